Context: an optimization exercise on an open-source flow, tuned for small area. The choices shown serve that exercise and are no tape-out recipe. Only simulation tests tie the RTL to the original design; equivalence was not proved. Order is by start time. A run may have started before the one above it ended, and the first run may already hold edits. Not every run is shown, and edits may drop behaviour that the tests do not exercise. Power is estimated from default activity; no workload was simulated.

===== design/flow/design.v =====
package cnn_io_pkg;
  localparam int DATA_W     = 16;
  localparam int NUM_PIXELS = 64;
  localparam int FRAME_W    = DATA_W * NUM_PIXELS;
  localparam int PIX_CNT_W  = $clog2(NUM_PIXELS);
  typedef enum logic [1:0] {IDLE, START, WAIT_DONE} state_t;
  function automatic int pix_lo(input int k);
    pix_lo = FRAME_W - (k + 1) * DATA_W;
  endfunction
endpackage
import cnn_io_pkg::*;
module cnn_frame_fill
(
  input  logic               clk,
  input  logic               rst_n,
  input  logic [DATA_W-1:0]  s_data,
  input  logic               s_valid,
  input  logic               s_last,
  input  logic               take,
  output logic               s_ready,
  output logic               fill_full,
  output logic [FRAME_W-1:0] fill_data,
  output logic               err_pulse
);
  logic [PIX_CNT_W-1:0] cnt_reg;
  logic                 full_reg;
  logic [FRAME_W-1:0]   buf_reg;
  logic                 accept;
  logic                 at_end;
  assign s_ready   = rst_n && !full_reg;
  assign accept    = s_valid && s_ready;
  assign at_end    = (cnt_reg == PIX_CNT_W'(NUM_PIXELS - 1));
  assign err_pulse = accept && (at_end ? !s_last : s_last);
  assign fill_full = full_reg;
  assign fill_data = buf_reg;
  always_ff @(posedge clk or negedge rst_n) begin
    if (!rst_n) begin
      cnt_reg  <= '0;
      full_reg <= 1'b0;
      buf_reg  <= '0;
    end else begin
      if (take)
        full_reg <= 1'b0;
      if (accept) begin
        buf_reg[FRAME_W - (int'(cnt_reg) + 1) * DATA_W +: DATA_W] <= s_data;
        if (at_end) begin
          cnt_reg  <= '0;
          full_reg <= 1'b1;
        end else if (s_last) begin
          cnt_reg <= '0;
        end else begin
          cnt_reg <= cnt_reg + 1'b1;
        end
      end
    end
  end
endmodule
import cnn_io_pkg::*;
module cnn_input_loader
#(
  parameter int CNT_W = 16
) (
  input  logic               ap_clk,
  input  logic               ap_rst_n,
  input  logic [DATA_W-1:0]  s_data,
  input  logic               s_valid,
  output logic               s_ready,
  input  logic               s_last,
  input  logic               err_clr,
  output logic               ap_start,
  input  logic               ap_ready,
  input  logic               ap_done,
  output logic [FRAME_W-1:0] conv2d_1_input_V,
  output logic               conv2d_1_input_V_ap_vld,
  output logic               busy,
  output logic [CNT_W-1:0]   frame_count,
  output logic               frame_err
);
  logic               fill_full;
  logic               err_pulse;
  logic [FRAME_W-1:0] fill_data;
  logic               transfer;
  logic               rel_hold;
  logic [FRAME_W-1:0] hold_reg;
  logic               hold_valid_reg;
  logic               start_reg;
  logic               err_reg;
  logic [CNT_W-1:0]   count_reg;
  cnn_io_pkg::state_t state_reg;
  cnn_io_pkg::state_t state_next;
  cnn_frame_fill u_fill (
    .clk       (ap_clk),
    .rst_n     (ap_rst_n),
    .s_data    (s_data),
    .s_valid   (s_valid),
    .s_last    (s_last),
    .take      (transfer),
    .s_ready   (s_ready),
    .fill_full (fill_full),
    .fill_data (fill_data),
    .err_pulse (err_pulse)
  );
  assign transfer = fill_full && (!hold_valid_reg || rel_hold);
  always_comb begin
    state_next = state_reg;
    rel_hold   = 1'b0;
    case (state_reg)
      IDLE: begin
        if (hold_valid_reg)
          state_next = START;
      end
      START: begin
        if (ap_ready) begin
          state_next = ap_done ? IDLE : WAIT_DONE;
          rel_hold   = ap_done;
        end
      end
      WAIT_DONE: begin
        if (ap_done) begin
          state_next = IDLE;
          rel_hold   = 1'b1;
        end
      end
      default: state_next = IDLE;
    endcase
  end
  always_ff @(posedge ap_clk or negedge ap_rst_n) begin
    if (!ap_rst_n) begin
      state_reg      <= IDLE;
      start_reg      <= 1'b0;
      hold_reg       <= '0;
      hold_valid_reg <= 1'b0;
      count_reg      <= '0;
      err_reg        <= 1'b0;
    end else begin
      state_reg <= state_next;
      start_reg <= (state_next == START);
      if (transfer) begin
        hold_reg       <= fill_data;
        hold_valid_reg <= 1'b1;
      end else if (rel_hold) begin
        hold_valid_reg <= 1'b0;
      end
      if (rel_hold)
        count_reg <= count_reg + 1'b1;
      if (err_pulse)
        err_reg <= 1'b1;
      else if (err_clr)
        err_reg <= 1'b0;
    end
  end
  assign ap_start                = start_reg;
  assign conv2d_1_input_V_ap_vld = start_reg;
  assign conv2d_1_input_V        = hold_reg;
  assign busy                    = hold_valid_reg;
  assign frame_count             = count_reg;
  assign frame_err               = err_reg;
endmodule

===== design/flow/run.sh =====
#!/bin/bash
# synth_recipe.tcl (not shown) runs the flow's synth.tcl, then flattens the netlist and writes it again
# the make line also repeats each setting of config.mk as NAME=value (left out here)
make -C /OpenROAD-flow-scripts/flow DESIGN_CONFIG=/design/flow/config.mk WORK_HOME=/design/flow/orfs CLKGATE_MAP_FILE= SYNTH_SCRIPT=/design/flow/synth_recipe.tcl finish

===== design/flow/config.mk =====
export PLATFORM = sky130hd
export DESIGN_NAME = cnn_input_loader
export DESIGN_NICKNAME = cnn_input_loader
export VERILOG_FILES = /design/flow/design.v
export SDC_FILE = /design/flow/constraint.sdc
export NUM_CORES = 4
export LEC_CHECK = 0
export CAP_MARGIN = 20
export CORE_MARGIN = 2
export CORE_UTILIZATION = 40
export SLEW_MARGIN = 20

===== design/flow/constraint.sdc =====
create_clock -name core_clock -period 5.0 [get_ports {ap_clk}]
set_input_delay 1.0000 -clock core_clock [delete_from_list [all_inputs] [get_ports {ap_clk}]]
set_output_delay 1.0000 -clock core_clock [all_outputs]
set_load 0.01 [all_outputs]

==> metrics.yaml, run 1 <==
start_util: 0.403
ctsHtreeMaxLevel: 4
clock_latency_ns: 0.87
yosysTopAreaCell: "dfrtp_1"
power_leakage_nw: 49.6
boundaryPins: 1068
design.core.area_um2: 195000
power_density_nw_per_um2: 362
async_flop_share: 1.00
antenna_left: 0
avgViaCountPerCell: 5.10
relSlewSlack: 0.274
drt-initial-drc-count: 2231
wl_um: 239000
ctsResizeCount: 0
antenna_found_initial: 22
end_kind: "flop"
synth.net_count: 4743
layout_commonest_cell: "dfrtp_1"
nFillCells: 16486
placed_cell_area_um2: 92300
yosysWarningCount: 2
synth-seq-cells: 2076
numCtsBuffers: 217
synth_area_per_cell_um2: 16.7
hold_class: "in2async"
first_pass_iters: 5
grt_pass1_vias: 46030
postCtsSetupBuffers: 0
setup_viol: 0
detail_route.wl_per_cell_um: 27.8
vias: 43826
finClkSkew_ns: 0.0402
cpPeakStageDelay_ns: 0.92
cts.path.max_buffers: 3
crit_arrival_ns: 5.08
reg2reg_slack_ns: 0.64
synthTopCellsByArea: "dfrtp_1, mux2_2, mux2_1"
grt_max_degree: 173
routabilityCongestion: 0.809
synth.distinct_cells: 61
grt_pass1_wl_um: 341000
irDropWorstVdd_uv: 369
post-route-min-period_ns: 4.36
hold_viol_final: 0
critPathTopFamily: "simple AND/OR/NAND/NOR gates"
ys_seq_area_frac: 0.661
crit_chain: "ha_1, xnor2_2, and2_1, nand2_1, ha_1, nand2_1, o311ai_4, buf_4, and3_1, mux2_2"
timing.final.crit_share: 0.872
crit_path_start_kind: "flop"
die-area_um2: 200000
clkSinkCount: 2076
worst_ep_required_time_ns: 5.72
rsz0062_at_grt: "no"
clkTransAtPathRegs_ns: 0.06
status: "finished clean"
critPathMaxFanout: 24
drive_above_1_share: 0.389
fin_tns_setup_ns: 0
final-max-slew-violation-count: 0
worstMarginPinSlew_ns: 1.09
slowest_stage: "and3_1"
dpl.cell_count: 8191
route.detailed.drc: 0
layout_common_cells: "dfrtp_1, mux2_2, clkdlybuf4s50_1"
layout.cells.non_filler: 8587
syn2layout_area_growth_pct: 26.2
nNetsFinal: 5817
num_rows: 162
dieHeight_um: 447
synth_edf_count: 0
synthFlopType: "dfrtp_1"
grt-ovfl-total: 0
port_buffers: 1067
total_power_mw: 35.9
final_area_um2: 99300
max_cap_viol_count: 0
post-dp-hpwl_um: 158000
yosys.area.top_type_share: 0.661
netlist_area_um2: 78600
gr-usage-all-layers: 0.237
die_w_um: 447
worstSetupPathType: "reg2reg"
critPathBufInv: 1
fmax_mhz: 229
syn_inst: 4712
cts_tree: "built"
cts_root_buf: "clkbuf_16"
holdBufCountCts: 0
## worst paths after layout
kind	start	endpoint	cells after the start
worst max-delay path	u_fill.cnt_reg[1]$_DFFE_PN0P_	u_fill.buf_reg[852]$_DFFE_PN0P_	10
worst min-delay path	ap_rst_n	u_fill.buf_reg[231]$_DFFE_PN0P_	1
worst max register to register	u_fill.cnt_reg[1]$_DFFE_PN0P_	u_fill.buf_reg[852]$_DFFE_PN0P_	10
worst min register to register	u_fill.buf_reg[854]$_DFFE_PN0P_	u_fill.buf_reg[854]$_DFFE_PN0P_	1
max in group asynchronous	ap_rst_n	hold_reg[907]$_DFFE_PN0P_	3
min in group core_clock	u_fill.buf_reg[854]$_DFFE_PN0P_	u_fill.buf_reg[854]$_DFFE_PN0P_	1
## per-layer routing
metal / track usage / vias up / wire (um)
met5: 0 / - / 0
met4: 0.104 / 0 / 11500
met3: 0.0489 / 367 / 11800
met2: 0.418 / 980 / 124000
met1: 0.279 / 23737 / 91700
li1: - / 18742 / -
## logic make-up after synthesis
family / synth area share
AOI/OAI and AO/OA: 0.00396
xor gates and xnor gates: 0.00277
adders and majority gates: 0.00127
buffers and inverters: 0.0204
DFF: 0.661
muxes: 0.295
and+or+nand+nor: 0.0159
## cell type report
type,instances,area (um2),area share
clock buffer,346,6490,0.0653
tap,2624,3280,0.0331
sequential,2076,51900,0.523
timing repair buffer,1184,11900,0.120
clock inverter,43,440,0.00444
inverter,9,33.8,0.000340
antenna,7,17.5,0.000176
multi-input combinational,2298,25100,0.253
## where the power goes
group          switching (mW)  total [mW]  leakage [nW]  internal (mW)
clock network            6.65        15.7          3.41           9.01
registers               0.492        18.2          28.8           17.8
logic                    1.14        2.01          17.4          0.874
## metrics by stage
| stage | utilization | hold slack, ns | setup WS (ns) |
|---|---|---|---|
| 2_1_floorplan | - | 0.454 | 1.64 |
| 5_1_grt | 0.509 | 0.0284 | 0.339 |
| 6_report | 0.509 | 0.0625 | 0.639 |
| 3_5_place_dp | 0.473 | 0.471 | 0.627 |
| 3_3_place_gp | 0.473 | 0.458 | 0.648 |
| 4_1_cts | 0.508 | 0.00601 | 0.584 |
## synthesized netlist by cell type (2+ instances only)
master	number
o21ai_1	2
and2_1	9
nand4b_1	3
a21oi_1	5
and3_4	2
buf_2	51
mux2_2	1770
nor3_1	4
xor2_1	4
dfrtp_1	2076
nand3b_1	2
a31oi_1	2
inv_1	9
nand2_1	37
nand2b_1	5
ha_1	8
clkbuf_1	210
mux2_1	246
o21ai_2	2
buf_1	21
buf_4	23
nand2_4	10
nor3_4	3
o21ai_0	12
xnor2_2	2
o22ai_1	4
nor2_2	4
nor2_1	20
nand3_4	10
and3_1	18
mux2_4	34
nand3_1	14
nand3_2	15
buf_6	23
a211o_1	2
nor3_2	2
nor2b_1	5
xnor2_1	14
nand4_1	6
and4_1	2
==> run 2: changes to the inputs <==
--- a/design/flow/design.v
+++ b/design/flow/design.v
@@ -24,9 +24,12 @@
 );
   logic [PIX_CNT_W-1:0] cnt_reg;
   logic                 full_reg;
-  logic [FRAME_W-1:0]   buf_reg;
   logic                 accept;
   logic                 at_end;
+  logic [DATA_W-1:0]    pix_reg;
+  logic                 shift_reg;
+  logic                 keep_reg;
+  logic [FRAME_W-1:0]   buf_reg;
   assign s_ready   = rst_n && !full_reg;
   assign accept    = s_valid && s_ready;
   assign at_end    = (cnt_reg == PIX_CNT_W'(NUM_PIXELS - 1));
@@ -35,14 +38,16 @@
   assign fill_data = buf_reg;
   always_ff @(posedge clk or negedge rst_n) begin
     if (!rst_n) begin
-      cnt_reg  <= '0;
-      full_reg <= 1'b0;
-      buf_reg  <= '0;
+      cnt_reg   <= '0;
+      full_reg  <= 1'b0;
+      shift_reg <= 1'b0;
+      keep_reg  <= 1'b1;
     end else begin
+      shift_reg <= accept;
+      keep_reg  <= !accept;
       if (take)
         full_reg <= 1'b0;
       if (accept) begin
-        buf_reg[FRAME_W - (int'(cnt_reg) + 1) * DATA_W +: DATA_W] <= s_data;
         if (at_end) begin
           cnt_reg  <= '0;
           full_reg <= 1'b1;
@@ -53,6 +58,11 @@
         end
       end
     end
+  end
+  always_ff @(posedge clk) begin
+    pix_reg <= s_data;
+    buf_reg <= ({FRAME_W{shift_reg}} & {buf_reg[FRAME_W-DATA_W-1:0], pix_reg})
+             | ({FRAME_W{keep_reg}}  & buf_reg);
   end
 endmodule
 import cnn_io_pkg::*;
@@ -84,10 +94,11 @@
   logic [FRAME_W-1:0] hold_reg;
   logic               hold_valid_reg;
   logic               start_reg;
+  logic               wait_reg;
   logic               err_reg;
   logic [CNT_W-1:0]   count_reg;
-  cnn_io_pkg::state_t state_reg;
-  cnn_io_pkg::state_t state_next;
+  logic               load_reg;
+  logic               keep_reg;
   cnn_frame_fill u_fill (
     .clk       (ap_clk),
     .rst_n     (ap_rst_n),
@@ -100,47 +111,26 @@
     .fill_data (fill_data),
     .err_pulse (err_pulse)
   );
+  assign rel_hold = (start_reg && ap_ready && ap_done) || (wait_reg && ap_done);
   assign transfer = fill_full && (!hold_valid_reg || rel_hold);
-  always_comb begin
-    state_next = state_reg;
-    rel_hold   = 1'b0;
-    case (state_reg)
-      IDLE: begin
-        if (hold_valid_reg)
-          state_next = START;
-      end
-      START: begin
-        if (ap_ready) begin
-          state_next = ap_done ? IDLE : WAIT_DONE;
-          rel_hold   = ap_done;
-        end
-      end
-      WAIT_DONE: begin
-        if (ap_done) begin
-          state_next = IDLE;
-          rel_hold   = 1'b1;
-        end
-      end
-      default: state_next = IDLE;
-    endcase
-  end
   always_ff @(posedge ap_clk or negedge ap_rst_n) begin
     if (!ap_rst_n) begin
-      state_reg      <= IDLE;
       start_reg      <= 1'b0;
-      hold_reg       <= '0;
+      wait_reg       <= 1'b0;
       hold_valid_reg <= 1'b0;
       count_reg      <= '0;
       err_reg        <= 1'b0;
+      load_reg       <= 1'b0;
+      keep_reg       <= 1'b1;
     end else begin
-      state_reg <= state_next;
-      start_reg <= (state_next == START);
-      if (transfer) begin
-        hold_reg       <= fill_data;
+      start_reg <= start_reg ? !ap_ready : (!wait_reg && hold_valid_reg);
+      wait_reg  <= start_reg ? (ap_ready && !ap_done) : (wait_reg && !ap_done);
+      load_reg  <= transfer;
+      keep_reg  <= !transfer;
+      if (transfer)
         hold_valid_reg <= 1'b1;
-      end else if (rel_hold) begin
+      else if (rel_hold)
         hold_valid_reg <= 1'b0;
-      end
       if (rel_hold)
         count_reg <= count_reg + 1'b1;
       if (err_pulse)
@@ -149,6 +139,9 @@
         err_reg <= 1'b0;
     end
   end
+  always_ff @(posedge ap_clk) begin
+    hold_reg <= ({FRAME_W{load_reg}} & fill_data) | ({FRAME_W{keep_reg}} & hold_reg);
+  end
   assign ap_start                = start_reg;
   assign conv2d_1_input_V_ap_vld = start_reg;
   assign conv2d_1_input_V        = hold_reg;
==> run 2 against run 1 <==
  * Still clean on timing, DRC and antenna
  * Sequential power is 2% lower
  * Flip-flop and latch count is 19 higher
  * Via count is 0.94% lower
  * Design area is 18% lower
  * Routed wire length is 14% lower
  * Synthesized cell count is 0.34% lower
  * Core utilization is 1.5 points higher
  * Critical path depth is 7 lower
  * Register-to-register slack better by 2.0 ns
  * Final cell count is 9.2% lower
  * Maximum frequency is 38% higher
  * Area after synthesis is 20% lower
  * Critical path type is now in2out
  * Critical endpoint is now s_ready
==> metrics.yaml, run 2 <==
crit_arrival_ns: 2.16  # -2.92 ns
grt_pass1_vias: 41320  # -10%
postCtsSetupBuffers: 0  # unchanged
async_flop_share: 0.0148  # -0.985
synthMostInstantiatedCell: "dfxtp_1"
yosysWarningCount: 2  # unchanged
route.detailed.drc: 0  # unchanged
r2r_end: "hold_reg[663]$_DFF_P_"
drt-initial-drc-count: 3594  # +61%
cts.path.max_buffers: 3  # unchanged
boundaryPins: 1068  # unchanged
first_pass_iters: 5  # unchanged
synthFlopType: "dfxtp_1"
post-route-min-period_ns: 3.16  # -1.20 ns
irDropWorstVdd_uv: 324  # -12%
r2r-start: "keep_reg$_DFF_PN1_"
cts_tree: "built"
crit_path_start_kind: "primary input"
fin_tns_setup_ns: 0  # unchanged
final-max-slew-violation-count: 0  # unchanged
status: "finished clean"
final_area_um2: 81600  # -18%
worstSetupPathType: "in2out"
worst_ep_required_time_ns: 4.00  # -1.72 ns
synthTopCellsByCount: "dfxtp_1, a22o_1, clkbuf_1"
avgViaCountPerCell: 5.57  # +9.1%
ys_seq_area_frac: 0.672  # +0.0119
power_density_nw_per_um2: 423  # +17%
top_layer_used: "met4"
design.core.area_um2: 156000  # -20%
worstSetupEndpoint: "s_ready"
cpPeakStageDelay_ns: 0.55  # -0.37 ns
holdBufCountCts: 0  # unchanged
synth-seq-cells: 2095  # +0.92%
ctsResizeCount: 0  # unchanged
layout_common_cells: "dfxtp_1, a22o_1, clkdlybuf4s50_1"
route.met3.wl_um: 17000  # +45%
gr-usage-all-layers: 0.245  # +0.00777
clock_latency_ns: 0.83  # -0.04 ns
dpl.cell_count: 7418  # -9.4%
place_ws_ns: 1.85  # +1.23 ns
met1_length_um: 88600  # -3.5%
synth.net_count: 4721  # -0.46%
hold_viol_final: 0  # unchanged
cts_root_buf: "clkbuf_16"
hold_class: "reg2reg"
grt_pass1_wl_um: 294000  # -14%
synthTopCellsByArea: "dfxtp_1, a22o_1, buf_2"
grt-ovfl-total: 0  # unchanged
syn2layout_area_growth_pct: 30.3
reg2reg_slack_ns: 2.67  # +2.03 ns
critPathMaxFanout: 2  # -92%
total_power_mw: 34.5  # -4.0%
antenna_found_initial: 6  # -73%
num_rows: 145  # -10%
syn_inst: 4696  # -0.34%
fmax_mhz: 317  # +38%
post-dp-hpwl_um: 139000  # -12%
relSlewSlack: 0.306  # +0.0324
worstRegToRegCells: 2  # -8
antenna_left: 0  # unchanged
setup_viol: 0  # unchanged
finalHoldWorstSlack_ns: 0.437  # +0.374 ns
dieHeight_um: 400  # -11%
power_leakage_nw: 31.3  # -37%
start_util: 0.402  # -0.00122
port_buffers: 1067  # unchanged
synth.distinct_cells: 37  # -39%
max_cap_viol_count: 0  # unchanged
netlist_area_um2: 62600  # -20%
clkTransAtPathRegs_ns: 0.06  # about the same
ctsHtreeMaxLevel: 4  # unchanged
timing.final.crit_share: 0.631  # -0.241
grt_max_degree: 186  # +7.5%
routabilityCongestion: 0.851  # +5.1%
synth_area_per_cell_um2: 13.3  # -20%
wl_um: 206000  # -14%
die_w_um: 400  # -11%
startpoint: "ap_rst_n"
nNetsFinal: 5591  # -3.9%
slowest_stage: "clkdlybuf4s50_1"
die-area_um2: 160000  # -20%
yosys.area.top_type_share: 0.660  # about the same
crit_chain: "clkdlybuf4s50_1, nor2b_1, clkdlybuf4s50_1"
layout_commonest_cell: "dfxtp_1"
placed_cell_area_um2: 74600  # -19%
path_common_cell: "clkdlybuf4s50_1"
wl_met2_um: 92500  # -25%
finClkSkew_ns: 0.0441  # +0.00392 ns
detail_route.wl_per_cell_um: 26.4  # -5.2%
synth_edf_count: 0  # unchanged
rsz0062_at_grt: "no"
layout_setup_ws_ns: 1.84  # +1.20 ns
drive_above_1_share: 0.0684  # -0.321
vias: 43412  # -0.94%
numCtsBuffers: 204  # -6.0%
layout.cells.non_filler: 7794  # -9.2%
clkSinkCount: 2095  # +0.92%
yosysTopAreaCell: "dfxtp_1"
worstMarginPinSlew_ns: 1.04  # -0.0456 ns
end_kind: "output pin"
utilization: 0.523  # +0.0148
==> run 2: cell types whose count changed after synthesis, sizes merged, moves of 9 or more <==
cell,previous run,this run
a22o,0,2048
and2,10,1
and3,20,0
buf,119,248
dfrtp,2076,29
dfxtp,0,2064
mux2,2050,1
nand2,47,17
nand3,39,9
nor2,24,11
o21ai,16,5
==> run 2: area by class of cell <==
cell class              instances  area, um2
diodes                          4       10.0
clock buffers                 312       6160
clock inverters                60        790
fillers                     13309      74300
inverters                       5       18.8
multi-input cells            2138      18500
flip-flops and latches       2095      42100
well taps                    2058       2570
repair buffers               1122      11400
==> run 2: worst max-delay path: cells and delay by family <==
family	cells	cell delay [ns]
buffers and inverters	2	1.02
AND/OR/NAND/NOR	1	0.14
==> run 2: kinds of logic after synthesis <==
group	count (synthesis)	share of synthesized area
mux	3	0.000500
flops	2095	0.672
fa+ha+maj	2	0.000400
compound gates	2061	0.288
simple gates	56	0.00488
buf+inv	463	0.0317
xor+xnor	16	0.00224
==> run 2: routing by layer <==
layer	up-vias	track usage
met2	1426	0.373
met4	0	0.0944
met3	310	0.0785
met5	-	0
li1	19958	-
met1	21718	0.323
==> run 2: worst min-delay path by stage <==
stage / startpoint / end / slack [ns] / cells past startpoint
6_report: u_fill.pix_reg[15]$_DFF_P_ / u_fill.buf_reg[15]$_DFF_P_ / 0.44 / 1
2_1_floorplan: u_fill.pix_reg[0]$_DFF_P_ / u_fill.buf_reg[0]$_DFF_P_ / 0.42 / 1
3_5_place_dp: u_fill.pix_reg[15]$_DFF_P_ / u_fill.buf_reg[15]$_DFF_P_ / 0.42 / 1
4_1_cts: u_fill.pix_reg[15]$_DFF_P_ / u_fill.buf_reg[15]$_DFF_P_ / 0.44 / 1
5_1_grt: u_fill.pix_reg[3]$_DFF_P_ / u_fill.buf_reg[3]$_DFF_P_ / 0.45 / 1
3_3_place_gp: u_fill.pix_reg[3]$_DFF_P_ / u_fill.buf_reg[3]$_DFF_P_ / 0.42 / 1
==> run 2: power breakdown <==
group / total [mW] / internal [mW] / leakage, nW / switching [mW]
Combinational: 1.04 / 0.534 / 10.8 / 0.502
Clock: 15.7 / 9.08 / 3.42 / 6.59
Sequential: 17.8 / 17.2 / 17.1 / 0.560
==> run 3: changes to the inputs <==
==> design/flow/flow/run.sh (new file) <==
#!/bin/bash
# Standard layout, with the smallest buffer on the ports and a clock tree of
# small buffers without dummy loads. Each make run's output goes to its own log.
set -euo pipefail
export BUFFER_PORTS_ARGS="-buffer_cell sky130_fd_sc_hd__buf_1"
export CTS_ARGS="-sink_clustering_enable -repair_clock_nets -buf_list sky130_fd_sc_hd__clkbuf_4 -dont_use_dummy_load"
bash standard.sh finish > make_finish.log 2>&1
==> design/flow/standard.sh (new file) <==
#!/bin/bash
# synth_recipe.tcl (not shown) runs the flow's synth.tcl, then flattens the netlist and writes it again
# the make line also repeats each setting of config.mk as NAME=value (left out here)
make -C /OpenROAD-flow-scripts/flow DESIGN_CONFIG=/design/flow/config.mk WORK_HOME=/design/flow/orfs CLKGATE_MAP_FILE= SYNTH_SCRIPT=/design/flow/synth_recipe.tcl "${@:-finish}"
--- a/design/flow/config.mk
+++ b/design/flow/config.mk
@@ -7,5 +7,5 @@
 export LEC_CHECK = 0
 export CAP_MARGIN = 20
 export CORE_MARGIN = 2
-export CORE_UTILIZATION = 40
+export CORE_UTILIZATION = 70
 export SLEW_MARGIN = 20
removed: design/flow/run.sh
==> run 3 against run 2 <==
  * Worst setup slack got worse by 0.16 ns
  * Final cell count decreased by 9.8%
  * Clock power decreased by 36%
  * Via count increased by 5.8%
  * Sequential power about the same
  * Global-route usage increased by 16 points
  * Hold slack got worse by 0.33 ns
==> metrics.yaml, run 3 <==
worstMarginPinSlew_ns: 1.05  # +0.0127 ns
start_util: 0.707  # +0.306
route.detailed.drc: 0  # unchanged
crit_chain: "dlygate4sd3_1, clkbuf_2, nor2b_1, buf_1"
avgViaCountPerCell: 6.54  # +17%
synth_edf_count: 0  # unchanged
design.core.area_um2: 88500  # -43%
worstRegToRegCells: 2  # unchanged
wl_um: 194000  # -5.4%
layout_setup_ws_ns: 1.69  # -0.158 ns
status: "finished clean"
final-max-slew-violation-count: 0  # unchanged
netlist_area_um2: 62600  # unchanged
relSlewSlack: 0.298  # -0.00846
grt_max_degree: 175  # -5.9%
antenna_left: 0  # unchanged
grt-ovfl-total: 0  # unchanged
routabilityCongestion: 0.923  # +8.5%
rsz0062_at_grt: "no"
timing.final.crit_share: 0.663  # +0.0317
hold_path_depth: 2  # +1
irDropWorstVdd_uv: 253  # -22%
clkSinkCount: 2095  # unchanged
synthTopCellsByCount: "dfxtp_1, a22o_1, clkbuf_1"
post-route-min-period_ns: 3.31  # +0.158 ns
syn2layout_area_growth_pct: 12.9
max_cap_viol_count: 0  # unchanged
clkTransAtPathRegs_ns: 0.06  # about the same
gr-usage-all-layers: 0.402  # +0.157
die_w_um: 303  # -24%
first_pass_iters: 6  # +1
cts_root_buf: "clkbuf_4"
layout_commonest_cell: "dfxtp_1"
synth-seq-cells: 2095  # unchanged
hold_class: "in2reg"
slowest_stage: "dlygate4sd3_1"
synthFlopType: "dfxtp_1"
finClkSkew_ns: 0.0895  # +0.0454 ns
worstSetupPathType: "in2out"
ys_seq_area_frac: 0.672  # unchanged
numCtsBuffers: 489  # +140%
cpPeakStageDelay_ns: 0.53  # -0.02 ns
grt_pass1_wl_um: 278000  # -5.4%
postCtsSetupBuffers: 0  # unchanged
cts.path.max_buffers: 4  # +1
critPathMaxFanout: 16  # +14
crit_arrival_ns: 2.31  # +0.15 ns
yosysWarningCount: 2  # unchanged
detail_route.wl_per_cell_um: 27.7  # +4.8%
layout_common_cells: "dfxtp_1, a22o_1, buf_1"
syn_inst: 4696  # unchanged
clock_latency_ns: 1.28  # +0.45 ns
port_buffers: 1067  # unchanged
synth.net_count: 4721  # unchanged
fmax_mhz: 302  # -4.8%
yosysTopAreaCell: "dfxtp_1"
cts_tree: "built"
yosys.area.top_type_share: 0.660  # unchanged
synthTopCellsByArea: "dfxtp_1, a22o_1, buf_2"
power_leakage_nw: 27.8  # -11%
nNetsFinal: 5878  # +5.1%
async_flop_share: 0.0148  # unchanged
grt_pass1_vias: 42991  # +4.0%
die-area_um2: 91800  # -42%
crit_path_start_kind: "primary input"
end_kind: "output pin"
power_density_nw_per_um2: 406  # -3.8%
num_rows: 109  # -25%
post-dp-hpwl_um: 132000  # -4.5%
ctsHtreeMaxLevel: 5  # +1
worst_ep_required_time_ns: 4.00  # about the same
setup_viol: 0  # unchanged
ctsResizeCount: 0  # unchanged
synthMostInstantiatedCell: "dfxtp_1"
antenna_found_initial: 10  # +4
drive_above_1_share: 0.0923  # +0.0239
drt-initial-drc-count: 5483  # +53%
boundaryPins: 1068  # unchanged
fin_tns_setup_ns: 0  # unchanged
hold_viol_final: 0  # unchanged
synth_area_per_cell_um2: 13.3  # unchanged
place_ws_ns: 2.23  # +0.375 ns
vias: 45945  # +5.8%
dieHeight_um: 303  # -24%
synth.distinct_cells: 37  # unchanged
## run 3: where the power goes
part	leakage, nW	switching (mW)	internal [mW]
clock network	2.25	5.59	4.42
registers	17.1	0.528	17.2
logic	8.51	0.518	0.466
## run 3: layout make-up
class,instances,area [um2]
well taps,1165,1460
repair buffers,1124,4870
flip-flops and latches,2095,42100
inverters,5,18.8
clock buffers,489,3670
multi-input cells,2138,18500
diodes,14,35.0
fillers,5522,17800
## run 3: path summary, 6_finish.rpt
path | from | endpoint | slack (ns)
worst max-delay path | ap_rst_n | s_ready | 1.69
worst min register to register | u_fill.pix_reg[6]$_DFF_P_ | u_fill.buf_reg[6]$_DFF_P_ | 0.36
worst min-delay path | ap_done | wait_reg$_DFF_PN0_ | 0.10
max in group asynchronous | ap_rst_n | count_reg[5]$_DFFE_PN0P_ | 4.05
worst max register to register | u_fill.shift_reg$_DFF_PN0_ | u_fill.buf_reg[1012]$_DFF_P_ | 2.62
min in group asynchronous | ap_rst_n | hold_valid_reg$_DFFE_PN0P_ | 0.28
## run 3: metrics by stage
stage	area (um2)	hold slack [ns]	std cells	power, mW	utilization
2_1_floorplan	62600	0.416	4696	18.6	-
3_3_place_gp	66800	0.419	6508	19.0	0.754
3_5_place_dp	66800	0.424	6508	19.0	0.754
4_1_cts	70600	0.0144	7015	28.8	0.798
5_1_grt	70700	0.0725	7028	29.8	0.799
6_report	70700	0.102	7030	28.7	0.799
## run 3: critical path: cells and delay by family
| family | cells | cell delay [ns] |
|---|---|---|
| buf+inv | 3 | 1.11 |
| simple gates | 1 | 0.19 |
## run 3: cell families after synthesis
logic type	share of synthesized area
AO/OA/AOI/OAI	0.288
XOR/XNOR	0.00224
adder cells (fa/ha/maj)	0.000400
buffers and inverters	0.0317
flip-flops	0.672
multiplexers	0.000500
AND/OR/NAND/NOR	0.00488
## run 3: layer usage
layer  track usage  part of all wire
met1         0.485              0.37
met4         0.275             0.068
met5             0           0.00020
met2         0.606              0.46
met3         0.143              0.10
## run 3: timing repair
item | CTS | global route
hold buffers | 18 | 0
setup endpoints to repair | 0 | 0
hold endpoints to repair | 28 | 0
==> run 4: changes to the inputs <==
==> design/flow/run.sh (new file) <==
#!/bin/bash
# synth_recipe.tcl (not shown) runs the flow's synth.tcl, then flattens the netlist and writes it again
# the make line also repeats each setting of config.mk as NAME=value (left out here)
make -C /OpenROAD-flow-scripts/flow DESIGN_CONFIG=/design/flow/config.mk WORK_HOME=/design/flow/orfs CLKGATE_MAP_FILE= SYNTH_SCRIPT=/design/flow/synth_recipe.tcl finish
--- a/design/flow/config.mk
+++ b/design/flow/config.mk
@@ -8,4 +8,5 @@
 export CAP_MARGIN = 20
 export CORE_MARGIN = 2
 export CORE_UTILIZATION = 70
+export CTS_BUF_LIST = sky130_fd_sc_hd__clkbuf_4
 export SLEW_MARGIN = 20
removed: design/flow/flow/run.sh
removed: design/flow/standard.sh
==> run 4 against run 3 <==
  * Core utilization increased by 9.7 points
  * Count of clock-buffer cells in the layout increased by 212
  * Highest routed layer unchanged
  * Routed wire length increased by 13%
  * Critical path type is now reg2out
==> metrics.yaml, run 4 <==
first_pass_iters: 12  # +6
worstSetupPathType: "reg2out"
crit_path_start_kind: "flop"
ys_seq_area_frac: 0.672  # unchanged
dieHeight_um: 303  # unchanged
cpPeakStageDelay_ns: 0.88  # +0.35 ns
cts.path.max_buffers: 4  # unchanged
timing.final.crit_share: 0.712  # +0.0490
post-dp-hpwl_um: 138000  # +4.1%
die-area_um2: 91800  # unchanged
antenna_left: 0  # unchanged
relSlewSlack: 0.174  # -0.124
holdBufCountCts: 0  # -18
slowest_stage: "clkdlybuf4s50_1"
routabilityCongestion: 0.949  # +2.8%
ctsResizeCount: 0  # unchanged
boundaryPins: 1068  # unchanged
synth.distinct_cells: 37  # unchanged
post-route-min-period_ns: 3.56  # +0.245 ns
final-max-slew-violation-count: 0  # unchanged
setup_viol: 0  # unchanged
placed_cell_area_um2: 73300  # +9.8%
power_density_nw_per_um2: 405  # -0.26%
detail_route.wl_per_cell_um: 29.9  # +8.1%
worst_ep_required_time_ns: 4.00  # about the same
design.core.area_um2: 88500  # unchanged
place_ws_ns: 1.65  # -0.578 ns
end_kind: "output pin"
fmax_mhz: 281  # -6.9%
critPathTopFamily: "buffers and inverters"
gr-usage-all-layers: 0.458  # +0.0553
cts_root_buf: "clkbuf_4"
worstMarginPinSlew_ns: 1.24  # +0.186 ns
status: "finished clean"
antenna_found_initial: 15  # +5
syn_inst: 4696  # unchanged
synthTopCellsByArea: "dfxtp_1, a22o_1, buf_2"
yosysWarningCount: 2  # unchanged
finClkSkew_ns: 0.0804  # -0.00913 ns
ctsHtreeMaxLevel: 5  # unchanged
synthMostInstantiatedCell: "dfxtp_1"
grt-ovfl-total: 0  # unchanged
clkSinkCount: 2095  # unchanged
num_rows: 109  # unchanged
synthFlopType: "dfxtp_1"
r2r-start: "u_fill.keep_reg$_DFF_PN1_"
synthAdderAreaFrac: 0.000400  # unchanged
min_from: "s_data[2]"
crit_arrival_ns: 2.56  # +0.25 ns
layout_commonest_cell: "dfxtp_1"
route.detailed.drc: 0  # unchanged
wl_um: 220000  # +13%
synth-seq-cells: 2095  # unchanged
port_buffers: 1067  # unchanged
synth_xor_area_frac: 0.00224  # unchanged
max_cap_viol_count: 0  # unchanged
final_area_um2: 79300  # +12%
crit_chain: "clkdlybuf4s50_1"
cts_tree: "built"
vias: 49339  # +7.4%
drt-initial-drc-count: 6182  # +13%
synth.net_count: 4721  # unchanged
synth_compound_gate_area_share: 0.288  # unchanged
fin_tns_setup_ns: 0  # unchanged
synth_area_per_cell_um2: 13.3  # unchanged
synth_comb_area_leader: "compound AO/OA/AOI/OAI gates"
start_util: 0.707  # unchanged
layout_setup_ws_ns: 1.44  # -0.245 ns
clock_latency_ns: 1.33  # +0.05 ns
synthSimpleGateAreaFrac: 0.00488  # unchanged
synthTopCellsByCount: "dfxtp_1, a22o_1, clkbuf_1"
grt_max_degree: 229  # +31%
syn2layout_area_growth_pct: 26.6
power_leakage_nw: 31.3  # +13%
clkTransAtPathRegs_ns: 0.06  # about the same
layout_common_cells: "dfxtp_1, a22o_1, clkdlybuf4s50_1"
die_w_um: 303  # unchanged
async_flop_share: 0.0148  # unchanged
critPathMaxFanout: 2  # -14
grt_pass1_vias: 48143  # +12%
utilization: 0.895  # +0.0968
irDropWorstVdd_uv: 298  # +18%
avgViaCountPerCell: 6.71  # +2.6%
synthMuxAreaShare: 0.000500  # unchanged
drive_above_1_share: 0.126  # +0.0335
hold_class: "in2reg"
yosysTopAreaCell: "dfxtp_1"
synth_edf_count: 0  # unchanged
critPathBufInv: 1  # -2
netlist_area_um2: 62600  # unchanged
grt_pass1_wl_um: 316000  # +14%
numCtsBuffers: 486  # -0.61%
yosys.area.top_type_share: 0.660  # unchanged
startpoint: "hold_reg[509]$_DFF_P_"
postCtsSetupBuffers: 0  # unchanged
hold_viol_final: 0  # unchanged
rsz0062_at_grt: "no"
nNetsFinal: 5854  # -0.41%
-- run 4: final cells by class --
cell class	instances	area, um2
Sequential cell	2095	42100
Multi-Input combinational cell	2138	18500
Timing Repair Buffer	1103	11200
Fill cell	3657	9260
Clock buffer	701	5260
Tap cell	1165	1460
Clock inverter	135	632
Antenna cell	15	37.5
Inverter	5	18.8
-- run 4: worst reg2reg max path, cell delays in order, from the launching register on --
cell and delay (ns):
dfstp_4 1.17, buf_12 0.59, a22o_1 0.56
-- run 4: where the power goes --
group          internal (mW)  switching (mW)  leakage [nW]  total (mW)
logic                  0.531           0.520          10.8        1.05
clock network           6.56            6.77          3.53        13.3
registers               17.2           0.556          17.1        17.7
total                   24.3            7.85          31.3        32.1
-- run 4: cell families (layout without fill, tap and decap cells) --
| group | count (synthesis) | in the layout |
|---|---|---|
| AOI/OAI and AO/OA | 2061 | 2061 |
| xor gates and xnor gates | 16 | 16 |
| adders and majority gates | 2 | 2 |
| buffers and inverters | 463 | 1944 |
| DFF | 2095 | 2095 |
| muxes | 3 | 3 |
| other | 0 | 15 |
| and+or+nand+nor | 56 | 56 |
-- run 4: worst paths after layout --
path | end | slack, ns | cells after the start
hold / removal | u_fill.pix_reg[2]$_DFF_P_ | 0.15 | 1
hold reg to reg | u_fill.buf_reg[12]$_DFF_P_ | 0.43 | 1
max in group asynchronous | u_fill.shift_reg$_DFF_PN0_ | 4.14 | 2
setup reg to reg | u_fill.buf_reg[398]$_DFF_P_ | 2.59 | 2
setup / recovery | conv2d_1_input_V[509] | 1.44 | 1
min in group asynchronous | u_fill.cnt_reg[4]$_DFFE_PN0P_ | 0.42 | 2
-- run 4: stage by stage --
stage / std cells / power [mW] / hold slack [ns]
after floorplan: 4696 / 18.6 / 0.416
after global placement: 6506 / 19.1 / 0.418
after detailed placement: 6506 / 19.1 / 0.422
after CTS: 7342 / 32.1 / 0.0828
after global routing: 7352 / 33.1 / 0.119
final: 7357 / 32.1 / 0.154
-- run 4: routing by layer --
layer | track usage | wire length (um) | vias up
met5 | 0 | 45 | -
li1 | - | - | 20687
met1 | 0.523 | 74900 | 24372
met2 | 0.689 | 99200 | 3446
met3 | 0.169 | 26600 | 828
met4 | 0.376 | 19300 | 6
==> run 5: changes to the inputs <==
--- a/design/flow/design.v
+++ b/design/flow/design.v
@@ -26,7 +26,6 @@
   logic                 full_reg;
   logic                 accept;
   logic                 at_end;
-  logic [DATA_W-1:0]    pix_reg;
   logic                 shift_reg;
   logic                 keep_reg;
   logic [FRAME_W-1:0]   buf_reg;
@@ -38,13 +37,9 @@
   assign fill_data = buf_reg;
   always_ff @(posedge clk or negedge rst_n) begin
     if (!rst_n) begin
-      cnt_reg   <= '0;
-      full_reg  <= 1'b0;
-      shift_reg <= 1'b0;
-      keep_reg  <= 1'b1;
+      cnt_reg  <= '0;
+      full_reg <= 1'b0;
     end else begin
-      shift_reg <= accept;
-      keep_reg  <= !accept;
       if (take)
         full_reg <= 1'b0;
       if (accept) begin
@@ -60,9 +55,12 @@
     end
   end
   always_ff @(posedge clk) begin
-    pix_reg <= s_data;
-    buf_reg <= ({FRAME_W{shift_reg}} & {buf_reg[FRAME_W-DATA_W-1:0], pix_reg})
-             | ({FRAME_W{keep_reg}}  & buf_reg);
+    shift_reg <= accept && !at_end;
+    keep_reg  <= !(accept && !at_end);
+    if (accept)
+      buf_reg[DATA_W-1:0] <= s_data;
+    buf_reg[FRAME_W-1:DATA_W] <= ({(FRAME_W-DATA_W){shift_reg}} & buf_reg[FRAME_W-DATA_W-1:0])
+                               | ({(FRAME_W-DATA_W){keep_reg}}  & buf_reg[FRAME_W-1:DATA_W]);
   end
 endmodule
 import cnn_io_pkg::*;
@@ -120,13 +118,9 @@
       hold_valid_reg <= 1'b0;
       count_reg      <= '0;
       err_reg        <= 1'b0;
-      load_reg       <= 1'b0;
-      keep_reg       <= 1'b1;
     end else begin
       start_reg <= start_reg ? !ap_ready : (!wait_reg && hold_valid_reg);
       wait_reg  <= start_reg ? (ap_ready && !ap_done) : (wait_reg && !ap_done);
-      load_reg  <= transfer;
-      keep_reg  <= !transfer;
       if (transfer)
         hold_valid_reg <= 1'b1;
       else if (rel_hold)
@@ -140,6 +134,8 @@
     end
   end
   always_ff @(posedge ap_clk) begin
+    load_reg <= transfer;
+    keep_reg <= !transfer;
     hold_reg <= ({FRAME_W{load_reg}} & fill_data) | ({FRAME_W{keep_reg}} & hold_reg);
   end
   assign ap_start                = start_reg;
==> design/flow/flow/run.sh (new file) <==
#!/bin/bash
# Standard layout, with the smallest buffer on the ports and a clock tree of
# small buffers in larger clusters, without dummy loads. The make run's full
# output goes to its own log.
set -euo pipefail
export BUFFER_PORTS_ARGS="-buffer_cell sky130_fd_sc_hd__buf_1"
export CTS_ARGS="-sink_clustering_enable -repair_clock_nets -buf_list sky130_fd_sc_hd__clkbuf_4 -dont_use_dummy_load -sink_clustering_size 8 -sink_clustering_max_diameter 40"
bash standard.sh finish > make_finish.log 2>&1
==> design/flow/standard.sh (new file) <==
#!/bin/bash
# synth_recipe.tcl (not shown) runs the flow's synth.tcl, then flattens the netlist and writes it again
# the make line also repeats each setting of config.mk as NAME=value (left out here)
make -C /OpenROAD-flow-scripts/flow DESIGN_CONFIG=/design/flow/config.mk WORK_HOME=/design/flow/orfs CLKGATE_MAP_FILE= SYNTH_SCRIPT=/design/flow/synth_recipe.tcl "${@:-finish}"
--- a/design/flow/config.mk
+++ b/design/flow/config.mk
@@ -7,6 +7,5 @@
 export LEC_CHECK = 0
 export CAP_MARGIN = 20
 export CORE_MARGIN = 2
-export CORE_UTILIZATION = 70
-export CTS_BUF_LIST = sky130_fd_sc_hd__clkbuf_4
+export CORE_UTILIZATION = 75
 export SLEW_MARGIN = 20
removed: design/flow/run.sh
==> run 5 against run 4 <==
  * The flow now stops in I/O pin placement (3_2_place_iop)
  * Synthesized cell count decreased by 0.77%
  * Area after synthesis decreased by 0.34%
==> metrics.yaml, run 5 <==
synthMostInstantiatedCell: "dfxtp_1"
synthTopCellsByArea: "dfxtp_1, a22o_1, buf_2"
synth_area_per_cell_um2: 13.4  # +0.43%
yosysWarningCount: 2  # unchanged
die_w_um: 292  # -3.5%
error: "[ERROR PPL-0024] Number of IO pins (1068) exceeds maximum number of available positions (1054). Increase the die perimeter from 1169.70um to 1452.48um."
synth-seq-cells: 2079  # -0.76%
synth.distinct_cells: 32  # -14%
synthAdderAreaFrac: 0.000401  # +0.00000135
yosys.area.top_type_share: 0.653  # -0.00676
netlist_area_um2: 62400  # -0.34%
yosysTopAreaCell: "dfxtp_1"
syn_inst: 4660  # -0.77%
synth_xor_area_frac: 0.00225  # +0.00000754
synth_comb_area_leader: "compound AO/OA/AOI/OAI gates"
stop_stage: "I/O pin placement (3_2_place_iop)"
synthTopCellsByCount: "dfxtp_1, a22o_1, buf_2"
async_flop_share: 0.0130  # -0.00181
synth_compound_gate_area_share: 0.286  # -0.00154
num_rows: 105  # -3.7%
ys_seq_area_frac: 0.672  # about the same
synth_edf_count: 16  # +16
start_util: 0.759  # +0.0514
synthSimpleGateAreaFrac: 0.00501  # +0.000137
dieHeight_um: 292  # -3.5%
synthMuxAreaShare: 0.000842  # +0.000343
synth.net_count: 4685  # -0.76%
status: "did not finish"
synthFlopType: "dfxtp_1"
[run 5: cell types whose count changed after synthesis, sizes merged, moves of 3 or more]
cell | previous run | this run
clkbuf | 210 | 126
buf | 248 | 328
dfxtp | 2064 | 2036
a22o | 2048 | 2032
edfxtp | 0 | 16
and3 | 0 | 5
a21oi | 3 | 0
nand2 | 17 | 14
nor2 | 11 | 8
[run 5: logic make-up after synthesis]
kind of cell | count (synthesis)
flops | 2079
compound gates | 2043
buf+inv | 461
simple gates | 54
xor+xnor | 16
mux | 5
fa+ha+maj | 2
==> run 6: changes to the inputs <==
--- a/design/flow/config.mk
+++ b/design/flow/config.mk
@@ -7,5 +7,5 @@
 export LEC_CHECK = 0
 export CAP_MARGIN = 20
 export CORE_MARGIN = 2
-export CORE_UTILIZATION = 75
+export CORE_UTILIZATION = 70
 export SLEW_MARGIN = 20
==> run 6 against run 5 <==
  * The run now finishes clean
  * Synthesized cell count unchanged
  * Area after synthesis is the same
==> metrics.yaml, run 6 <==
clkSinkCount: 2079
power_leakage_nw: 26.8
irDropWorstVdd_uv: 298
numCtsBuffers: 311
yosysWarningCount: 2  # unchanged
worst_ep_required_time_ns: 4.00
fin_tns_setup_ns: 0
synth.distinct_cells: 32  # unchanged
drive_above_1_share: 0.0630
yosys.area.top_type_share: 0.653  # unchanged
worstMarginPinSlew_ns: 1.07
ctsResizeCount: 0
cts_root_buf: "clkbuf_4"
design.core.area_um2: 88400
post-route-min-period_ns: 3.06
relSlewSlack: 0.287
post-dp-hpwl_um: 132000
ys_seq_area_frac: 0.672  # unchanged
final-max-slew-violation-count: 0
critPathBufInv: 1
wl_um: 191000
cts_tree: "built"
clkTransAtPathRegs_ns: 0.09
avgViaCountPerCell: 6.57
status: "finished clean"
syn_inst: 4660  # unchanged
synth-seq-cells: 2079  # unchanged
hold_class: "in2reg"
final_area_um2: 68900
die_w_um: 303  # +3.5%
power_density_nw_per_um2: 384
dieHeight_um: 303  # +3.5%
yosysTopAreaCell: "dfxtp_1"
synthFlopType: "dfxtp_1"
rsz0062_at_grt: "no"
gr-usage-all-layers: 0.398
crit_chain: "buf_1"
drt-initial-drc-count: 5394
fmax_mhz: 327
vias: 44763
nNetsFinal: 5662
critPathTopFamily: "buffers and inverters"
total_power_mw: 26.4
cts.path.max_buffers: 4
worstSetupPathType: "reg2out"
dpl.cell_count: 6472
grt_max_degree: 210
synth_area_per_cell_um2: 13.4  # unchanged
slowest_stage: "buf_1"
cpPeakStageDelay_ns: 0.48
synth_edf_count: 16  # unchanged
grt-ovfl-total: 0
setup_viol: 0
routabilityCongestion: 0.950
die-area_um2: 91500
first_pass_iters: 8
port_buffers: 1067
antenna_found_initial: 12
route.detailed.drc: 0
start_util: 0.706  # -0.0527
layout.cells.non_filler: 6816
synth.net_count: 4685  # unchanged
netlist_area_um2: 62400  # unchanged
postCtsSetupBuffers: 0
critPathMaxFanout: 2
num_rows: 109  # +3.8%
layout_setup_ws_ns: 1.94
ctsHtreeMaxLevel: 5
crit_path_start_kind: "flop"
max_cap_viol_count: 0
detail_route.wl_per_cell_um: 28.1
syn2layout_area_growth_pct: 10.5
antenna_left: 0
end_kind: "output pin"
placed_cell_area_um2: 66400
async_flop_share: 0.0130  # unchanged
finClkSkew_ns: 0.0584
grt_pass1_vias: 41628
timing.final.crit_share: 0.611
layout_common_cells: "a22o_1, dfxtp_1, buf_1"
synthMostInstantiatedCell: "dfxtp_1"
place_ws_ns: 1.95
clock_latency_ns: 1.21
hold_viol_final: 0
synthTopCellsByArea: "dfxtp_1, a22o_1, buf_2"
grt_pass1_wl_um: 275000
synthTopCellsByCount: "dfxtp_1, a22o_1, buf_2"
boundaryPins: 1068
holdBufCountCts: 17
crit_arrival_ns: 2.06
==> run 6: cell counts after synthesis <==
No cell type changed its count.
==> run 6: layer usage <==
metal | GRT usage | wire length (um) | part of all wire | up-vias
li1 | - | - | - | 19900
met1 | 0.493 | 71700 | 0.37 | 22137
met2 | 0.602 | 86800 | 0.45 | 2236
met3 | 0.136 | 20000 | 0.10 | 490
met4 | 0.248 | 12900 | 0.067 | 0
met5 | 0 | 0 | 0 | -
==> run 6: stage by stage <==
| step | util | hold WS (ns) |
|---|---|---|
| final | 0.780 | 0.0914 |
| after global routing | 0.780 | 0.0327 |
| after CTS | 0.780 | 0.0107 |
| after detailed placement | 0.751 | 0.452 |
| after global placement | 0.751 | 0.452 |
| after floorplan | - | 0.440 |
==> run 6: path summary, 6_finish.rpt <==
check	start	endpoint	slack, ns	cells past startpoint
worst max-delay path	hold_reg[20]$_DFF_P_	conv2d_1_input_V[20]	1.94	1
worst min-delay path	ap_ready	start_reg$_DFF_PN0_	0.09	2
worst max register to register	u_fill.full_reg$_DFF_PN0_	u_fill.cnt_reg[2]$_DFFE_PN0N_	2.52	5
worst min register to register	u_fill.buf_reg[276]$_DFF_P_	u_fill.buf_reg[292]$_DFF_P_	0.47	1
max in group asynchronous	ap_rst_n	u_fill.cnt_reg[0]$_DFFE_PN0N_	4.23	3
min in group asynchronous	ap_rst_n	count_reg[6]$_DFFE_PN0P_	0.45	3
==> run 6: layout make-up <==
type | count | area [um2]
Inverter | 7 | 26.3
Sequential cell | 2079 | 41900
Timing Repair Buffer | 1118 | 4760
Multi-Input combinational cell | 2120 | 18400
Tap cell | 1165 | 1460
Fill cell | 5822 | 19400
Clock buffer | 311 | 2330
Antenna cell | 16 | 40.0
==> run 6: where the power goes <==
group	internal, mW	switching (mW)
Clock	2.87	5.17
Combinational	0.425	0.436
Sequential	17.0	0.511
Total	20.3	6.12
==> run 6: logic make-up after synthesis <==
group,after synthesis,share of synthesized area
flops,2079,0.672
compound gates,2043,0.286
buf+inv,461,0.0334
simple gates,54,0.00501
xor+xnor,16,0.00225
mux,5,0.000842
fa+ha+maj,2,0.000401
==> run 7: changes to the inputs <==
==> design/flow/flow/run.sh (replaced) <==
#!/bin/bash
# Standard layout, with the smallest buffer on the ports and a clock tree of
# small buffers in larger clusters, without dummy loads. The make run's full
# output goes to its own log.
set -euo pipefail
export BUFFER_PORTS_ARGS="-buffer_cell sky130_fd_sc_hd__buf_1"
export CTS_ARGS="-sink_clustering_enable -repair_clock_nets -buf_list sky130_fd_sc_hd__clkbuf_8 -dont_use_dummy_load -sink_clustering_size 15 -sink_clustering_max_diameter 50"
bash standard.sh finish > make_finish.log 2>&1
--- a/design/flow/config.mk
+++ b/design/flow/config.mk
@@ -5,7 +5,7 @@
 export SDC_FILE = /design/flow/constraint.sdc
 export NUM_CORES = 4
 export LEC_CHECK = 0
-export CAP_MARGIN = 20
+export CAP_MARGIN = 10
 export CORE_MARGIN = 2
 export CORE_UTILIZATION = 70
-export SLEW_MARGIN = 20
+export SLEW_MARGIN = 10
==> run 7 against run 6 <==
  * Area after synthesis is the same
  * Global-route usage shrank 0.35 points
  * Critical path type unchanged
  * Design area shrank 0.43%
  * Non-clock buffer count shrank 17
  * Routed wire length shrank 0.59%
  * Via count shrank 1.6%
  * Core utilization shrank 0.33 points
  * Largest power group unchanged
  * Largest cell class unchanged
  * Flip-flop and latch count is the same
  * Hold slack gained 0.11 ns
  * Final cell count shrank 2.5%
==> metrics.yaml, run 7 <==
worst_ep_required_time_ns: 4.00  # about the same
max_cap_viol_count: 0  # unchanged
grt_pass1_vias: 40394  # -3.0%
clkSinkCount: 2079  # unchanged
worstRegToRegCells: 5  # unchanged
boundaryPins: 1068  # unchanged
start_util: 0.706  # unchanged
syn_inst: 4660  # unchanged
synthTopCellsByCount: "dfxtp_1, a22o_1, buf_2"
relSlewSlack: 0.265  # -0.0219
layout.cells.non_filler: 6647  # -2.5%
synthFlopType: "dfxtp_1"
grt_pass1_wl_um: 272000  # -1.1%
synth.distinct_cells: 32  # unchanged
dpl.cell_count: 6472  # unchanged
ctsHtreeMaxLevel: 4  # -1
yosys.area.top_type_share: 0.653  # unchanged
num_rows: 109  # unchanged
nNetsFinal: 5495  # -2.9%
timing.final.crit_share: 0.546  # -0.0650
slowest_stage: "buf_1"
fmax_mhz: 366  # +12%
vias: 44033  # -1.6%
ctsResizeCount: 0  # unchanged
syn2layout_area_growth_pct: 10.0
hold_viol_final: 0  # unchanged
synth-seq-cells: 2079  # unchanged
synth_area_per_cell_um2: 13.4  # unchanged
clock_latency_ns: 0.85  # -0.36 ns
status: "finished clean"
crit_chain: "buf_1"
route.detailed.drc: 0  # unchanged
netlist_area_um2: 62400  # unchanged
yosysTopAreaCell: "dfxtp_1"
power_density_nw_per_um2: 382  # -0.43%
numCtsBuffers: 161  # -48%
setup_viol: 0  # unchanged
detail_route.wl_per_cell_um: 28.6  # +1.9%
antenna_left: 0  # unchanged
irDropWorstVdd_uv: 354  # +19%
r2r_end: "u_fill.cnt_reg[2]$_DFFE_PN0N_"
power_leakage_nw: 26.5  # -1.3%
dieHeight_um: 303  # unchanged
clkTransAtPathRegs_ns: 0.09  # about the same
critPathMaxFanout: 2  # unchanged
port_buffers: 1067  # unchanged
nFillCells: 5784  # -0.65%
rsz0062_at_grt: "no"
die_w_um: 303  # unchanged
utilization: 0.777  # -0.00333
reg2reg_slack_ns: 2.53  # about the same
worstSetupPathType: "reg2out"
drive_above_1_share: 0.0375  # -0.0255
antenna_found_initial: 15  # +3
total_power_mw: 26.2  # -0.85%
synth_edf_count: 16  # unchanged
first_pass_iters: 6  # -2
yosysWarningCount: 2  # unchanged
synth.net_count: 4685  # unchanged
fin_tns_setup_ns: 0  # unchanged
cpPeakStageDelay_ns: 0.53  # +0.05 ns
synthMostInstantiatedCell: "dfxtp_1"
postCtsSetupBuffers: 0  # unchanged
synthTopCellsByArea: "dfxtp_1, a22o_1, buf_2"
crit_arrival_ns: 1.73  # -0.33 ns
cts_root_buf: "clkbuf_8"
avgViaCountPerCell: 6.62  # +0.87%
worstMarginPinSlew_ns: 1.10  # +0.0328 ns
finClkSkew_ns: 0.0498  # -0.00862 ns
design.core.area_um2: 88400  # unchanged
gr-usage-all-layers: 0.395  # -0.00352
wl_um: 190000  # -0.59%
r2r-start: "u_fill.full_reg$_DFF_PN0_"
grt-ovfl-total: 0  # unchanged
critPathBufInv: 1  # unchanged
critPathTopFamily: "buffers and inverters"
routabilityCongestion: 0.950  # unchanged
final-max-slew-violation-count: 0  # unchanged
end_kind: "output pin"
cts.path.max_buffers: 3  # -1
holdBufCountCts: 0  # -17
ys_seq_area_frac: 0.672  # unchanged
crit_path_start_kind: "flop"
layout_common_cells: "a22o_1, dfxtp_1, buf_1"
cts_tree: "built"
die-area_um2: 91500  # unchanged
hold_class: "in2async"
drt-initial-drc-count: 5397  # +0.056%
grt_max_degree: 210  # unchanged
post-dp-hpwl_um: 132000  # unchanged
async_flop_share: 0.0130  # unchanged
post-route-min-period_ns: 2.73  # -0.325 ns
## run 7: cell counts after synthesis
Identical to the previous run, type by type.
## run 7: cell families (layout without fill, tap and decap cells)
group,Yosys count,after routing,share of synthesized area
buffers and inverters,461,1269,0.0334
AND/OR/NAND/NOR,54,54,0.00501
AO/OA/AOI/OAI,2043,2043,0.286
flip-flops,2079,2079,0.672
other,0,14,0
multiplexers,5,5,0.000842
adder cells (fa/ha/maj),2,2,0.000401
XOR/XNOR,16,16,0.00225
## run 7: worst max path at each step
stage	endpoint	slack [ns]	from	depth (start not counted)
after floorplan	s_ready	2.80	ap_rst_n	1
after global placement	u_fill.cnt_reg[2]$_DFFE_PN0N_	2.04	ap_rst_n	6
after detailed placement	u_fill.cnt_reg[2]$_DFFE_PN0N_	1.95	ap_rst_n	6
after CTS	conv2d_1_input_V[529]	2.24	hold_reg[529]$_DFF_P_	1
after global routing	conv2d_1_input_V[19]	2.22	hold_reg[19]$_DFF_P_	1
final	conv2d_1_input_V[529]	2.27	hold_reg[529]$_DFF_P_	1
## run 7: layout make-up
type	instances	area, um2	area share
Antenna cell	14	35.0	0.000510
Clock buffer	161	2220	0.0323
Inverter	7	26.3	0.000383
Multi-Input combinational cell	2120	18400	0.268
Sequential cell	2079	41900	0.611
Tap cell	1165	1460	0.0212
Timing Repair Buffer	1101	4590	0.0668
## run 7: report_power, final
group	switching, mW	total (mW)	internal, mW
clock	4.94	7.83	2.88
combinational	0.432	0.848	0.416
sequential	0.513	17.5	17.0
total	5.89	26.2	20.3
## run 7: routing by layer
metal / track usage / vias up / share of wire
met4: 0.249 / 0 / 0.072
met1: 0.487 / 21998 / 0.38
li1: - / 19475 / -
met3: 0.135 / 496 / 0.10
met2: 0.596 / 2064 / 0.45
met5: 0 / - / 0
## run 7: through the flow
stage	hold slack, ns	worst slack (ns)	area [um2]
finish	0.200	2.27	68600
global route	0.222	2.22	68600
CTS	0.153	2.24	68600
detailed placement	0.452	1.95	66400
global placement	0.452	2.04	66400
floorplan	0.440	2.80	62400
==> run 8: changes to the inputs <==
==> design/flow/flow/run.sh (replaced) <==
#!/bin/bash
# Standard layout, with the smallest buffer on the ports and a clock tree of
# small buffers in larger clusters, without dummy loads. The make run's full
# output goes to its own log.
set -euo pipefail
export BUFFER_PORTS_ARGS="-buffer_cell sky130_fd_sc_hd__buf_1"
export CTS_ARGS="-sink_clustering_enable -repair_clock_nets -buf_list sky130_fd_sc_hd__clkbuf_8 -dont_use_dummy_load -sink_clustering_size 17 -sink_clustering_max_diameter 60"
bash standard.sh finish > make_finish.log 2>&1
--- a/design/flow/config.mk
+++ b/design/flow/config.mk
@@ -5,7 +5,7 @@
 export SDC_FILE = /design/flow/constraint.sdc
 export NUM_CORES = 4
 export LEC_CHECK = 0
-export CAP_MARGIN = 10
+export CAP_MARGIN = 20
 export CORE_MARGIN = 2
 export CORE_UTILIZATION = 70
-export SLEW_MARGIN = 10
+export SLEW_MARGIN = 20
==> run 8 against run 7 <==
  * Global-route usage fell by 0.056 points
  * Core utilization shrank 0.31 points
  * Clock power shrank 5.5%
  * Power fell by 1.6%
  * Clock skew down 0.0026 ns
  * Non-clock buffer count stayed put
  * Area after synthesis is the same
  * Combinational power hardly changed
  * Largest power group unchanged
  * Synthesized cell count unchanged
==> metrics.yaml, run 8 <==
post-dp-hpwl_um: 132000  # unchanged
synth.net_count: 4685  # unchanged
fmax_mhz: 362  # -1.2%
critPathTopFamily: "buffers and inverters"
cpPeakStageDelay_ns: 0.53  # about the same
critPathMaxFanout: 2  # unchanged
drt-initial-drc-count: 5259  # -2.6%
syn2layout_area_growth_pct: 9.58
cts_tree: "built"
hold_class: "in2async"
num_rows: 109  # unchanged
irDropWorstVdd_uv: 320  # -9.6%
synthMuxAreaShare: 0.000842  # unchanged
cts.path.max_buffers: 3  # unchanged
rsz0062_at_grt: "no"
ctsResizeCount: 0  # unchanged
synthTopCellsByCount: "dfxtp_1, a22o_1, buf_2"
dieHeight_um: 303  # unchanged
grt_pass1_vias: 40066  # -0.81%
grt_max_degree: 210  # unchanged
synth-seq-cells: 2079  # unchanged
synth_compound_gate_area_share: 0.286  # unchanged
worstSetupPathType: "reg2out"
power_leakage_nw: 26.4  # -0.54%
antenna_found_initial: 16  # +1
gr-usage-all-layers: 0.394  # -0.000556
grt_pass1_wl_um: 271000  # -0.24%
avgViaCountPerCell: 6.60  # -0.43%
max_cap_viol_count: 0  # unchanged
regArea_um2: 41900  # unchanged
boundaryPins: 1068  # unchanged
multi_input_area_um2: 18400  # unchanged
place_ws_ns: 1.95  # unchanged
hold_viol_final: 0  # unchanged
finClkSkew_ns: 0.0472  # -0.00265 ns
yosys.area.top_type_share: 0.653  # unchanged
numCtsBuffers: 141  # -12%
synth.distinct_cells: 32  # unchanged
cts_root_buf: "clkbuf_8"
synthTopCellsByArea: "dfxtp_1, a22o_1, buf_2"
crit_chain: "buf_1"
setup_viol: 0  # unchanged
design.core.area_um2: 88400  # unchanged
grt-ovfl-total: 0  # unchanged
netlist_area_um2: 62400  # unchanged
synthSimpleGateAreaFrac: 0.00501  # unchanged
critPathBufInv: 1  # unchanged
synthAdderAreaFrac: 0.000401  # unchanged
nFillCells: 5790  # +0.10%
synth_xor_area_frac: 0.00225  # unchanged
ctsHtreeMaxLevel: 4  # unchanged
clkSinkCount: 2079  # unchanged
vias: 43710  # -0.73%
nNetsFinal: 5475  # -0.36%
yosysWarningCount: 2  # unchanged
post-route-min-period_ns: 2.76  # +0.0324 ns
relSlewSlack: 0.304  # +0.0389
die-area_um2: 91500  # unchanged
syn_inst: 4660  # unchanged
layout_setup_ws_ns: 2.24  # -0.0324 ns
clock_latency_ns: 0.87  # +0.02 ns
drive_above_1_share: 0.0340  # -0.00353
synth_area_per_cell_um2: 13.4  # unchanged
postCtsSetupBuffers: 0  # unchanged
synthMostInstantiatedCell: "dfxtp_1"
final-max-slew-violation-count: 0  # unchanged
crit_path_start_kind: "flop"
synth_comb_area_leader: "compound AO/OA/AOI/OAI gates"
antenna_left: 0  # unchanged
total_power_mw: 25.8  # -1.6%
clkTransAtPathRegs_ns: 0.10  # about the same
yosysTopAreaCell: "dfxtp_1"
routabilityCongestion: 0.950  # unchanged
die_w_um: 303  # unchanged
worst_ep_required_time_ns: 4.00  # about the same
status: "finished clean"
worstMarginPinSlew_ns: 1.04  # -0.0583 ns
layout_common_cells: "a22o_1, dfxtp_1, buf_1"
synthFlopType: "dfxtp_1"
start_util: 0.706  # unchanged
slowest_stage: "buf_1"
end_kind: "output pin"
first_pass_iters: 8  # +2
detail_route.wl_per_cell_um: 28.6  # about the same
synth_edf_count: 16  # unchanged
port_buffers: 1067  # unchanged
holdBufCountCts: 0  # unchanged
power_density_nw_per_um2: 377  # -1.2%
wl_um: 189000  # -0.39%
fin_tns_setup_ns: 0  # unchanged
route.detailed.drc: 0  # unchanged
ys_seq_area_frac: 0.672  # unchanged
async_flop_share: 0.0130  # unchanged
crit_arrival_ns: 1.76  # +0.03 ns
timing.final.crit_share: 0.553  # +0.00647
==> run 8: changes by cell type in the layout (fill, tap and decap cells not counted), sizes merged <==
cell | before | now
clkbuf | 161 | 141
==> run 8: routing by layer <==
metal  up-vias  GRT usage  part of all wire
li1      19427          -                 -
met1     21798      0.489              0.38
met2      2030      0.591              0.45
met3       455      0.135              0.10
met4         0      0.252             0.072
met5         -          0                 0
==> run 8: worst paths after layout <==
check                                           from                            end  slack (ns)  cells past startpoint
max in group asynchronous                   ap_rst_n  u_fill.cnt_reg[4]$_DFFE_PN0N_        4.48                      2
min                                         ap_rst_n       count_reg[9]$_DFFE_PN0P_        0.20                      2
min reg2reg                    hold_reg[738]$_DFF_P_          hold_reg[738]$_DFF_P_        0.48                      1
max reg2reg                u_fill.full_reg$_DFF_PN0_  u_fill.cnt_reg[2]$_DFFE_PN0N_        2.52                      5
min in group core_clock                    s_data[7]    u_fill.buf_reg[7]$_DFFE_PN_        0.31                      1
max                             hold_reg[20]$_DFF_P_           conv2d_1_input_V[20]        2.24                      1
==> run 8: logic make-up after synthesis <==
family                     after synthesis
muxes                                    5
xor gates and xnor gates                16
DFF                                   2079
buffers and inverters                  461
and+or+nand+nor                         54
AOI/OAI and AO/OA                     2043
adders and majority gates                2
==> run 8: through the flow <==
step	std cells	util	cell area, um2	hold WS (ns)
global route	6627	0.774	68400	0.209
detailed placement	6472	0.751	66400	0.452
global placement	6472	0.751	66400	0.452
floorplan	4660	-	62400	0.440
CTS	6613	0.773	68300	0.151
finish	6627	0.774	68400	0.197
==> run 8: final cells by class <==
class                      count  area share
antenna                       14    0.000512
clock buffer                 141      0.0284
inverter                       7    0.000384
multi-input combinational   2120       0.269
sequential                  2079       0.613
tap                         1165      0.0213
timing repair buffer        1101      0.0671
==> run 8: power by group <==
part / internal [mW] / leakage (nW) / switching [mW] / total (mW)
Sequential: 17.0 / 16.9 / 0.511 / 17.5
Combinational: 0.416 / 8.42 / 0.429 / 0.845
Clock: 2.54 / 1.01 / 4.86 / 7.40
==> run 9: changes to the inputs <==
==> design/flow/flow/run.sh (replaced) <==
#!/bin/bash
# Standard layout, with the smallest buffer on the ports and a clock tree of
# small buffers in larger clusters, without dummy loads. The make run's full
# output goes to its own log.
set -euo pipefail
export BUFFER_PORTS_ARGS="-buffer_cell sky130_fd_sc_hd__buf_1"
export CTS_ARGS="-sink_clustering_enable -repair_clock_nets -buf_list sky130_fd_sc_hd__clkbuf_8 -dont_use_dummy_load -sink_clustering_size 18 -sink_clustering_max_diameter 60"
bash standard.sh finish > make_finish.log 2>&1
==> run 9 against run 8 <==
  * Largest power group unchanged
  * Still clean on timing, DRC and antenna
  * Critical endpoint unchanged
  * Worst setup slack better by 0.019 ns
  * Core utilization is 0.099 points lower
  * Flip-flop and latch count stayed put
  * Register-to-register slack hardly changed
  * Critical path depth stayed put
  * Design area is 0.13% lower
  * Synthesized cell count stayed put
  * Area after synthesis stayed put
==> metrics.yaml, run 9 <==
status: "finished clean"
antenna_left: 0  # unchanged
ys_seq_area_frac: 0.672  # unchanged
regArea_um2: 41900  # unchanged
setup_viol: 0  # unchanged
grt-ovfl-total: 0  # unchanged
total_power_mw: 25.7  # -0.46%
port_buffers: 1067  # unchanged
yosysWarningCount: 2  # unchanged
num_rows: 109  # unchanged
nNetsFinal: 5469  # -0.11%
layout_setup_ws_ns: 2.26  # +0.0195 ns
fin_tns_setup_ns: 0  # unchanged
boundaryPins: 1068  # unchanged
cts_tree: "built"
nFillCells: 5832  # +0.73%
gr-usage-all-layers: 0.393  # -0.000954
grt_max_degree: 210  # unchanged
drt-initial-drc-count: 5430  # +3.3%
netlist_area_um2: 62400  # unchanged
grt_pass1_wl_um: 270000  # -0.29%
die-area_um2: 91500  # unchanged
detail_route.wl_per_cell_um: 28.6  # +0.11%
synth_edf_count: 16  # unchanged
postCtsSetupBuffers: 0  # unchanged
worstSetupPathType: "reg2out"
dieHeight_um: 303  # unchanged
wl_um: 189000  # about the same
clkSinkCount: 2079  # unchanged
synthFlopType: "dfxtp_1"
worst_ep_required_time_ns: 4.00  # about the same
synth.distinct_cells: 32  # unchanged
synth.net_count: 4685  # unchanged
numCtsBuffers: 135  # -4.3%
async_flop_share: 0.0130  # unchanged
route.met3.wl_um: 19400  # -0.23%
synthMostInstantiatedCell: "dfxtp_1"
synthTopCellsByCount: "dfxtp_1, a22o_1, buf_2"
power_leakage_nw: 26.3  # -0.16%
irDropWorstVdd_uv: 327  # +2.0%
crit_arrival_ns: 1.74  # -0.02 ns
relSlewSlack: 0.289  # -0.0143
yosysTopAreaCell: "dfxtp_1"
drive_above_1_share: 0.0329  # -0.00107
finClkSkew_ns: 0.0528  # +0.00559 ns
place_ws_ns: 1.95  # unchanged
layout_common_cells: "a22o_1, dfxtp_1, buf_1"
cts.path.max_buffers: 3  # unchanged
wl_met2_um: 85500  # +0.57%
die_w_um: 303  # unchanged
post-dp-hpwl_um: 132000  # unchanged
worstMarginPinSlew_ns: 1.07  # +0.0214 ns
critPathMaxFanout: 2  # unchanged
antenna_found_initial: 16  # unchanged
vias: 43762  # +0.12%
max_cap_viol_count: 0  # unchanged
route.detailed.drc: 0  # unchanged
first_pass_iters: 6  # -2
final-max-slew-violation-count: 0  # unchanged
crit_path_start_kind: "flop"
slowest_stage: "buf_1"
end_kind: "output pin"
critPathBufInv: 1  # unchanged
clkTransAtPathRegs_ns: 0.10  # about the same
hold_class: "in2async"
syn_inst: 4660  # unchanged
power_density_nw_per_um2: 376  # -0.34%
multi_input_area_um2: 18400  # unchanged
cts_root_buf: "clkbuf_8"
yosys.area.top_type_share: 0.653  # unchanged
synth-seq-cells: 2079  # unchanged
design.core.area_um2: 88400  # unchanged
synthTopCellsByArea: "dfxtp_1, a22o_1, buf_2"
routabilityCongestion: 0.950  # unchanged
critPathTopFamily: "buffers and inverters"
avgViaCountPerCell: 6.61  # +0.24%
timing.final.crit_share: 0.549  # -0.00390
post-route-min-period_ns: 2.74  # -0.0195 ns
hold_viol_final: 0  # unchanged
synth_area_per_cell_um2: 13.4  # unchanged
holdBufCountCts: 0  # unchanged
grt_pass1_vias: 39967  # -0.25%
clock_latency_ns: 0.86  # about the same
start_util: 0.706  # unchanged
syn2layout_area_growth_pct: 9.44
cpPeakStageDelay_ns: 0.53  # about the same
ctsHtreeMaxLevel: 4  # unchanged
top_layer_used: "met4"
rsz0062_at_grt: "no"
utilization: 0.773  # -0.000991
crit_chain: "buf_1"
met1_length_um: 71500  # +0.21%
ctsResizeCount: 0  # unchanged
fmax_mhz: 364  # +0.71%
[run 9: logic make-up (layout without fill, tap and decap cells)]
family,count (synthesis),in the layout,synth area share
XOR/XNOR,16,16,0.00225
flip-flops,2079,2079,0.672
multiplexers,5,5,0.000842
adder cells (fa/ha/maj),2,2,0.000401
other,0,12,0
AND/OR/NAND/NOR,54,54,0.00501
AO/OA/AOI/OAI,2043,2043,0.286
buffers and inverters,461,1243,0.0334
[run 9: path summary, 6_finish.rpt]
check | start | end | slack (ns) | depth (start not counted)
worst min-delay path | ap_rst_n | count_reg[9]$_DFFE_PN0P_ | 0.22 | 2
max in group asynchronous | ap_rst_n | u_fill.cnt_reg[4]$_DFFE_PN0N_ | 4.46 | 2
worst max register to register | u_fill.full_reg$_DFF_PN0_ | u_fill.cnt_reg[2]$_DFFE_PN0N_ | 2.53 | 5
min in group core_clock | s_data[7] | u_fill.buf_reg[7]$_DFFE_PN_ | 0.32 | 1
worst max-delay path | hold_reg[20]$_DFF_P_ | conv2d_1_input_V[20] | 2.26 | 1
worst min register to register | u_fill.buf_reg[598]$_DFF_P_ | hold_reg[598]$_DFF_P_ | 0.47 | 1
[run 9: layer usage]
metal | up-vias | global-route usage
met2 | 2035 | 0.592
met5 | - | 0
li1 | 19450 | -
met3 | 449 | 0.128
met1 | 21828 | 0.492
met4 | 0 | 0.248
[run 9: area by class of cell]
class                   instances  area share
multi-input cells            2120       0.269
repair buffers               1101      0.0672
well taps                    1165      0.0213
diodes                         12    0.000440
clock buffers                 135      0.0272
flip-flops and latches       2079       0.614
inverters                       7    0.000385
[run 9: per-stage QoR]
step	hold WS [ns]	area, um2	std cells
after floorplan	0.440	62400	4660
after global placement	0.452	66400	6472
after detailed placement	0.452	66400	6472
after CTS	0.156	68200	6607
after global routing	0.223	68300	6619
final	0.218	68300	6619
[run 9: power breakdown]
part	switching [mW]	internal, mW	total, mW
registers	0.509	17.0	17.5
clock network	4.84	2.44	7.29
logic	0.428	0.416	0.844
==> run 10: changes to the inputs <==
==> design/flow/flow/run.sh (replaced) <==
#!/bin/bash
# Standard layout, with the smallest buffer on the ports and a clock tree of
# small buffers in larger clusters, without dummy loads. The make run's full
# output goes to its own log.
set -euo pipefail
export BUFFER_PORTS_ARGS="-buffer_cell sky130_fd_sc_hd__buf_1"
export CTS_ARGS="-sink_clustering_enable -repair_clock_nets -buf_list sky130_fd_sc_hd__clkbuf_8 -dont_use_dummy_load -sink_clustering_size 17 -sink_clustering_max_diameter 60"
bash standard.sh finish > make_finish.log 2>&1
--- a/design/flow/config.mk
+++ b/design/flow/config.mk
@@ -7,5 +7,5 @@
 export LEC_CHECK = 0
 export CAP_MARGIN = 20
 export CORE_MARGIN = 2
-export CORE_UTILIZATION = 70
+export CORE_UTILIZATION = 62
 export SLEW_MARGIN = 20
==> run 10 against run 9 <==
  * First-iteration DRC count fell by 11%
  * Sequential share of layout area fell by 0.21 points
  * Non-clock buffer count fell by 1
  * Register-to-register slack improved by 0.26 ns
  * Flip-flop and latch count did not move
  * Maximum frequency fell by 0.18%
  * Still clean
  * Core utilization fell by 8.7 points
  * Area after synthesis did not move
  * Highest routed layer unchanged
  * Combinational power rose by 0.7%
  * Via count fell by 1.8%
==> metrics.yaml, run 10 <==
netlist_area_um2: 62400  # unchanged
nNetsFinal: 5477  # +0.15%
antenna_found_initial: 17  # +1
final-max-slew-violation-count: 0  # unchanged
detail_route.wl_per_cell_um: 28.1  # -1.8%
nFillCells: 7576  # +30%
die_w_um: 321  # +6.2%
boundaryPins: 1068  # unchanged
async_flop_share: 0.0130  # unchanged
worst_ep_required_time_ns: 4.00  # about the same
regArea_um2: 41900  # unchanged
post-route-min-period_ns: 2.75  # +0.00485 ns
gr-usage-all-layers: 0.350  # -0.0431
avgViaCountPerCell: 6.36  # -3.8%
grt_max_degree: 221  # +5.2%
yosysWarningCount: 2  # unchanged
drt-initial-drc-count: 4845  # -11%
setup_viol: 0  # unchanged
cts.path.max_buffers: 3  # unchanged
top_layer_used: "met4"
crit_path_start_kind: "flop"
synth_edf_count: 16  # unchanged
syn_inst: 4660  # unchanged
timing.final.crit_share: 0.550  # +0.000970
crit_arrival_ns: 1.75  # about the same
routabilityCongestion: 0.896  # -5.7%
utilization: 0.686  # -0.0865
synth.net_count: 4685  # unchanged
num_rows: 116  # +6.4%
die-area_um2: 103000  # +13%
fin_tns_setup_ns: 0  # unchanged
power_leakage_nw: 26.4  # +0.17%
post-dp-hpwl_um: 130000  # -1.6%
fmax_mhz: 364  # -0.18%
hold_viol_final: 0  # unchanged
total_power_mw: 25.9  # +0.79%
end_kind: "output pin"
hold_class: "in2async"
worstSetupPathType: "reg2out"
met1_length_um: 75000  # +5.0%
clock_latency_ns: 0.85  # about the same
max_cap_viol_count: 0  # unchanged
route.detailed.drc: 0  # unchanged
clkSinkCount: 2079  # unchanged
cts_tree: "built"
synth-seq-cells: 2079  # unchanged
grt_pass1_wl_um: 273000  # +0.83%
worstMarginPinSlew_ns: 1.20  # +0.138 ns
yosysTopAreaCell: "dfxtp_1"
critPathMaxFanout: 2  # unchanged
crit_chain: "buf_1"
ys_seq_area_frac: 0.672  # unchanged
wl_um: 190000  # +0.24%
layout_common_cells: "a22o_1, dfxtp_1, buf_1"
slowest_stage: "buf_1"
critPathTopFamily: "buffers and inverters"
postCtsSetupBuffers: 0  # unchanged
ctsHtreeMaxLevel: 4  # unchanged
synth.distinct_cells: 32  # unchanged
relSlewSlack: 0.197  # -0.0920
cpPeakStageDelay_ns: 0.55  # +0.02 ns
grt-ovfl-total: 0  # unchanged
yosys.area.top_type_share: 0.653  # unchanged
critPathBufInv: 1  # unchanged
synthFlopType: "dfxtp_1"
power_density_nw_per_um2: 378  # +0.45%
clkTransAtPathRegs_ns: 0.10  # about the same
wl_met2_um: 86800  # +1.5%
numCtsBuffers: 144  # +6.7%
finClkSkew_ns: 0.0568  # +0.00407 ns
holdBufCountCts: 0  # unchanged
grt_pass1_vias: 39792  # -0.44%
port_buffers: 1067  # unchanged
dieHeight_um: 321  # +6.2%
vias: 42990  # -1.8%
synth_area_per_cell_um2: 13.4  # unchanged
first_pass_iters: 5  # -1
synthMostInstantiatedCell: "dfxtp_1"
drive_above_1_share: 0.0343  # +0.00142
synthTopCellsByCount: "dfxtp_1, a22o_1, buf_2"
synthTopCellsByArea: "dfxtp_1, a22o_1, buf_2"
syn2layout_area_growth_pct: 9.80
irDropWorstVdd_uv: 255  # -22%
multi_input_area_um2: 18400  # unchanged
antenna_left: 0  # unchanged
rsz0062_at_grt: "no"
ctsResizeCount: 0  # unchanged
cts_root_buf: "clkbuf_8"
route.met3.wl_um: 17200  # -11%
start_util: 0.625  # -0.0812
status: "finished clean"
design.core.area_um2: 99900  # +13%
[run 10: logic make-up (layout without fill, tap and decap cells)]
logic type / after synthesis / count (layout) / share of synthesized area
compound gates: 2043 / 2043 / 0.286
xor+xnor: 16 / 16 / 0.00225
fa+ha+maj: 2 / 2 / 0.000401
buf+inv: 461 / 1251 / 0.0334
flops: 2079 / 2079 / 0.672
mux: 5 / 5 / 0.000842
other cells: 0 / 11 / 0
simple gates: 54 / 54 / 0.00501
[run 10: power breakdown]
| group | switching (mW) | internal [mW] |
|---|---|---|
| registers | 0.501 | 17.0 |
| clock network | 4.90 | 2.60 |
| logic | 0.437 | 0.413 |
[run 10: path summary, 6_finish.rpt]
check	cells past startpoint	start	slack, ns	end
max in group asynchronous	2	ap_rst_n	4.18	u_fill.cnt_reg[3]$_DFFE_PN0N_
setup / recovery	1	hold_reg[529]$_DFF_P_	2.25	conv2d_1_input_V[529]
setup reg to reg	2	keep_reg$_DFF_P_	2.79	hold_reg[917]$_DFF_P_
hold reg to reg	1	hold_reg[186]$_DFF_P_	0.47	hold_reg[186]$_DFF_P_
min in group core_clock	1	s_data[6]	0.32	u_fill.buf_reg[6]$_DFFE_PN_
hold / removal	1	ap_rst_n	0.08	count_reg[7]$_DFFE_PN0P_
[run 10: final cells by class]
| type | count | share of cell area |
|---|---|---|
| Clock buffer | 144 | 0.0289 |
| Timing Repair Buffer | 1100 | 0.0661 |
| Multi-Input combinational cell | 2120 | 0.268 |
| Antenna cell | 11 | 0.000402 |
| Sequential cell | 2079 | 0.612 |
| Tap cell | 1298 | 0.0237 |
| Inverter | 7 | 0.000384 |
[run 10: layer usage]
layer / GRT usage / vias up
met1: 0.438 / 21530
met3: 0.113 / 380
met2: 0.539 / 1640
li1: - / 19440
met5: 0 / -
met4: 0.189 / 0
[run 10: stage by stage]
step	hold slack, ns	worst slack (ns)	instance area, um2	std cells
after floorplan	0.440	2.80	62400	4660
after global placement	0.454	2.01	66500	6604
after CTS	0.00730	2.18	68500	6748
after detailed placement	0.452	1.93	66500	6604
final	0.0813	2.25	68500	6759
after global routing	0.0545	2.14	68500	6759

==> port drivers added, routing unchanged <==
In the flow no input, the clock included, has a driving cell. The finished layouts below were timed again as built, in two steps. Step 1: set_driving_cell puts a clkbuf_16 on ap_clk and a buf_2 on each other input, an assumption about the parent block. Step 2 times the ports against the registers' clock, not the clock port: input delays grow and output delays shrink by t, the midpoint of the rising clock arrivals with the driver on. a / b / c = ideal ports / drivers / drivers and shift; a / b = the first two.
run | shift t [ns] | slack for setup (ns) | worst data-port slew with drivers (ns)
run 1 | 0.933 | 0.639 / 0.639 / 0.639 | 0.18
run 2 | 0.898 | 1.843 / 1.816 / 1.816 | 0.17
run 3 | 1.308 | 1.685 / 1.660 / 1.660 | 0.10
run 4 | 1.363 | 1.440 / 1.365 / 1.586 | 0.22
run 6 | 1.248 | 1.943 / 1.866 / 1.419 | 0.11
run 7 | 0.907 | 2.269 / 2.193 / 2.004 | 0.18
run 8 | 0.920 | 2.236 / 2.162 / 1.985 | 0.16
run 9 | 0.905 | 2.256 / 2.181 / 1.988 | 0.16
run 10 | 0.903 | 2.251 / 2.174 / 1.987 | 0.19
After both steps setup and hold are still met in every run listed. The setup slack of run 6, which loses most, moves by -0.077 ns with the drivers and by -0.524 ns with both steps.
